Background: an optimization exercise with open tools, aiming at small area. Do not read the settings as production practice. Only simulation tests tie the RTL to the original design; equivalence was not proved. Runs are listed by start time; runs that overlapped did not see each other's results, and the first one shown may already differ from the original design. Some runs may be left out. An edit can pass the tests and still lose a function that they never use. Power figures rest on the tool's default switching activity, not on a simulated workload.

### design.v
`default_nettype none
package bpred_pkg;
  typedef logic [32-1:0] pcT;
  typedef struct packed {
    logic call;
    logic ret;
    logic jump;
    logic branch;
  } iClassT;
  typedef struct packed {
    logic   valid;
    pcT     nextPc;
    iClassT iClass;
    logic   dirTaken;
  } predT;
  typedef struct packed {
    logic   valid;
    pcT     pc;
    iClassT iClass;
    logic   taken;
    pcT     target;
  } resolveT;
  typedef struct packed {
    logic bpWrong;
    logic dirWrong;
    logic classWrong;
  } reportT;
endpackage
`default_nettype wire
`timescale 1ns/100ps
`default_nettype none
module bp_rdmux #(
  parameter int N = 16,
  parameter int W = 1
) (
  input  logic [N-1:0]   sel,
  input  logic [N*W-1:0] data,
  output logic [W-1:0]   q
);
  logic [W-1:0] acc [N+1];
  assign acc[0] = '0;
  for (genvar i = 0; i < N; i++) begin : g_or
    assign acc[i+1] = acc[i] | (data[i*W +: W] & {W{sel[i]}});
  end
  assign q = acc[N];
endmodule
module bp_ctr (
  input  logic       clk,
  input  logic       rstN,
  input  logic [5:0] ixF,
  output logic       dirF,
  input  logic       train,
  input  logic [5:0] ixE,
  input  logic       taken
);
  logic [127:0] ctrQ;
  logic [63:0]  selE;
  logic [1:0]   rdE, cntE, nxtE;
  assign dirF = ctrQ[{ixF, 1'b1}];
  assign selE = 64'd1 << ixE;
  assign rdE  = {ctrQ[{ixE, 1'b1}], ctrQ[{ixE, 1'b0}]};
  assign cntE = rdE ^ 2'b01;
  always_comb begin
    nxtE = cntE;
    if (taken && cntE != 2'b11)  nxtE = cntE + 2'b01;
    if (!taken && cntE != 2'b00) nxtE = cntE - 2'b01;
  end
  always_ff @(posedge clk or negedge rstN) begin
    if (!rstN) begin
      ctrQ <= '0;
    end else begin
      for (int i = 0; i < 64; i++) begin
        if (train && selE[i]) ctrQ[i*2 +: 2] <= nxtE ^ 2'b01;
      end
    end
  end
endmodule
module bp_btb (
  input  logic        clk,
  input  logic        rstN,
  input  logic [31:0] pcF,
  output logic        hitF,
  output logic [31:0] tgtF,
  output logic [1:0]  clsF,
  input  logic        train,
  input  logic [31:0] pcE,
  input  logic [3:0]  clsE,
  input  logic [31:0] tgtE
);
  logic [15:0]      vldQ;
  logic [16*26-1:0] tagQ;
  logic [16*32-1:0] tgtQ;
  logic [16*2-1:0]  clsQ;
  logic [15:0] selF, selE;
  logic [25:0] tagRdF, tagRdE;
  logic        vldRdF, vldRdE, hitE, isCtrlE;
  assign selF = 16'd1 << pcF[5:2];
  assign selE = 16'd1 << pcE[5:2];
  bp_rdmux #(.N(16), .W(26)) rTagF (.sel(selF), .data(tagQ), .q(tagRdF));
  bp_rdmux #(.N(16), .W(32)) rTgtF (.sel(selF), .data(tgtQ), .q(tgtF));
  bp_rdmux #(.N(16), .W(2))  rClsF (.sel(selF), .data(clsQ), .q(clsF));
  bp_rdmux #(.N(16), .W(1))  rVldF (.sel(selF), .data(vldQ), .q(vldRdF));
  bp_rdmux #(.N(16), .W(26)) rTagE (.sel(selE), .data(tagQ), .q(tagRdE));
  bp_rdmux #(.N(16), .W(1))  rVldE (.sel(selE), .data(vldQ), .q(vldRdE));
  assign hitF    = vldRdF && (tagRdF == pcF[31:6]);
  assign hitE    = vldRdE && (tagRdE == pcE[31:6]);
  assign isCtrlE = |clsE;
  always_ff @(posedge clk or negedge rstN) begin
    if (!rstN) begin
      vldQ <= '0;
    end else if (train) begin
      for (int i = 0; i < 16; i++) begin
        if (selE[i] && isCtrlE)   vldQ[i] <= 1'b1;
        else if (selE[i] && hitE) vldQ[i] <= 1'b0;
      end
    end
  end
  always_ff @(posedge clk) begin
    for (int i = 0; i < 16; i++) begin
      if (train && isCtrlE && selE[i]) begin
        tagQ[i*26 +: 26] <= pcE[31:6];
        tgtQ[i*32 +: 32] <= tgtE;
        clsQ[i*2 +: 2]   <= {clsE[3] | clsE[2], clsE[1] | clsE[2]};
      end
    end
  end
endmodule
module bp_ras (
  input  logic        clk,
  input  logic        rstN,
  output logic [31:0] topF,
  input  logic        push,
  input  logic        pop,
  input  logic [31:0] link
);
  logic [4*32-1:0] rasQ;
  logic [3:0]      wrQ;
  logic [1:0]      ptrQ;
  logic [3:0]      selT, selW;
  logic [31:0]     rd;
  assign selW = 4'd1 << ptrQ;
  assign selT = 4'd1 << (ptrQ - 2'd1);
  bp_rdmux #(.N(4), .W(32)) rTop (.sel(selT & wrQ), .data(rasQ), .q(topF));
  always_ff @(posedge clk or negedge rstN) begin
    if (!rstN) begin
      ptrQ <= '0;
      wrQ  <= '0;
    end else if (push) begin
      ptrQ <= ptrQ + 2'd1;
      wrQ  <= wrQ | selW;
    end else if (pop) begin
      ptrQ <= ptrQ - 2'd1;
    end
  end
  always_ff @(posedge clk) begin
    for (int i = 0; i < 4; i++) begin
      if (push && selW[i]) rasQ[i*32 +: 32] <= link;
    end
  end
endmodule
module bpred_top (
  input  logic        clk,
  input  logic        rstN,
  input  logic        stall,
  input  logic        flush,
  input  logic        fetchValid,
  input  logic [31:0] pcF,
  output logic        predValidF,
  output logic [31:0] predNextPcF,
  output logic [3:0]  predClassF,
  output logic        predDirTakenF,
  input  logic        resolveValidE,
  input  logic [31:0] resolvePcE,
  input  logic [3:0]  resolveClassE,
  input  logic        resolveTakenE,
  input  logic [31:0] resolveTargetE,
  output logic        bpWrongE,
  output logic [31:0] pcCorrectE,
  output logic [2:0]  reportM
);
  logic [2:0]  kindD, kindE;
  logic [31:0] npcD, npcE;
  logic [5:0]  ixD, ixE;
  logic        trainE;
  logic        hitF, dirF;
  logic [31:0] tgtF, rasTopF, linkE;
  logic [1:0]  clsF;
  assign trainE = resolveValidE && !stall;
  assign linkE  = resolvePcE + 32'd4;
  bp_ctr ctr (
    .clk, .rstN, .ixF(pcF[7:2]), .dirF,
    .train(trainE && resolveClassE[0]), .ixE, .taken(resolveTakenE)
  );
  bp_btb btb (
    .clk, .rstN, .pcF, .hitF, .tgtF, .clsF,
    .train(trainE), .pcE(resolvePcE), .clsE(resolveClassE), .tgtE(resolveTargetE)
  );
  bp_ras ras (
    .clk, .rstN, .topF(rasTopF),
    .push(trainE && resolveClassE[3]), .pop(trainE && resolveClassE[2]),
    .link(linkE)
  );
  logic isRetF, isJmpF, isCallF, isBrF;
  assign isRetF  = hitF &&  clsF[1] &&  clsF[0];
  assign isCallF = hitF &&  clsF[1] && !clsF[0];
  assign isJmpF  = hitF && !clsF[1] &&  clsF[0];
  assign isBrF   = hitF && !clsF[1] && !clsF[0];
  always_comb begin
    if (isRetF)
      predNextPcF = rasTopF;
    else if (isCallF || isJmpF || (isBrF && dirF))
      predNextPcF = tgtF;
    else
      predNextPcF = pcF + 32'd4;
  end
  assign predValidF    = fetchValid;
  assign predClassF    = {isCallF, isRetF, isJmpF, isBrF};
  assign predDirTakenF = dirF;
  logic [2:0] kindF;
  always_comb begin
    if (!fetchValid)  kindF = 3'd0;
    else if (isBrF)   kindF = {2'b11, dirF};
    else if (isJmpF)  kindF = 3'd2;
    else if (isRetF)  kindF = 3'd3;
    else if (isCallF) kindF = 3'd4;
    else              kindF = 3'd1;
  end
  always_ff @(posedge clk or negedge rstN) begin
    if (!rstN) begin
      kindD <= '0;
      ixD   <= '0;
      kindE <= '0;
      ixE   <= '0;
    end else if (flush) begin
      kindD <= '0;
      ixD   <= '0;
      kindE <= '0;
      ixE   <= '0;
    end else if (!stall) begin
      kindD <= kindF;
      ixD   <= pcF[7:2];
      kindE <= kindD;
      ixE   <= ixD;
    end
  end
  always_ff @(posedge clk) begin
    if (!stall) begin
      npcD <= predNextPcF;
      npcE <= npcD;
    end
  end
  logic checkE, pBrE, pJmpE, pRetE, pCallE, dirWrongE, classWrongE;
  assign pcCorrectE = resolveTakenE ? resolveTargetE : linkE;
  assign checkE = resolveValidE && (kindE != 3'd0);
  assign pBrE   = kindE[2] &&  kindE[1];
  assign pCallE = kindE[2] && !kindE[1];
  assign pJmpE  = kindE == 3'd2;
  assign pRetE  = kindE == 3'd3;
  assign bpWrongE    = checkE && (npcE != pcCorrectE);
  assign dirWrongE   = checkE && resolveClassE[0] && pBrE && (kindE[0] != resolveTakenE);
  assign classWrongE = checkE && ({pCallE, pRetE, pJmpE, pBrE} != resolveClassE);
  always_ff @(posedge clk or negedge rstN) begin
    if (!rstN) begin
      reportM <= '0;
    end else if (flush) begin
      reportM <= '0;
    end else if (!stall) begin
      reportM <= {bpWrongE, dirWrongE, classWrongE};
    end
  end
endmodule
`default_nettype wire
### run.sh
#!/bin/bash
# synth_recipe.tcl (not shown) runs the flow's synth.tcl, then flattens the netlist and writes it again
# the make line also repeats each setting of config.mk as NAME=value (left out here)
make -C /OpenROAD-flow-scripts/flow DESIGN_CONFIG=/design/flow/config.mk WORK_HOME=/design/flow/orfs CLKGATE_MAP_FILE= SYNTH_SCRIPT=/design/flow/synth_recipe.tcl finish
### config.mk
export PLATFORM = sky130hd
export DESIGN_NAME = bpred_top
export DESIGN_NICKNAME = bpred_top
export VERILOG_FILES = /design/flow/design.v
export SDC_FILE = /design/flow/constraint.sdc
export NUM_CORES = 4
export LEC_CHECK = 0
export CAP_MARGIN = 20
export CORE_MARGIN = 2
export CORE_UTILIZATION = 45
export CTS_BUF_LIST = sky130_fd_sc_hd__clkbuf_8
export CTS_CLUSTER_DIAMETER = 50
export CTS_CLUSTER_SIZE = 12
export SETUP_SLACK_MARGIN = 0.2
export SLEW_MARGIN = 20
### constraint.sdc
create_clock -name core_clock -period 8.0 [get_ports {clk}]
set_input_delay 1.6000 -clock core_clock [delete_from_list [all_inputs] [get_ports {clk}]]
set_output_delay 1.6000 -clock core_clock [all_outputs]
set_load 0.01 [all_outputs]
==> metrics.cfg, run 1 <==
[logic_synthesis]
ys_top_cells_by_area=edfxtp_1 (59%), dfrtp_1 (7.3%), mux2_2 (4.1%), a22oi_1 (2.9%), mux2i_1 (2.6%)
yosys_most_used_dff=edfxtp_1
count_of_flip_flops_with_a_built_in_enable_after_synthesis=1152
async_flop_share_pct=12.9
netlist.top_cell.by_area=edfxtp_1
synth.top_cell.area_share_pct=59.2
syn_nets=4151
synthesis.instances=4026
netlist_top_cells_count=edfxtp_1 (1152), a22oi_1 (223), clkbuf_1 (216)
synth-seq-cells=1323
synth_sequential_area_ratio_pct=66.6
synth_cell_type_count=83
postSynthAreaPerCell_um2=14.5
yosysWarnings=14
syn-cell-area_mm2=0.0584
most_common_cell_in_the_synthesized_netlist=edfxtp_1

[die]
initial_standard_cell_utilization_of_the_core_pct=45.2
top_level_ports=181
die_height_um=364
core_mm2=0.129
floorplan_row_count=132
die-area_mm2=0.133
die_width_um=364

[outcome]
status=timing/DRC/antenna clean

[final_layout]
final_util_pct=51.9
multiInputGateArea_mm2=0.0184
sequential_area_mm2=0.0389
filler_cell_count=11000
final-instance-count-excl-fill=6193
fraction_of_final_layout_cells_with_drive_strength_greater_than_1_pct=20.0
num-nets-final=4472
area_growth_syn_to_layout_pct=14.8

[global_route]
grt_antenna_before_repair=17
first_global_vias=40000
grt_pass1_wl_um=319000
grtUsageTotal_pct=34.7
grt_remaining_overflow=0
grt_start_max_net_pins=75

[worst_setup_path]
worstPathBufferInverterCount=5
worst-endpoint-required_ns=6.40
critical_path.max_stage_delay_ns=0.69
crit_path_end_kind=output pin
worstPathCellList=clkdlybuf4s50_1, ha_1, nand4_1, nor4_1, xor2_1, mux2_2, xor2_1, buf_4, a2111oi_0, buf_4, nand4_1, buf_4, nor2b_1, clkdlybuf4s50_1
worst_ep_arrival_time_ns=6.17
ff2ff_path_depth=15
worstReg2RegStart=ixE[0]
r2r_setup_slack_ns=3.09
crit_path_start_kind=input pin
timing_worst_setup_path_type=input pin to output pin
cpMostUsedCell=buf_4
worstReg2RegEnd=ctr.ctrQ[19]
critPathTopFamily=buffers and inverters
critical_path.slowest_cell=clkdlybuf4s50_1
biggest_fanout_along_the_worst_timing_path=5
cp-startpoint=resolvePcE[2]

[sta]
final_max_slew_viol_count=0
rsz0062_at_grt=false
post-route-min-period_ns=7.77
worst_slack_ns=0.228
setup_tns_ns=0
fin_worst_skew_ns=0.0490
slew_headroom_pct=16.4
worst_hold_slack_ns=0.420
timing_worst_slew_pin_value_ns=1.25
final.period_utilization_pct=97.2
final-hold-violation-count=0
highest_attainable_clock_frequency_mhz=129
timing.final.setup_violations=0

[worst_hold_path]
hold_path.class=flip-flop to flip-flop
hold_end=npcE[21]
whs_path_depth=0
holdCritStartpoint=npcD[21]

[place]
globalplace.congestion=1.01
dp_slack_ns=-0.241
buffer_ports.inserted=180
placed_cells=5933
estimated_wirelength_of_the_detail_placed_design_um=154000

[route]
avgRoutedWirePerCell_um=37.6
drt.antenna.violating_nets=0
detail_route.vias_per_cell=6.81
postRouteWirelength_um=233000
number_of_search_and_repair_iterations_in_the_first_detailed_routing_pass=8
drc=0
drt-initial-drc-count=7364
vias=42200

[pwr]
max-vdd-ir-drop_uv=171
power_density_mw_per_mm2=222
leakage_uw=0.0228

[clock_network]
root_buffer=clkbuf_8
clock_insertion_delay_worst_skew_ns=0.93
cts_made_buffers=152
hold_bufs_at_cts=0
longest_clk_path_bufs=3
cts.htree.levels=4
cts_tree=done
number_of_sinks_handled_by_clock_tree_synthesis=1323
clk_pin_slew_worst_setup_hold_paths_ns=0.08

[job]
number_of_violations_of_the_max_capacitance_limit=0

==> worst max path at each step <==
stage                            endpoint  cells past startpoint  slack (ns)
after floorplan              btb.clsQ[14]                      7        0.69
after global placement    predNextPcF[23]                     16       -0.23
after detailed placement  predNextPcF[23]                     16       -0.24
after CTS                 predNextPcF[23]                     16        0.23
after global routing             bpWrongE                     14        0.22
final                            bpWrongE                     14        0.23
==> layer usage <==
layer	part of all wire, %	vias to the layer above	track usage, %
met5	0.078	-	0
met4	5.6	18	16.7
met3	14	657	10.5
met2	43	3289	50.4
met1	38	21400	47.7
li1	-	16800	-
==> sequential cells by signal, indices dropped and copies added, names as in the netlist <==
signal and count:
ras.ptrQ 2, ctr.ctrQ 128, ras.wrQ 4, npcD 32
btb.clsQ 32, btb.tgtQ 512, npcE 32, btb.tagQ 416
ixD 6, btb.vldQ 16, ras.rasQ 128, kindE 3
kindD 3, reportM 3, ixE 6
==> per-stage QoR <==
step           total power, uW  instance area, um2
2_1_floorplan             9030               58400
3_3_place_gp             10100               63900
3_5_place_dp             10100               63900
4_1_cts                  14800               67000
5_1_grt                  15300               67100
6_report                 14900               67100
==> where the power goes <==
part	total [uW]	internal, uW	switching, uW	leakage [uW]
registers	7810	7690	113	0.0128
clock network	4880	2230	2650	0.00158
logic	2200	699	1500	0.00841
total	14900	10600	4260	0.0228
==> cells in the final DEF, fill, tap and decap left out, types with 25 or more instances in the layout <==
cell,count
and3_1,31
mux2i_1,149
a221o_1,31
nand2_1,210
dfrtp_1,169
a22oi_1,222
a21oi_1,129
nand4_1,63
o211ai_1,26
xor2_1,54
edfxtp_1,1152
a22o_1,85
a31oi_1,26
o31ai_1,35
inv_1,61
xnor2_1,67
nand3_1,88
a222oi_1,58
clkdlybuf4s50_1,171
buf_12,29
a221oi_1,125
mux4_2,60
nor3_1,37
o2bb2ai_1,33
nor2_1,176
clkbuf_8,158
nor2b_1,25
mux2_2,211
buf_4,272
o21ai_0,74
==> cells by family after synthesis <==
logic type                 after synthesis  share of synthesized area (%)
AOI/OAI and AO/OA                      984                           12.8
adders and majority gates               18                          0.386
muxes                                  422                           8.99
DFF                                   1323                           66.6
xor gates and xnor gates               127                           2.00
buffers and inverters                  359                           2.58
and+or+nand+nor                        793                           6.74
==> final cells by class <==
type	count	area share [%]
multi-input combinational	2344	27.4
clock buffer	157	3.22
antenna	3	0.0112
clock inverter	98	1.29
timing repair buffer	482	6.61
inverter	44	0.246
sequential	1323	58.0
tap	1742	3.25
==> repair_timing <==
item                                    4_1_cts  5_1_grt
gates resized for setup                      12       14
pin swaps                                     1        2
endpoints found under the setup margin       36       36
setup buffers                                 0        2
==> inputs of run 2 (changes only) <==
==> flow/run.sh (new file) <==
#!/bin/bash
# Standard ORFS layout with smaller port buffers and no CTS dummy loads.
set -euo pipefail
bash standard.sh \
  BUFFER_PORTS_ARGS="-buffer_cell sky130_fd_sc_hd__buf_1" \
  CTS_ARGS="-sink_clustering_enable -repair_clock_nets -dont_use_dummy_load -buf_list sky130_fd_sc_hd__clkbuf_8 -sink_clustering_size 12 -sink_clustering_max_diameter 50" \
  finish > standard_run.log 2>&1
==> standard.sh (new file) <==
#!/bin/bash
# synth_recipe.tcl (not shown) runs the flow's synth.tcl, then flattens the netlist and writes it again
# the make line also repeats each setting of config.mk as NAME=value (left out here)
make -C /OpenROAD-flow-scripts/flow DESIGN_CONFIG=/design/flow/config.mk WORK_HOME=/design/flow/orfs CLKGATE_MAP_FILE= SYNTH_SCRIPT=/design/flow/synth_recipe.tcl "${@:-finish}"
removed: run.sh
==> run 2 against run 1 <==
Still clean on timing, DRC and antenna; via count increased by 0.40%; combinational power decreased by 4%; non-clock buffer count decreased by 50; worst setup slack got worse by 0.079 ns; register-to-register slack got worse by 0.22 ns; count of clock-buffer cells in the layout decreased by 7; power decreased by 6.7%; flip-flop and latch count unchanged; clock power decreased by 19%; fmax decreased by 1.0%; largest cell class unchanged.
==> metrics.cfg, run 2 <==
[pwr]
max-vdd-ir-drop_uv=178
leakage_uw=0.0215
power_density_mw_per_mm2=215
post-layout-total-power_uw=13900

[final_layout]
multiInputGateArea_mm2=0.0183
mostFrequentLayoutCell=edfxtp_1
biggest_registers_after_layout=btb.tgtQ x512, btb.tagQ x416
fraction_of_final_layout_cells_with_drive_strength_greater_than_1_pct=17.9
sequential_area_mm2=0.0389
largest_register=btb.tgtQ
area_growth_syn_to_layout_pct=10.4
filler_cell_count=11200
num-nets-final=4420
most_frequent_cells_in_the_layout=edfxtp_1 (1152), buf_4 (232), a22oi_1 (223)
max_ffs_per_register=512

[outcome]
status=timing/DRC/antenna clean

[sta]
post-route-min-period_ns=7.85
fin_worst_skew_ns=0.0966
highest_attainable_clock_frequency_mhz=127
timing.final.setup_violations=0
final-hold-violation-count=0
timing_worst_slew_pin_value_ns=1.27
slew_headroom_pct=15.0
rsz0062_at_grt=false
final.period_utilization_pct=98.1
final_max_slew_viol_count=0
setup_tns_ns=0

[logic_synthesis]
count_of_flip_flops_with_a_built_in_enable_after_synthesis=1152
netlist_top_cells_count=edfxtp_1 (1152), a22oi_1 (223), clkbuf_1 (216)
synth_sequential_area_ratio_pct=66.6
netlist.top_cell.by_area=edfxtp_1
most_common_cell_in_the_synthesized_netlist=edfxtp_1
yosysWarnings=14
async_flop_share_pct=12.9
synth.top_cell.area_share_pct=59.2
synthesis.instances=4026
synth_cell_type_count=83
yosys_most_used_dff=edfxtp_1
syn_nets=4151
postSynthAreaPerCell_um2=14.5
syn-cell-area_mm2=0.0584
synth-seq-cells=1323
ys_top_cells_by_area=edfxtp_1 (59%), dfrtp_1 (7.3%), mux2_2 (4.1%), a22oi_1 (2.9%), mux2i_1 (2.6%)

[die]
die-area_mm2=0.133
initial_standard_cell_utilization_of_the_core_pct=45.2
top_level_ports=181
core_mm2=0.129
floorplan_row_count=132
die_height_um=364
die_width_um=364

[place]
buffer_ports.inserted=180
estimated_wirelength_of_the_detail_placed_design_um=153000
globalplace.congestion=1.04

[worst_setup_path]
timing_worst_setup_path_type=input pin to output pin
critical_path.endpoint=predNextPcF[8]
worst-endpoint-required_ns=6.40
crit_path_start_kind=input pin
worst_ep_arrival_time_ns=6.25
ff2ff_path_depth=15
worstReg2RegStart=ixE[0]
biggest_fanout_along_the_worst_timing_path=20
r2r_setup_slack_ns=2.87
cp-startpoint=pcF[3]
worstReg2RegEnd=ctr.ctrQ[103]
crit_path_end_kind=output pin

[clock_network]
number_of_sinks_handled_by_clock_tree_synthesis=1323
clock_insertion_delay_worst_skew_ns=0.91
root_buffer=clkbuf_8
clk_pin_slew_worst_setup_hold_paths_ns=0.08
longest_clk_path_bufs=3
cts.htree.levels=4
cts_made_buffers=150
cts_tree=done

[global_route]
first_global_vias=40200
grt_antenna_before_repair=24
grt_start_max_net_pins=160
grt_pass1_wl_um=321000
grtUsageTotal_pct=34.9
grt_remaining_overflow=0

[route]
avgRoutedWirePerCell_um=38.7
drt.antenna.violating_nets=0
drt-initial-drc-count=7426
detail_route.vias_per_cell=7.00
vias=42400
drc=0
number_of_search_and_repair_iterations_in_the_first_detailed_routing_pass=9
postRouteWirelength_um=234000

[job]
number_of_violations_of_the_max_capacitance_limit=0

[worst_hold_path]
hold_path.class=flip-flop to flip-flop

run 2: cell counts after synthesis:
No cell type changed its count.
run 2: worst min-delay path by stage:
stage                     startpoint       end  slack, ns  depth (start not counted)
after floorplan              npcD[0]   npcE[0]       0.40                          0
after global placement      npcD[15]  npcE[15]       0.40                          0
after detailed placement     npcD[1]   npcE[1]       0.41                          0
after CTS                   npcD[19]  npcE[19]       0.42                          0
after global routing         npcD[5]   npcE[5]       0.43                          0
final                       npcD[19]  npcE[19]       0.42                          0
run 2: final cells by class:
type                       count  share of cell area [%]
tap                         1742                    3.38
sequential                  1323                    60.3
inverter                      44                   0.256
antenna                       16                  0.0621
timing repair buffer         432                    4.40
multi-input combinational   2344                    28.4
clock buffer                 150                    3.20
run 2: layer usage:
metal	GRT usage [%]	wire [um]	up-vias
li1	-	-	16600
met4	16.1	12500	20
met3	11.6	33300	697
met5	0	228	-
met2	50.6	99500	3485
met1	47.5	88500	21600
run 2: repair_timing:
item	in CTS	in global routing
setup endpoints to repair	0	33
hold buffers	0	0
resized for setup	0	7
setup buffers	0	0
run 2: power by group:
| part | switching (uW) | internal (uW) | leakage [uW] | total, uW |
|---|---|---|---|---|
| combinational | 1480 | 625 | 0.00761 | 2110 |
| clock | 2310 | 1660 | 0.00108 | 3970 |
| sequential | 111 | 7700 | 0.0128 | 7810 |
| total | 3910 | 9980 | 0.0215 | 13900 |
run 2: logic make-up (layout without fill, tap and decap cells):
logic type | after synthesis | count (layout) | share of synthesized area, %
and+or+nand+nor | 793 | 793 | 6.74
AOI/OAI and AO/OA | 984 | 984 | 12.8
DFF | 1323 | 1323 | 66.6
adders and majority gates | 18 | 18 | 0.386
muxes | 422 | 422 | 8.99
buffers and inverters | 359 | 626 | 2.58
other | 0 | 16 | 0
xor gates and xnor gates | 127 | 127 | 2.00
run 2: worst max-delay path: stages:
cell and delay, ns:
clkbuf_2 0.21, inv_1 0.17, ha_2 0.23, nor2b_1 0.82
buf_4 0.32, a221o_1 0.15, o21ai_0 0.13, and3_1 0.21
or4_1 0.52, nor4b_2 0.38, buf_4 0.17, nand4_1 0.22
nand2b_2 0.32, buf_12 0.19, a21oi_1 0.36, buf_1 0.20
run 2: per-stage QoR:
step / hold WS (ns) / instances / utilization [%] / cell area [um2] / setup slack (ns)
floorplan: 0.400 / 4026 / - / 58400 / 0.690
global placement: 0.405 / 5883 / 48.3 / 62300 / 0.339
detailed placement: 0.409 / 5884 / 48.3 / 62300 / 0.255
CTS: 0.420 / 6034 / 49.9 / 64400 / 0.247
global route: 0.433 / 6040 / 49.9 / 64500 / 0.232
finish: 0.418 / 6051 / 49.9 / 64500 / 0.149
==> inputs of run 3 (changes only) <==
==> run.sh (new file) <==
#!/bin/bash
# synth_recipe.tcl (not shown) runs the flow's synth.tcl, then flattens the netlist and writes it again
# the make line also repeats each setting of config.mk as NAME=value (left out here)
make -C /OpenROAD-flow-scripts/flow DESIGN_CONFIG=/design/flow/config.mk WORK_HOME=/design/flow/orfs CLKGATE_MAP_FILE= SYNTH_SCRIPT=/design/flow/synth_recipe.tcl finish
--- a/config.mk
+++ b/config.mk
@@ -6,10 +6,10 @@
 export NUM_CORES = 4
 export LEC_CHECK = 0
-export CAP_MARGIN = 20
+export CAP_MARGIN = 5
 export CORE_MARGIN = 2
 export CORE_UTILIZATION = 45
 export CTS_BUF_LIST = sky130_fd_sc_hd__clkbuf_8
 export CTS_CLUSTER_DIAMETER = 50
-export CTS_CLUSTER_SIZE = 12
+export CTS_CLUSTER_SIZE = 16
 export SETUP_SLACK_MARGIN = 0.2
-export SLEW_MARGIN = 20
+export SLEW_MARGIN = 5
removed: flow/run.sh
removed: standard.sh
==> run 3 against run 2 <==
Still clean on timing, DRC and antenna; global-route usage down 0.054 points; synthesized cell count unchanged; sequential power hardly changed; routed wire length hardly changed; fmax increased by 0.91%; die area stayed put; largest power group unchanged.
==> metrics.cfg, run 3 <==
[sta]
slew_headroom_pct=7.12
rsz0062_at_grt=false
timing.final.setup_violations=0
final-hold-violation-count=0
highest_attainable_clock_frequency_mhz=129
final_max_slew_viol_count=0
setup_tns_ns=0
worst_hold_slack_ns=0.427
timing_worst_slew_pin_value_ns=1.39
post-route-min-period_ns=7.78
final.period_utilization_pct=97.2
fin_worst_skew_ns=0.0430
worst_slack_ns=0.220

[final_layout]
num-nets-final=4458
sequential_area_mm2=0.0389
filler_cell_count=11000
max_ffs_per_register=512
largest_register=btb.tgtQ
biggest_registers_after_layout=btb.tgtQ x512, btb.tagQ x416
most_frequent_cells_in_the_layout=edfxtp_1 (1152), buf_4 (271), a22oi_1 (222)
area_growth_syn_to_layout_pct=15.3
multiInputGateArea_mm2=0.0184
mostFrequentLayoutCell=edfxtp_1
fraction_of_final_layout_cells_with_drive_strength_greater_than_1_pct=20.6
final_util_pct=52.2

[clock_network]
clock_insertion_delay_worst_skew_ns=0.93
hold_bufs_at_cts=0
root_buffer=clkbuf_8
cts_tree=done
cts_made_buffers=140
number_of_sinks_handled_by_clock_tree_synthesis=1323
longest_clk_path_bufs=3
clk_pin_slew_worst_setup_hold_paths_ns=0.09
cts.htree.levels=4

[place]
buffer_ports.inserted=180
estimated_wirelength_of_the_detail_placed_design_um=153000
dp_slack_ns=-0.227
globalplace.congestion=1.01

[die]
die-area_mm2=0.133
die_width_um=364
floorplan_row_count=132
top_level_ports=181
initial_standard_cell_utilization_of_the_core_pct=45.2
die_height_um=364
core_mm2=0.129

[global_route]
grtUsageTotal_pct=34.8
grt_pass1_wl_um=320000
grt_antenna_before_repair=16
grt_remaining_overflow=0
grt_start_max_net_pins=75
first_global_vias=39800

[pwr]
leakage_uw=0.0228
post-layout-total-power_uw=15200
power_density_mw_per_mm2=226
max-vdd-ir-drop_uv=170

[worst_setup_path]
biggest_fanout_along_the_worst_timing_path=5
worst_ep_arrival_time_ns=6.18
worst-endpoint-required_ns=6.40
crit_path_start_kind=input pin
timing_worst_setup_path_type=input pin to output pin
crit_path_end_kind=output pin

[outcome]
status=timing/DRC/antenna clean

[logic_synthesis]
syn_nets=4151
count_of_flip_flops_with_a_built_in_enable_after_synthesis=1152
most_common_cell_in_the_synthesized_netlist=edfxtp_1
netlist.top_cell.by_area=edfxtp_1
synth_sequential_area_ratio_pct=66.6
synth_cell_type_count=83
synth.top_cell.area_share_pct=59.2
yosys_most_used_dff=edfxtp_1
netlist_top_cells_count=edfxtp_1 (1152), a22oi_1 (223), clkbuf_1 (216)
synth-seq-cells=1323
async_flop_share_pct=12.9
yosysWarnings=14
syn-cell-area_mm2=0.0584
synthesis.instances=4026
postSynthAreaPerCell_um2=14.5
ys_top_cells_by_area=edfxtp_1 (59%), dfrtp_1 (7.3%), mux2_2 (4.1%), a22oi_1 (2.9%), mux2i_1 (2.6%)

[route]
drt-initial-drc-count=7253
number_of_search_and_repair_iterations_in_the_first_detailed_routing_pass=10
drt.antenna.violating_nets=0
postRouteWirelength_um=234000
avgRoutedWirePerCell_um=37.7
drc=0
detail_route.vias_per_cell=6.81
vias=42200

[worst_hold_path]
hold_path.class=flip-flop to flip-flop

[job]
number_of_violations_of_the_max_capacitance_limit=0

run 3: cell types whose count changed in the layout (fill, tap and decap cells not counted), sizes merged:
| cell | previous run | this run |
|---|---|---|
| buf | 426 | 305 |
| bufinv | 0 | 21 |
| clkbuf | 156 | 151 |
| clkdlybuf4s50 | 0 | 171 |
| clkinv | 2 | 36 |
| clkinvlp | 0 | 15 |
| diode | 16 | 7 |
| dlygate4sd2 | 0 | 1 |
| dlymetal6s2s | 0 | 2 |
| inv | 42 | 76 |
run 3: per-layer routing:
| layer | global-route usage (%) | up-vias | wire, um |
|---|---|---|---|
| li1 | - | 16800 | - |
| met1 | 48.0 | 21400 | 89300 |
| met5 | 0 | - | 89 |
| met4 | 15.6 | 14 | 11800 |
| met2 | 51.3 | 3297 | 101000 |
| met3 | 10.0 | 631 | 31100 |
run 3: stage by stage:
step           cell area (um2)  std cells
6_report                 67400       6194
5_1_grt                  67300       6190
4_1_cts                  67300       6187
3_5_place_dp             63900       5932
3_3_place_gp             63900       5932
2_1_floorplan            58400       4026
run 3: logic make-up (layout without fill, tap and decap cells):
family          after synthesis  in the layout  share of synthesized area [%]
compound gates              984            984                           12.8
xor+xnor                    127            127                           2.00
fa+ha+maj                    18             18                          0.386
buf+inv                     359            778                           2.58
flops                      1323           1323                           66.6
mux                         422            422                           8.99
other cells                   0              7                              0
simple gates                793            793                           6.74
run 3: worst max-delay path: stages:
cell and delay [ns]:
clkdlybuf4s50_1 0.70, ha_1 0.38, nand4_1 0.18, nor4_1 0.52, xor2_1 0.50, mux2_2 0.33
xor2_1 0.10, buf_4 0.20, a2111oi_0 0.43, buf_4 0.20, nand4_1 0.13, buf_4 0.24
nor2b_1 0.15, clkdlybuf4s50_1 0.50
run 3: area by class of cell:
| cell class | instances | share of cell area, % |
|---|---|---|
| sequential | 1323 | 57.7 |
| multi-input combinational | 2344 | 27.3 |
| timing repair buffer | 480 | 6.55 |
| tap | 1742 | 3.24 |
| clock buffer | 150 | 3.06 |
| clock inverter | 104 | 1.85 |
| inverter | 44 | 0.245 |
| antenna | 7 | 0.0260 |
run 3: final timing paths:
path	start	end	slack [ns]	cells after the start
setup reg to reg	ixE[0]	ctr.ctrQ[85]	3.08	15
hold reg to reg	npcD[21]	npcE[21]	0.43	0
setup / recovery	resolvePcE[2]	bpWrongE	0.22	14
min in group asynchronous	rstN	ras.wrQ[2]	0.64	1
hold / removal	npcD[21]	npcE[21]	0.43	0
max in group asynchronous	rstN	ctr.ctrQ[4]	5.82	2
run 3: repair_timing:
item | CTS | global route
resized for setup | 12 | 19
setup buffers | 1 | 0
pin swaps | 1 | 1
setup endpoints to repair | 36 | 36
run 3: power by group:
group	leakage (uW)	total, uW	switching [uW]	internal (uW)
sequential	0.0128	7810	114	7690
clock	0.00166	5240	2720	2520
combinational	0.00839	2200	1510	699
==> inputs of run 4 (changes only) <==
==> flow/run.sh (new file) <==
#!/bin/bash
# Standard ORFS layout with smaller port buffers and no CTS dummy loads.
set -euo pipefail
bash standard.sh \
  BUFFER_PORTS_ARGS="-buffer_cell sky130_fd_sc_hd__buf_1" \
  CTS_ARGS="-sink_clustering_enable -repair_clock_nets -dont_use_dummy_load -buf_list sky130_fd_sc_hd__clkbuf_8 -sink_clustering_size 16 -sink_clustering_max_diameter 50" \
  finish > standard_run.log 2>&1
==> standard.sh (new file) <==
#!/bin/bash
# synth_recipe.tcl (not shown) runs the flow's synth.tcl, then flattens the netlist and writes it again
# the make line also repeats each setting of config.mk as NAME=value (left out here)
make -C /OpenROAD-flow-scripts/flow DESIGN_CONFIG=/design/flow/config.mk WORK_HOME=/design/flow/orfs CLKGATE_MAP_FILE= SYNTH_SCRIPT=/design/flow/synth_recipe.tcl "${@:-finish}"
--- a/config.mk
+++ b/config.mk
@@ -6,10 +6,10 @@
 export NUM_CORES = 4
 export LEC_CHECK = 0
-export CAP_MARGIN = 5
+export CAP_MARGIN = 10
 export CORE_MARGIN = 2
-export CORE_UTILIZATION = 45
+export CORE_UTILIZATION = 55
 export CTS_BUF_LIST = sky130_fd_sc_hd__clkbuf_8
 export CTS_CLUSTER_DIAMETER = 50
 export CTS_CLUSTER_SIZE = 16
 export SETUP_SLACK_MARGIN = 0.2
-export SLEW_MARGIN = 5
+export SLEW_MARGIN = 10
removed: run.sh
==> run 4 against run 3 <==
Clock skew grew 0.041 ns; clock power shrank 28%; critical path depth increased by 3; sequential share of layout area up 3.4 points; count of clock-buffer cells in the layout decreased by 10; fmax grew 0.73%; global-route usage grew 6.3 points; flip-flop and latch count did not move; first-iteration DRC count rose by 2.8%; area after synthesis is the same; register-to-register slack got worse by 0.91 ns; largest power group unchanged; highest routed layer unchanged.
==> metrics.cfg, run 4 <==
[pwr]
netSwitchingPower_uw=3800
power.clock.fraction_pct=27.7
power_density_mw_per_mm2=215
max-vdd-ir-drop_uv=230
p_int_uw=9870
switching_share_pct=27.8
leakage_uw=0.0213
pwr-share-comb_pct=15.2
power.share.sequential_pct=57.1

[final_layout]
fraction_of_final_layout_cells_with_drive_strength_greater_than_1_pct=17.0
biggest_registers_after_layout=btb.tgtQ x512, btb.tagQ x416
most_frequent_cells_in_the_layout=edfxtp_1 (1152), a22oi_1 (223), mux2_2 (211)
mostFrequentLayoutCell=edfxtp_1
area_growth_syn_to_layout_pct=8.96
stdcell_area_mm2=0.0636
max_ffs_per_register=512
largest_register=btb.tgtQ
num-nets-final=4382
filler_cell_count=8055

[logic_synthesis]
yosysWarnings=14
synthesis.instances=4026
async_flop_share_pct=12.9
synth_cell_type_count=83
postSynthAreaPerCell_um2=14.5
most_common_cell_in_the_synthesized_netlist=edfxtp_1
netlist.top_cell.by_area=edfxtp_1
yosys_most_used_dff=edfxtp_1
syn_nets=4151
synth-seq-cells=1323
count_of_flip_flops_with_a_built_in_enable_after_synthesis=1152
synth.top_cell.area_share_pct=59.2
ys_top_cells_by_area=edfxtp_1 (59%), dfrtp_1 (7.3%), mux2_2 (4.1%), a22oi_1 (2.9%), mux2i_1 (2.6%)
synth_sequential_area_ratio_pct=66.6
syn-cell-area_mm2=0.0584
netlist_top_cells_count=edfxtp_1 (1152), a22oi_1 (223), clkbuf_1 (216)

[sta]
final-hold-violation-count=0
worst_hold_slack_ns=0.427
final.period_utilization_pct=96.5
post-route-min-period_ns=7.72
worst_slack_ns=0.276
fin_worst_skew_ns=0.0837
timing.final.setup_violations=0
final_max_slew_viol_count=0
highest_attainable_clock_frequency_mhz=129
slew_headroom_pct=8.61
rsz0062_at_grt=false
timing_worst_slew_pin_value_ns=1.37

[outcome]
status=timing/DRC/antenna clean

[die]
top_level_ports=181
die_height_um=330
floorplan_row_count=119
initial_standard_cell_utilization_of_the_core_pct=55.5
core_mm2=0.105
die_width_um=330
die-area_mm2=0.109

[route]
drt-initial-drc-count=7453
vias=41900
avgRoutedWirePerCell_um=39.8
drt.antenna.violating_nets=0
postRouteWirelength_um=225000
drc=0
number_of_search_and_repair_iterations_in_the_first_detailed_routing_pass=10
detail_route.vias_per_cell=7.41

[worst_setup_path]
worst_ep_arrival_time_ns=6.12
crit_path_start_kind=input pin
worst-endpoint-required_ns=6.40
worstReg2RegEnd=ctr.ctrQ[97]
cp-startpoint=pcF[2]
ff2ff_path_depth=14
r2r_setup_slack_ns=2.17
crit_path_end_kind=output pin
timing_worst_setup_path_type=input pin to output pin
worstReg2RegStart=ixE[0]
biggest_fanout_along_the_worst_timing_path=45

[global_route]
grt_remaining_overflow=0
grt_antenna_before_repair=18
gr-usage-met3_pct=10.8
globalRoute.busiestLayer=met2
grt_pass1_wl_um=310000
grtUsageTotal_pct=41.1
global_routing_met2_resource_utilization_pct=60.9
grt_start_max_net_pins=83
grt_use_met1_pct=55.2
first_global_vias=40300

[clock_network]
cts_made_buffers=140
root_buffer=clkbuf_8
clk_pin_slew_worst_setup_hold_paths_ns=0.08
longest_clk_path_bufs=3
cts.htree.levels=4
number_of_sinks_handled_by_clock_tree_synthesis=1323
cts_tree=done
clock_insertion_delay_worst_skew_ns=0.87

[place]
estimated_wirelength_of_the_detail_placed_design_um=143000
globalplace.congestion=1.01
buffer_ports.inserted=180
dp_slack_ns=-0.0240
placedInstanceArea_mm2=0.0617

[job]
number_of_violations_of_the_max_capacitance_limit=0

[worst_hold_path]
hold_path.class=flip-flop to flip-flop
hold_end=npcE[29]
whs_path_depth=0
holdCritStartpoint=npcD[29]

run 4: changes by cell type in the layout (fill, tap and decap cells not counted), sizes merged, moves of 4 or more:
| cell | previous run | this run |
|---|---|---|
| clkdlybuf4s50 | 171 | 0 |
| buf | 305 | 397 |
| clkinv | 36 | 2 |
| inv | 76 | 42 |
| bufinv | 21 | 0 |
| clkinvlp | 15 | 0 |
| clkbuf | 151 | 147 |
run 4: final cells by class:
cell class                      instances  area (um2)  share of cell area, %
Tap cell                             1391        1740                   2.73
Multi-Input combinational cell       2344       18300                   28.8
Antenna cell                            7        17.5                 0.0275
Inverter                               44         168                  0.263
Sequential cell                      1323       38900                   61.1
Timing Repair Buffer                  404        2600                   4.08
Clock buffer                          140        1930                   3.03
run 4: cell families (layout without fill, tap and decap cells):
family,after synthesis,count (layout),synth area share [%]
AOI/OAI and AO/OA,984,984,12.8
xor gates and xnor gates,127,127,2.00
adders and majority gates,18,18,0.386
buffers and inverters,359,588,2.58
DFF,1323,1323,66.6
muxes,422,422,8.99
other,0,7,0
and+or+nand+nor,793,793,6.74
run 4: how the worst max path moves through the flow:
| stage | endpoint | slack [ns] |
|---|---|---|
| 6_report | predNextPcF[5] | 0.28 |
| 5_1_grt | predNextPcF[5] | 0.24 |
| 4_1_cts | predNextPcF[16] | 0.32 |
| 3_5_place_dp | predNextPcF[16] | -0.02 |
| 3_3_place_gp | predNextPcF[5] | -0.03 |
| 2_1_floorplan | btb.clsQ[14] | 0.69 |
run 4: worst max-delay path, stage by stage:
cell and delay (ns):
buf_1 0.13, buf_4 0.32, ha_2 0.27, buf_12 0.31
and3b_1 0.71, o2bb2ai_1 0.18, a221oi_1 0.08, and3_1 0.19
or4_1 0.53, nor4b_4 0.42, buf_4 0.18, nand4_1 0.08
buf_4 0.21, buf_12 0.17, a21oi_1 0.17, a21o_1 0.31
buf_1 0.20
run 4: power by group through the flow:
stage               combinational, uW  clock, uW  sequential, uW
finish                           2080       3790            7810
global route                     2150       4050            7820
CTS                              2010       3800            7800
detailed placement               2010          0            7950
global placement                 1980          0            7940
floorplan                        1120          0            7910
run 4: what timing repair did:
action                     in CTS  in global routing
gates resized for setup         2                  2
hold endpoints to repair        0                  0
pin swaps                       0                  0
setup buffers                   0                  0
hold buffers                    0                  0
setup endpoints to repair      34                 28
run 4: through the flow:
stage / util [%] / power (uW) / cells / TNS (ns)
after detailed placement: 58.6 / 9960 / 5505 / -0.0476
after CTS: 60.4 / 13600 / 5645 / 0
after global routing: 60.4 / 14000 / 5649 / 0
after global placement: 58.6 / 9920 / 5504 / -0.0262
after floorplan: - / 9030 / 4026 / 0
final: 60.5 / 13700 / 5653 / 0
run 4: routing by layer:
metal  vias to the layer above  part of all wire (%)
li1                      16500                     -
met1                     21000                    36
met2                      3570                    44
met3                       755                    13
met4                        12                   7.0
met5                         -                 0.043
==> inputs of run 5 (changes only) <==
--- a/design.v
+++ b/design.v
@@ -45,4 +45,39 @@
   assign q = acc[N];
 endmodule
+module bp_dec #(
+  parameter int B = 4
+) (
+  input  logic [B-1:0]      idx,
+  output logic [(1<<B)-1:0] sel
+);
+  for (genvar i = 0; i < (1 << B); i++) begin : g_sel
+    assign sel[i] = (idx == B'(i));
+  end
+endmodule
+module bp_inc4 (
+  input  logic [31:0] a,
+  output logic [31:0] y
+);
+  logic [31:0] c;
+  logic [7:0]  bp;
+  logic [8:0]  bc;
+  assign bc[0] = 1'b1;
+  for (genvar b = 0; b < 8; b++) begin : g_blk
+    localparam int lo = 2 + 4*b;
+    localparam int hi = (lo + 3 > 31) ? 31 : lo + 3;
+    assign bp[b]   = &a[hi:lo];
+    assign bc[b+1] = bc[b] & bp[b];
+  end
+  assign y[1:0] = a[1:0];
+  assign c[1:0] = 2'b00;
+  for (genvar k = 2; k < 32; k++) begin : g_bit
+    if ((k - 2) % 4 == 0) begin : g_first
+      assign c[k] = bc[(k-2)/4];
+    end else begin : g_next
+      assign c[k] = c[k-1] & a[k-1];
+    end
+    assign y[k] = a[k] ^ c[k];
+  end
+endmodule
 module bp_ctr (
   input  logic       clk,
@@ -58,5 +93,5 @@
   logic [1:0]   rdE, cntE, nxtE;
   assign dirF = ctrQ[{ixF, 1'b1}];
-  assign selE = 64'd1 << ixE;
+  bp_dec #(.B(6)) decE (.idx(ixE), .sel(selE));
   assign rdE  = {ctrQ[{ixE, 1'b1}], ctrQ[{ixE, 1'b0}]};
   assign cntE = rdE ^ 2'b01;
@@ -95,6 +130,6 @@
   logic [25:0] tagRdF, tagRdE;
   logic        vldRdF, vldRdE, hitE, isCtrlE;
-  assign selF = 16'd1 << pcF[5:2];
-  assign selE = 16'd1 << pcE[5:2];
+  bp_dec #(.B(4)) decF (.idx(pcF[5:2]), .sel(selF));
+  bp_dec #(.B(4)) decE (.idx(pcE[5:2]), .sel(selE));
   bp_rdmux #(.N(16), .W(26)) rTagF (.sel(selF), .data(tagQ), .q(tagRdF));
   bp_rdmux #(.N(16), .W(32)) rTgtF (.sel(selF), .data(tgtQ), .q(tgtF));
@@ -139,6 +174,6 @@
   logic [3:0]      selT, selW;
   logic [31:0]     rd;
-  assign selW = 4'd1 << ptrQ;
-  assign selT = 4'd1 << (ptrQ - 2'd1);
+  bp_dec #(.B(2)) decW (.idx(ptrQ), .sel(selW));
+  bp_dec #(.B(2)) decT (.idx(ptrQ - 2'd1), .sel(selT));
   bp_rdmux #(.N(4), .W(32)) rTop (.sel(selT & wrQ), .data(rasQ), .q(topF));
   always_ff @(posedge clk or negedge rstN) begin
@@ -186,6 +221,8 @@
   logic [31:0] tgtF, rasTopF, linkE;
   logic [1:0]  clsF;
+  logic [31:0] pcPlus4F;
+  bp_inc4 incF (.a(pcF), .y(pcPlus4F));
   assign trainE = resolveValidE && !stall;
-  assign linkE  = resolvePcE + 32'd4;
+  bp_inc4 incE (.a(resolvePcE), .y(linkE));
   bp_ctr ctr (
     .clk, .rstN, .ixF(pcF[7:2]), .dirF,
@@ -212,5 +249,5 @@
       predNextPcF = tgtF;
     else
-      predNextPcF = pcF + 32'd4;
+      predNextPcF = pcPlus4F;
   end
   assign predValidF    = fetchValid;
==> flow/run.sh (replaced) <==
#!/bin/bash
# Standard ORFS layout with smaller port buffers and no CTS dummy loads.
set -euo pipefail
bash standard.sh \
  BUFFER_PORTS_ARGS="-buffer_cell sky130_fd_sc_hd__buf_1" \
  CTS_ARGS="-sink_clustering_enable -repair_clock_nets -dont_use_dummy_load -buf_list sky130_fd_sc_hd__clkbuf_8 -sink_clustering_size 16 -sink_clustering_max_diameter 80" \
  finish > standard_run.log 2>&1
--- a/config.mk
+++ b/config.mk
@@ -6,10 +6,10 @@
 export NUM_CORES = 4
 export LEC_CHECK = 0
-export CAP_MARGIN = 10
+export CAP_MARGIN = 20
 export CORE_MARGIN = 2
-export CORE_UTILIZATION = 55
+export CORE_UTILIZATION = 45
 export CTS_BUF_LIST = sky130_fd_sc_hd__clkbuf_8
-export CTS_CLUSTER_DIAMETER = 50
+export CTS_CLUSTER_DIAMETER = 80
 export CTS_CLUSTER_SIZE = 16
 export SETUP_SLACK_MARGIN = 0.2
-export SLEW_MARGIN = 10
+export SLEW_MARGIN = 20
==> run 5 against run 4 <==
Critical endpoint is now bpWrongE; routed wire length decreased by 7.9%; via count fell by 7.6%; cell area shrank 2.9%; highest routed layer unchanged; final cell count fell by 1.1%.
==> metrics.cfg, run 5 <==
[clock_network]
cts.htree.levels=3
root_buffer=clkbuf_8
postCtsSetupRepairBufs=0
number_of_sinks_handled_by_clock_tree_synthesis=1323
clock_insertion_delay_worst_skew_ns=0.85
cts_made_buffers=93
cts_tree=done
longest_clk_path_bufs=3
clk_pin_slew_worst_setup_hold_paths_ns=0.10

[worst_setup_path]
ff2ff_path_depth=11
biggest_fanout_along_the_worst_timing_path=5
worstPathBufferInverterCount=4
worstReg2RegEnd=ctr.ctrQ[98]
critical_path.max_stage_delay_ns=0.57
crit_path_start_kind=input pin
worstReg2RegStart=ixE[0]
crit_path_end_kind=output pin
worst-endpoint-required_ns=6.40
critPathTopFamily=simple AND/OR/NAND/NOR gates
worst_ep_arrival_time_ns=6.22
timing_worst_setup_path_type=input pin to output pin
critical_path.slowest_cell=nor2_1
r2r_setup_slack_ns=2.95
worstPathCellList=buf_1, ha_4, nand2_1, nor4_1, buf_4, nand2_1, nor3_1, ha_1, xor2_1, mux2_2, xnor2_1, nand4_1, nor2_1, nand4_1, buf_4, o311a_1, buf_1

[final_layout]
most_frequent_cells_in_the_layout=edfxtp_1 (1152), a22oi_1 (289), mux2_2 (193)
fraction_of_final_layout_cells_with_drive_strength_greater_than_1_pct=16.2
area_growth_syn_to_layout_pct=8.84
biggest_registers_after_layout=btb.tgtQ x512, btb.tagQ x416
max_ffs_per_register=512
largest_register=btb.tgtQ
filler_cell_count=10600
final-instance-count-excl-fill=5588
mostFrequentLayoutCell=edfxtp_1
num-nets-final=4094

[global_route]
globalRoute.busiestLayer=met2
gr-usage-met3_pct=8.35
grt_remaining_overflow=0
grtUsageTotal_pct=31.3
first_global_vias=36800
grt_antenna_before_repair=16
grt_start_max_net_pins=172
grt_pass1_wl_um=288000
global_routing_met2_resource_utilization_pct=47.0
grt_use_met1_pct=43.9

[logic_synthesis]
async_flop_share_pct=12.9
netlist_top_cells_count=edfxtp_1 (1152), a22oi_1 (289), mux2_2 (193)
synthesis.instances=3751
yosys_most_used_dff=edfxtp_1
synth_sequential_area_ratio_pct=68.4
postSynthAreaPerCell_um2=15.1
ys_top_cells_by_area=edfxtp_1 (61%), dfrtp_1 (7.5%), mux2_2 (3.8%), a22oi_1 (3.8%), mux4_2 (2.6%)
syn-cell-area_mm2=0.0568
netlist.top_cell.by_area=edfxtp_1
count_of_flip_flops_with_a_built_in_enable_after_synthesis=1152
synth-seq-cells=1323
synth.top_cell.area_share_pct=60.9
syn_nets=3912
synth_cell_type_count=77
most_common_cell_in_the_synthesized_netlist=edfxtp_1
yosysWarnings=14

[sta]
final-hold-violation-count=0
highest_attainable_clock_frequency_mhz=128
final_max_slew_viol_count=0
final.period_utilization_pct=97.8
setup_tns_ns=0
fin_worst_skew_ns=0.134
worst_hold_slack_ns=0.345
timing_worst_slew_pin_value_ns=1.20
slew_headroom_pct=20.1
rsz0062_at_grt=true
timing.final.setup_violations=0
post-route-min-period_ns=7.82

[die]
floorplan_row_count=130
top_level_ports=181
die-area_mm2=0.129
core_mm2=0.125
die_height_um=359
die_width_um=359
initial_standard_cell_utilization_of_the_core_pct=45.3

[worst_hold_path]
hold_path.class=flip-flop to flip-flop
holdCritStartpoint=npcD[12]
hold_end=npcE[12]
whs_path_depth=0

[route]
number_of_search_and_repair_iterations_in_the_first_detailed_routing_pass=9
avgRoutedWirePerCell_um=37.1
detail_route.vias_per_cell=6.93
drt.antenna.violating_nets=0
drt-initial-drc-count=6701
postRouteWirelength_um=207000
vias=38700
drc=0

[pwr]
power_density_mw_per_mm2=207
post-layout-total-power_uw=12800
max-vdd-ir-drop_uv=134
leakage_uw=0.0203

[place]
estimated_wirelength_of_the_detail_placed_design_um=129000
placed_cells=5486
globalplace.congestion=0.964
buffer_ports.inserted=180

[outcome]
status=timing/DRC/antenna clean

[job]
number_of_violations_of_the_max_capacitance_limit=0

[run 5: through the flow]
step / utilization [%] / worst slack (ns) / instance area (um2)
after global placement: 48.2 / 0.250 / 60400
final: 49.3 / 0.177 / 61800
after CTS: 49.2 / 0.217 / 61700
after floorplan: - / 0.976 / 56800
after detailed placement: 48.2 / 0.225 / 60500
after global routing: 49.3 / 0.0755 / 61800
[run 5: kinds of logic (layout without fill, tap and decap cells)]
logic type	Yosys count	after routing	share of synthesized area, %
AND/OR/NAND/NOR	630	630	5.59
AO/OA/AOI/OAI	998	998	13.2
XOR/XNOR	88	88	1.36
other	0	7	0
buffers and inverters	327	507	2.52
adder cells (fa/ha/maj)	54	54	1.19
flip-flops	1323	1323	68.4
multiplexers	331	331	7.73
[run 5: report_power, final]
group          leakage [uW]  internal, uW  switching (uW)
clock              0.000669          1040            2130
combinational       0.00693           563            1300
sequential           0.0127          7670            76.4
total                0.0203          9280            3500
[run 5: worst max-delay path by stage]
stage	cells after the start	from	to
after floorplan	17	pcF[3]	predNextPcF[16]
after global placement	15	pcF[3]	predClassF[1]
after detailed placement	15	pcF[3]	predClassF[1]
after CTS	15	pcF[3]	predClassF[1]
after global routing	17	resolvePcE[3]	bpWrongE
final	17	resolvePcE[3]	bpWrongE
[run 5: final cells by class]
class | instances | area (um2) | share of cell area (%)
antenna | 7 | 17.5 | 0.0283
clock buffer | 93 | 1280 | 2.07
inverter | 37 | 140 | 0.227
multi-input combinational | 2101 | 16900 | 27.3
sequential | 1323 | 38900 | 62.9
tap | 1650 | 2060 | 3.34
timing repair buffer | 377 | 2580 | 4.18
[run 5: repair_timing]
action	4_1_cts	5_1_grt
endpoints found under the setup margin	0	5
hold buffers	0	0
gates resized for setup	0	6
[run 5: worst reg2reg max path, cell delays in order (launching register included)]
cell and delay [ns]:
dfrtp_2 1.00, buf_4 0.47, mux4_2 0.59, mux4_2 0.49, mux4_2 0.56, inv_1 0.09
ha_1 0.16, nand2_1 0.07, and2_1 0.21, xor2_4 0.67, buf_4 0.44, mux2_2 0.23
[run 5: layer usage]
metal | up-vias | wire length, um
met5 | - | 64
met4 | 8 | 8470
met3 | 464 | 27900
met2 | 2989 | 91500
met1 | 19800 | 79100
li1 | 15500 | -
==> inputs of run 6 (changes only) <==
--- a/design.v
+++ b/design.v
@@ -94,5 +94,5 @@
   assign dirF = ctrQ[{ixF, 1'b1}];
   bp_dec #(.B(6)) decE (.idx(ixE), .sel(selE));
-  assign rdE  = {ctrQ[{ixE, 1'b1}], ctrQ[{ixE, 1'b0}]};
+  bp_rdmux #(.N(64), .W(2)) rCtrE (.sel(selE), .data(ctrQ), .q(rdE));
   assign cntE = rdE ^ 2'b01;
   always_comb begin
==> flow/run.sh (replaced) <==
#!/bin/bash
# Standard ORFS layout with smaller port buffers and no CTS dummy loads.
set -euo pipefail
bash standard.sh \
  BUFFER_PORTS_ARGS="-buffer_cell sky130_fd_sc_hd__buf_1" \
  CTS_ARGS="-sink_clustering_enable -repair_clock_nets -dont_use_dummy_load -buf_list sky130_fd_sc_hd__clkbuf_8 -sink_clustering_size 16 -sink_clustering_max_diameter 50" \
  finish > standard_run.log 2>&1
--- a/config.mk
+++ b/config.mk
@@ -6,10 +6,10 @@
 export NUM_CORES = 4
 export LEC_CHECK = 0
-export CAP_MARGIN = 20
+export CAP_MARGIN = 10
 export CORE_MARGIN = 2
-export CORE_UTILIZATION = 45
+export CORE_UTILIZATION = 55
 export CTS_BUF_LIST = sky130_fd_sc_hd__clkbuf_8
-export CTS_CLUSTER_DIAMETER = 80
+export CTS_CLUSTER_DIAMETER = 50
 export CTS_CLUSTER_SIZE = 16
 export SETUP_SLACK_MARGIN = 0.2
-export SLEW_MARGIN = 20
+export SLEW_MARGIN = 10
==> run 6 against run 5 <==
Still clean on timing, DRC and antenna; synthesized cell count is 0.80% higher; combinational power is 3% lower; worst hold slack better by 0.058 ns; final cell count is 3.1% lower; die area is 19% lower; non-clock buffer count is 27 higher; utilization is 11 points higher.
==> metrics.cfg, run 6 <==
[outcome]
status=timing/DRC/antenna clean

[worst_setup_path]
biggest_fanout_along_the_worst_timing_path=32
worst-endpoint-required_ns=6.40
crit_path_end_kind=output pin
timing_worst_setup_path_type=input pin to output pin
worst_ep_arrival_time_ns=6.18
crit_path_start_kind=input pin

[place]
estimated_wirelength_of_the_detail_placed_design_um=138000
buffer_ports.inserted=180
globalplace.congestion=0.987

[final_layout]
fraction_of_final_layout_cells_with_drive_strength_greater_than_1_pct=15.0
largest_register=btb.tgtQ
mostFrequentLayoutCell=edfxtp_1
num-nets-final=4197
most_frequent_cells_in_the_layout=edfxtp_1 (1152), a22oi_1 (280), buf_4 (206)
area_growth_syn_to_layout_pct=9.43
filler_cell_count=7838
biggest_registers_after_layout=btb.tgtQ x512, btb.tagQ x416
max_ffs_per_register=512

[logic_synthesis]
synth.top_cell.area_share_pct=61.4
most_common_cell_in_the_synthesized_netlist=edfxtp_1
synth_sequential_area_ratio_pct=69.0
async_flop_share_pct=12.9
ys_top_cells_by_area=edfxtp_1 (61%), dfrtp_1 (7.6%), a22oi_1 (3.7%), a221oi_1 (2.6%), a22o_1 (2.5%)
netlist.top_cell.by_area=edfxtp_1
netlist_top_cells_count=edfxtp_1 (1152), a22oi_1 (280), nor2_1 (204)
syn_nets=3942
yosys_most_used_dff=edfxtp_1
synth_cell_type_count=88
synthesis.instances=3781
yosysWarnings=16
count_of_flip_flops_with_a_built_in_enable_after_synthesis=1152
postSynthAreaPerCell_um2=14.9
synth-seq-cells=1323
syn-cell-area_mm2=0.0563

[job]
number_of_violations_of_the_max_capacitance_limit=0

[route]
detail_route.vias_per_cell=7.51
postRouteWirelength_um=219000
vias=40600
drt.antenna.violating_nets=0
drt-initial-drc-count=7158
avgRoutedWirePerCell_um=40.5
number_of_search_and_repair_iterations_in_the_first_detailed_routing_pass=10
drc=0

[clock_network]
clock_insertion_delay_worst_skew_ns=0.87
cts.htree.levels=4
clk_pin_slew_worst_setup_hold_paths_ns=0.09
cts_tree=done
hold_bufs_at_cts=0
cts_made_buffers=135
longest_clk_path_bufs=3
number_of_sinks_handled_by_clock_tree_synthesis=1323
root_buffer=clkbuf_8

[global_route]
grt_start_max_net_pins=73
grt_pass1_wl_um=301000
grtUsageTotal_pct=41.5
grt_remaining_overflow=0
first_global_vias=38900
grt_antenna_before_repair=8

[die]
die-area_mm2=0.105
initial_standard_cell_utilization_of_the_core_pct=55.4
die_width_um=324
core_mm2=0.102
die_height_um=324
top_level_ports=181
floorplan_row_count=117

[sta]
highest_attainable_clock_frequency_mhz=129
final.period_utilization_pct=97.2
final-hold-violation-count=0
post-route-min-period_ns=7.78
timing_worst_slew_pin_value_ns=1.27
slew_headroom_pct=14.3
rsz0062_at_grt=false
fin_worst_skew_ns=0.0796
timing.final.setup_violations=0
final_max_slew_viol_count=0
setup_tns_ns=0

[pwr]
leakage_uw=0.0207
post-layout-total-power_uw=13300
power_density_mw_per_mm2=216
max-vdd-ir-drop_uv=184

[worst_hold_path]
hold_path.class=flip-flop to flip-flop

## run 6: critical path, stage by stage
cell and delay, ns:
buf_1 0.11, buf_4 0.26, ha_4 0.33, buf_16 0.22, nand2b_2 0.32, o221ai_1 0.18, a2111oi_0 0.66, buf_4 0.24
xor2_1 0.19, o211a_1 0.24, nand4_1 0.11, or4_4 0.61, nand2b_4 0.46, a21o_1 0.43, buf_1 0.19
## run 6: cell type report
type	instances	area, um2	share of cell area (%)
Sequential cell	1323	38900	63.1
Multi-Input combinational cell	2143	16400	26.6
Timing Repair Buffer	404	2610	4.24
Clock buffer	135	1860	3.02
Tap cell	1368	1710	2.78
Inverter	29	110	0.179
Antenna cell	11	27.5	0.0447
## run 6: final timing paths
kind                       startpoint               to  slack, ns  cells after the start
hold reg to reg              npcD[24]         npcE[24]       0.40                      0
min in group asynchronous        rstN       ras.wrQ[1]       0.75                      1
hold / removal               npcD[24]         npcE[24]       0.40                      0
setup / recovery               pcF[3]  predNextPcF[28]       0.22                     15
setup reg to reg               ixE[0]     ctr.ctrQ[25]       2.72                     14
max in group asynchronous        rstN    ctr.ctrQ[118]       5.89                      2
## run 6: report_power, final
group | internal, uW | switching (uW)
clock | 1500 | 2210
combinational | 510 | 1290
sequential | 7690 | 92.9
## run 6: kinds of logic after synthesis
kind of cell    after synthesis  share of synthesized area [%]
compound gates             1102                           15.2
xor+xnor                     90                           1.40
fa+ha+maj                    55                           1.22
buf+inv                     315                           2.41
flops                      1323                           69.0
mux                         210                           4.41
simple gates                686                           6.27
## run 6: stage by stage
step           hold WS (ns)  std cells  worst slack [ns]  utilization [%]  area, um2
2_1_floorplan         0.400       3781             0.856                -      56300
3_3_place_gp          0.401       5265             0.146             58.7      59700
3_5_place_dp          0.405       5265            0.0968             58.7      59700
4_1_cts               0.407       5400             0.223             60.6      61500
5_1_grt               0.417       5404             0.221             60.6      61600
6_report              0.403       5413             0.221             60.6      61600
## run 6: timing repair
action / 4_1_cts / 5_1_grt
pin swaps: 0 / 2
endpoints found under the setup margin: 7 / 3
gates resized for setup: 2 / 1
setup buffers: 0 / 2
## run 6: routing by layer
| layer | GRT usage [%] | up-vias | wire (um) | share of wire (%) |
|---|---|---|---|---|
| li1 | - | 15800 | - | - |
| met4 | 20.6 | 6 | 13000 | 5.9 |
| met5 | 0 | - | 61 | 0.028 |
| met1 | 56.3 | 20400 | 79900 | 36 |
| met2 | 61.2 | 3636 | 95200 | 43 |
| met3 | 12.7 | 750 | 31300 | 14 |
==> inputs of run 7 (changes only) <==
==> flow/run.sh (replaced) <==
#!/bin/bash
# Standard ORFS layout with smaller port buffers and no CTS dummy loads.
set -euo pipefail
bash standard.sh \
  BUFFER_PORTS_ARGS="-buffer_cell sky130_fd_sc_hd__buf_1" \
  CTS_ARGS="-sink_clustering_enable -repair_clock_nets -dont_use_dummy_load -buf_list sky130_fd_sc_hd__clkbuf_8 -sink_clustering_size 16 -sink_clustering_max_diameter 60" \
  finish > standard_run.log 2>&1
--- a/config.mk
+++ b/config.mk
@@ -8,7 +8,7 @@
 export CAP_MARGIN = 10
 export CORE_MARGIN = 2
-export CORE_UTILIZATION = 55
+export CORE_UTILIZATION = 65
 export CTS_BUF_LIST = sky130_fd_sc_hd__clkbuf_8
-export CTS_CLUSTER_DIAMETER = 50
+export CTS_CLUSTER_DIAMETER = 60
 export CTS_CLUSTER_SIZE = 16
 export SETUP_SLACK_MARGIN = 0.2
==> run 7 against run 6 <==
Still clean on timing, DRC and antenna; die area decreased by 15%; synthesized cell count unchanged; area after synthesis stayed put; cell area fell by 1.7%; global-route usage grew 4.0 points; final cell count decreased by 5.4%; clock power is 13% lower; worst hold slack improved by 0.0082 ns; clock skew up 0.028 ns; routed wire length shrank 6.7%; critical endpoint is now predNextPcF[27].
==> metrics.cfg, run 7 <==
[sta]
setup_tns_ns=0
rsz0062_at_grt=false
slew_headroom_pct=6.12
final.period_utilization_pct=96.4
worst_hold_slack_ns=0.411
post-route-min-period_ns=7.72
final_max_slew_viol_count=0
final-hold-violation-count=0
timing.final.setup_violations=0
highest_attainable_clock_frequency_mhz=130
timing_worst_slew_pin_value_ns=1.40
fin_worst_skew_ns=0.108

[global_route]
grt_start_max_net_pins=80
first_global_vias=39100
grt_pass1_wl_um=286000
grt_antenna_before_repair=15
grtUsageTotal_pct=45.6
grt_remaining_overflow=0

[logic_synthesis]
syn-cell-area_mm2=0.0563
yosysWarnings=16
synthesis.instances=3781
netlist_top_cells_count=edfxtp_1 (1152), a22oi_1 (280), nor2_1 (204)
yosys_most_used_dff=edfxtp_1
synth_cell_type_count=88
ys_top_cells_by_area=edfxtp_1 (61%), dfrtp_1 (7.6%), a22oi_1 (3.7%), a221oi_1 (2.6%), a22o_1 (2.5%)
syn_nets=3942
synth_sequential_area_ratio_pct=69.0
count_of_flip_flops_with_a_built_in_enable_after_synthesis=1152
most_common_cell_in_the_synthesized_netlist=edfxtp_1
postSynthAreaPerCell_um2=14.9
async_flop_share_pct=12.9
synth.top_cell.area_share_pct=61.4
netlist.top_cell.by_area=edfxtp_1
synth-seq-cells=1323

[route]
drc=0
avgRoutedWirePerCell_um=40.0
vias=40600
postRouteWirelength_um=205000
drt.antenna.violating_nets=0
drt-initial-drc-count=8110
number_of_search_and_repair_iterations_in_the_first_detailed_routing_pass=14
detail_route.vias_per_cell=7.93

[worst_setup_path]
ff2ff_path_depth=14
crit_path_end_kind=output pin
worstReg2RegEnd=ctr.ctrQ[103]
critical_path.endpoint=predNextPcF[27]
biggest_fanout_along_the_worst_timing_path=32
critical_path.slowest_cell=or4_4
worstReg2RegStart=ixE[2]
critical_path.max_stage_delay_ns=0.51
timing_worst_setup_path_type=input pin to output pin
worst_ep_arrival_time_ns=6.12
cpMostUsedCell=buf_4
worstPathCellList=clkbuf_2, inv_1, ha_4, buf_4, nand2b_1, o221ai_1, a2111oi_1, buf_4, xor2_1, o211a_1, nand4_1, or4_4, nand2b_4, a21o_2, buf_1
cp-startpoint=pcF[2]
worst-endpoint-required_ns=6.40
crit_path_start_kind=input pin
r2r_setup_slack_ns=3.28

[die]
floorplan_row_count=107
die-area_mm2=0.0890
die_width_um=298
core_mm2=0.0855
top_level_ports=181
die_height_um=298
initial_standard_cell_utilization_of_the_core_pct=65.8

[pwr]
leakage_uw=0.0203
max-vdd-ir-drop_uv=182
power_density_mw_per_mm2=211
post-layout-total-power_uw=12800

[final_layout]
filler_cell_count=5552
sequential_area_mm2=0.0389
largest_register=btb.tgtQ
max_ffs_per_register=512
multiInputGateArea_mm2=0.0164
mostFrequentLayoutCell=edfxtp_1
fraction_of_final_layout_cells_with_drive_strength_greater_than_1_pct=13.4
biggest_registers_after_layout=btb.tgtQ x512, btb.tagQ x416
num-nets-final=4123
area_growth_syn_to_layout_pct=7.62
most_frequent_cells_in_the_layout=edfxtp_1 (1152), a22oi_1 (280), nor2_1 (201)

[place]
estimated_wirelength_of_the_detail_placed_design_um=127000
buffer_ports.inserted=180
globalplace.congestion=1.10

[clock_network]
cts_made_buffers=104
root_buffer=clkbuf_8
hold_bufs_at_cts=0
clk_pin_slew_worst_setup_hold_paths_ns=0.10
longest_clk_path_bufs=3
cts_tree=done
clock_insertion_delay_worst_skew_ns=0.81
number_of_sinks_handled_by_clock_tree_synthesis=1323
cts.htree.levels=3

[job]
number_of_violations_of_the_max_capacitance_limit=0

[worst_hold_path]
hold_path.class=flip-flop to flip-flop

[outcome]
status=timing/DRC/antenna clean

-- run 7: cell counts after synthesis --
Identical to the previous run, type by type.
-- run 7: worst min-delay path by stage --
stage              from       end  slack [ns]  depth (start not counted)
6_report       npcD[13]  npcE[13]        0.41                          0
3_3_place_gp   npcD[21]  npcE[21]        0.40                          0
3_5_place_dp   npcD[11]  npcE[11]        0.40                          0
5_1_grt        npcD[27]  npcE[27]        0.42                          0
4_1_cts        npcD[13]  npcE[13]        0.41                          0
2_1_floorplan   npcD[0]   npcE[0]        0.40                          0
-- run 7: metal layers --
metal  part of all wire (%)  up-vias  routed length [um]  global-route usage (%)
li1                       -    15700                   -                       -
met1                     33    19900               67700                    60.6
met2                     43     4170               88500                    67.0
met3                     17      905               34300                    15.5
met4                    6.9       10               14100                    24.3
met5                  0.037        -                  75                   0.159
-- run 7: area by class of cell --
cell class              instances  area share [%]
diodes                         14          0.0578
clock buffers                 104            2.36
inverters                      29           0.182
multi-input cells            2143            27.1
flip-flops and latches       1323            64.2
well taps                    1144            2.36
repair buffers                361            3.80
-- run 7: repair_timing --
item | 4_1_cts | 5_1_grt
resized for setup | 0 | 3
endpoints found under the setup margin | 0 | 9
setup buffers | 0 | 0
hold endpoints to repair | 0 | 0
-- run 7: per-stage QoR --
stage                     cell area, um2  std cells  setup slack, ns  util [%]
after floorplan                    56300       3781            0.856         -
after global placement             59100       4999            0.512      69.1
after detailed placement           59100       4999            0.517      69.1
after CTS                          60500       5103            0.501      70.7
after global routing               60600       5109            0.233      70.8
final                              60600       5118            0.285      70.8
-- run 7: critical path, delay by kind of cell --
kind / cells / cell delay (ns)
compound gates: 4 / 1.40
xor+xnor: 1 / 0.25
fa+ha+maj: 1 / 0.33
buf+inv: 5 / 1.14
simple gates: 4 / 1.34
-- run 7: kinds of logic (layout without fill, tap and decap cells) --
kind of cell | Yosys count | in the layout | synth area share (%)
buffers and inverters | 315 | 494 | 2.41
adder cells (fa/ha/maj) | 55 | 55 | 1.22
flip-flops | 1323 | 1323 | 69.0
AND/OR/NAND/NOR | 686 | 686 | 6.27
multiplexers | 210 | 210 | 4.41
other | 0 | 14 | 0
AO/OA/AOI/OAI | 1102 | 1102 | 15.2
XOR/XNOR | 90 | 90 | 1.40
-- run 7: report_power, final --
part	internal, uW	leakage, uW	switching (uW)
combinational	496	0.00673	1260
clock	1160	0.000748	2090
sequential	7690	0.0128	92.9
==> inputs of run 8 (changes only) <==
==> flow/run.sh (replaced) <==
#!/bin/bash
# Standard ORFS layout with smaller port buffers and no CTS dummy loads.
set -euo pipefail
bash standard.sh \
  BUFFER_PORTS_ARGS="-buffer_cell sky130_fd_sc_hd__buf_1" \
  CTS_ARGS="-sink_clustering_enable -repair_clock_nets -dont_use_dummy_load -buf_list sky130_fd_sc_hd__clkbuf_8 -sink_clustering_size 16 -sink_clustering_max_diameter 70" \
  finish > standard_run.log 2>&1
--- a/config.mk
+++ b/config.mk
@@ -8,7 +8,7 @@
 export CAP_MARGIN = 10
 export CORE_MARGIN = 2
-export CORE_UTILIZATION = 65
+export CORE_UTILIZATION = 55
 export CTS_BUF_LIST = sky130_fd_sc_hd__clkbuf_8
-export CTS_CLUSTER_DIAMETER = 60
+export CTS_CLUSTER_DIAMETER = 70
 export CTS_CLUSTER_SIZE = 16
 export SETUP_SLACK_MARGIN = 0.2
==> run 8 against run 7 <==
Still clean; sequential share of layout area shrank 0.56 points; via count shrank 1.0%; clock skew shrank 0.023 ns; final cell count grew 5.1%; power grew 0.37%; combinational power grew 3%; cell area grew 0.87%; largest power group unchanged; highest routed layer unchanged.
==> metrics.cfg, run 8 <==
[final_layout]
max_ffs_per_register=512
mostFrequentLayoutCell=edfxtp_1
most_frequent_cells_in_the_layout=edfxtp_1 (1152), a22oi_1 (280), buf_4 (206)
biggest_registers_after_layout=btb.tgtQ x512, btb.tagQ x416
num-nets-final=4161
final-instance-count-excl-fill=5378
largest_register=btb.tgtQ
fraction_of_final_layout_cells_with_drive_strength_greater_than_1_pct=14.2
area_growth_syn_to_layout_pct=8.56

[logic_synthesis]
synth_simple_gate_area_share_pct=6.27
count_of_flip_flops_with_a_built_in_enable_after_synthesis=1152
post_synth_xor_area_fraction_pct=1.40
netlist.top_cell.by_area=edfxtp_1
synth_cell_type_count=88
syn-cell-area_mm2=0.0563
synth_comb_area_leader=compound AO/OA/AOI/OAI gates
synth_sequential_area_ratio_pct=69.0
synthesis.instances=3781
netlist_top_cells_count=edfxtp_1 (1152), a22oi_1 (280), nor2_1 (204)
most_common_cell_in_the_synthesized_netlist=edfxtp_1
synth-seq-cells=1323
post_synth_fa_ha_maj_area_fraction_pct=1.22
ys_top_cells_by_area=edfxtp_1 (61%), dfrtp_1 (7.6%), a22oi_1 (3.7%), a221oi_1 (2.6%), a22o_1 (2.5%)
yosysWarnings=16
yosys_most_used_dff=edfxtp_1
async_flop_share_pct=12.9
postSynthAreaPerCell_um2=14.9
post_synth_mux_area_share_pct=4.41
synth.top_cell.area_share_pct=61.4
fraction_of_the_mapped_netlist_area_in_compound_gates_pct=15.2
syn_nets=3942

[route]
maxUsedRoutingLayer=met5
wl_met2_um=94900
drc=0
met1Wirelength_um=80900
detail_route.vias_per_cell=7.47
drt.antenna.violating_nets=0
vias=40200
drt-initial-drc-count=7634
postRouteWirelength_um=219000
met3WireLength_um=29900
avgRoutedWirePerCell_um=40.6
number_of_search_and_repair_iterations_in_the_first_detailed_routing_pass=9

[clock_network]
number_of_sinks_handled_by_clock_tree_synthesis=1323
clk_pin_slew_worst_setup_hold_paths_ns=0.09
clock_insertion_delay_worst_skew_ns=0.81
cts_tree=done
cts_made_buffers=99
longest_clk_path_bufs=3
cts.htree.levels=3
root_buffer=clkbuf_8

[die]
die_height_um=324
top_level_ports=181
initial_standard_cell_utilization_of_the_core_pct=55.4
die-area_mm2=0.105
floorplan_row_count=117
die_width_um=324
core_mm2=0.102

[place]
globalplace.congestion=0.987
buffer_ports.inserted=180
dp_slack_ns=0.0968
placed_cells=5265
estimated_wirelength_of_the_detail_placed_design_um=138000

[outcome]
status=timing/DRC/antenna clean

[sta]
final_max_slew_viol_count=0
timing_worst_slew_pin_value_ns=1.29
highest_attainable_clock_frequency_mhz=129
final-hold-violation-count=0
post-route-min-period_ns=7.75
slew_headroom_pct=12.9
setup_tns_ns=0
fin_worst_skew_ns=0.0846
timing.final.setup_violations=0
rsz0062_at_grt=false
final.period_utilization_pct=96.9
worst_slack_ns=0.245

[global_route]
grt_remaining_overflow=0
grtUsageTotal_pct=41.3
grt_antenna_before_repair=6
grt_pass1_wl_um=300000
first_global_vias=38500
grt_start_max_net_pins=73

[pwr]
netSwitchingPower_uw=3520
power.share.sequential_pct=60.7
power.clock.fraction_pct=25.3
power_density_mw_per_mm2=210
p_int_uw=9300
switching_share_pct=27.5
pwr-share-comb_pct=14.0
leakage_uw=0.0205
max-vdd-ir-drop_uv=182

[worst_setup_path]
timing_worst_setup_path_type=input pin to output pin
r2r_setup_slack_ns=2.77
critical_path.endpoint=predNextPcF[28]
worst-endpoint-required_ns=6.40
worst_ep_arrival_time_ns=6.15
worstReg2RegEnd=ctr.ctrQ[25]
cp-startpoint=pcF[3]
worstReg2RegStart=ixE[0]
crit_path_start_kind=input pin
biggest_fanout_along_the_worst_timing_path=32
crit_path_end_kind=output pin
ff2ff_path_depth=14

[worst_hold_path]
hold_path.class=flip-flop to flip-flop

[job]
number_of_violations_of_the_max_capacitance_limit=0

run 8: cell count changes in the layout (fill, tap and decap cells not counted), sizes merged:
cell / delta
diode: -2
buf: +44
clkbuf: -6
run 8: area by class of cell:
| cell class | instances | area (um2) |
|---|---|---|
| fill | 7872 | 40500 |
| clock buffer | 99 | 1360 |
| tap | 1368 | 1710 |
| timing repair buffer | 404 | 2610 |
| sequential | 1323 | 38900 |
| inverter | 29 | 110 |
| multi-input combinational | 2143 | 16400 |
| antenna | 12 | 30.0 |
run 8: kinds of logic (layout without fill, tap and decap cells):
group	after synthesis	count (layout)
compound gates	1102	1102
mux	210	210
flops	1323	1323
buf+inv	315	532
xor+xnor	90	90
fa+ha+maj	55	55
simple gates	686	686
other cells	0	12
run 8: power by group through the flow:
stage	combinational [uW]	clock, uW	sequential (uW)
2_1_floorplan	950	0	7900
3_3_place_gp	1700	0	7920
3_5_place_dp	1730	0	7930
4_1_cts	1730	3240	7780
5_1_grt	1860	3460	7790
6_report	1800	3250	7780
run 8: worst min path at each step:
stage	startpoint	endpoint	slack [ns]	depth (start not counted)
floorplan	npcD[0]	npcE[0]	0.40	0
global placement	npcD[29]	npcE[29]	0.40	0
detailed placement	npcD[7]	npcE[7]	0.41	0
CTS	npcD[13]	npcE[13]	0.42	0
global route	npcD[23]	npcE[23]	0.42	0
finish	npcD[23]	npcE[23]	0.42	0
run 8: timing repair:
item | in CTS | in global routing
hold buffers | 0 | 0
gates resized for setup | 2 | 1
endpoints found under the setup margin | 7 | 8
pin swaps | 0 | 2
setup buffers | 0 | 2
endpoints found under the hold margin | 0 | 0
run 8: critical path, cell delays in order:
cell	delay [ns]
buf_1	0.11
buf_4	0.26
ha_4	0.33
buf_16	0.22
nand2b_2	0.33
o221ai_1	0.18
a2111oi_0	0.64
buf_4	0.23
xor2_1	0.18
o211a_1	0.24
nand4_1	0.11
or4_4	0.61
nand2b_4	0.46
a21o_1	0.43
buf_1	0.19
run 8: per-layer routing:
metal  GRT usage (%)  vias up
met3            11.6      693
met2            61.0     3407
li1                -    15800
met5               0        -
met4            20.1        4
met1            56.7    20300
run 8: per-stage QoR:
step	instance area, um2	total power [uW]	util, %	hold WS (ns)
after floorplan	56300	8850	-	0.400
after global placement	59700	9620	58.7	0.401
after detailed placement	59700	9660	58.7	0.405
after CTS	61000	12800	60.1	0.420
after global routing	61100	13100	60.1	0.423
final	61100	12800	60.2	0.421
==> inputs of run 9 (changes only) <==
--- a/config.mk
+++ b/config.mk
@@ -14,2 +14,4 @@
 export SETUP_SLACK_MARGIN = 0.2
 export SLEW_MARGIN = 10
+export SYNTH_HIERARCHICAL = 1
+export SYNTH_MINIMUM_KEEP_SIZE = 0
==> run 9 against run 8 <==
Flip-flop and latch count unchanged; cell area down 3.4%; global-route usage down 5.8 points; worst hold slack worse by 0.0020 ns; utilization down 1.2 points; count of clock-buffer cells in the layout down 3; first-iteration DRC count down 30%; register-to-register slack better by 0.24 ns; combinational power up 4%; sequential share of layout area up 2.3 points; power up 0.13%; final cell count down 8.0%; critical path type unchanged.
==> metrics.cfg, run 9 <==
[final_layout]
mostFrequentLayoutCell=edfxtp_1
largest_register=btb.tgtQ
max_ffs_per_register=512
biggest_registers_after_layout=btb.tgtQ x512, btb.tagQ x416
fraction_of_final_layout_cells_with_drive_strength_greater_than_1_pct=10.5
area_growth_syn_to_layout_pct=6.10
num-nets-final=3799
filler_cell_count=7711
final_util_pct=58.9
most_frequent_cells_in_the_layout=edfxtp_1 (1152), a22o_1 (384), a221oi_1 (369)

[logic_synthesis]
ys_top_cells_by_area=edfxtp_1 (62%), dfrtp_1 (7.7%), a22o_1 (6.0%), a221oi_1 (5.8%), buf_6 (1.6%)
synth_cell_type_count=71
synthesis.instances=3475
async_flop_share_pct=12.9
synth_sequential_area_ratio_pct=69.9
yosysWarnings=22
syn-cell-area_mm2=0.0556
synth.top_cell.area_share_pct=62.2
synth-seq-cells=1323
postSynthAreaPerCell_um2=16.0
count_of_flip_flops_with_a_built_in_enable_after_synthesis=1152
yosys_most_used_dff=edfxtp_1
netlist_top_cells_count=edfxtp_1 (1152), a22o_1 (384), a221oi_1 (371)
syn_nets=3626
netlist.top_cell.by_area=edfxtp_1
most_common_cell_in_the_synthesized_netlist=edfxtp_1

[pwr]
leakage_uw=0.0196
power_density_mw_per_mm2=218
max-vdd-ir-drop_uv=201

[clock_network]
cts.htree.levels=3
clock_insertion_delay_worst_skew_ns=0.83
cts_tree=done
number_of_sinks_handled_by_clock_tree_synthesis=1323
longest_clk_path_bufs=3
cts_made_buffers=96
hold_bufs_at_cts=0
root_buffer=clkbuf_8
clk_pin_slew_worst_setup_hold_paths_ns=0.10

[route]
vias=36900
avgRoutedWirePerCell_um=37.6
drt-initial-drc-count=5376
number_of_search_and_repair_iterations_in_the_first_detailed_routing_pass=6
drt.antenna.violating_nets=0
detail_route.vias_per_cell=7.45
drc=0
postRouteWirelength_um=186000

[sta]
setup_tns_ns=0
final_max_slew_viol_count=0
final.period_utilization_pct=96.5
slew_headroom_pct=20.1
timing.final.setup_violations=0
final-hold-violation-count=0
fin_worst_skew_ns=0.104
worst_hold_slack_ns=0.419
timing_worst_slew_pin_value_ns=1.20
post-route-min-period_ns=7.72
highest_attainable_clock_frequency_mhz=130
rsz0062_at_grt=false

[worst_setup_path]
ff2ff_path_depth=13
biggest_fanout_along_the_worst_timing_path=32
timing_worst_setup_path_type=input pin to output pin
cpMostUsedCell=buf_4
critical_path.max_stage_delay_ns=0.65
worst-endpoint-required_ns=6.40
critical_path.slowest_cell=or4_1
crit_path_start_kind=input pin
crit_path_end_kind=output pin
worst_ep_arrival_time_ns=6.12
worstPathCellList=buf_1, buf_12, and4bb_4, buf_4, a221oi_1, nand4_1, xnor2_1, nand4_1, or4_1, nor4_2, buf_4, a21boi_0, buf_4, o31ai_4, buf_12, mux2i_1, o21ai_0, buf_1

[place]
estimated_wirelength_of_the_detail_placed_design_um=110000
globalplace.congestion=0.889
buffer_ports.inserted=180

[die]
core_mm2=0.100
top_level_ports=181
initial_standard_cell_utilization_of_the_core_pct=55.5
floorplan_row_count=116
die_height_um=322
die-area_mm2=0.104
die_width_um=322

[worst_hold_path]
whs_path_depth=0
hold_path.class=flip-flop to flip-flop

[global_route]
grtUsageTotal_pct=35.5
grt_pass1_wl_um=260000
grt_start_max_net_pins=97
grt_antenna_before_repair=8
first_global_vias=35000
grt_remaining_overflow=0

[outcome]
status=timing/DRC/antenna clean

[job]
number_of_violations_of_the_max_capacitance_limit=0

run 9: timing repair:
| action | 4_1_cts | 5_1_grt |
|---|---|---|
| cloned | 1 | 3 |
| setup buffers | 2 | 0 |
| pin swaps | 1 | 2 |
| resized for setup | 2 | 10 |
| endpoints found under the setup margin | 11 | 32 |
run 9: per-stage QoR:
stage                     std cells  instance area [um2]  power (uW)  setup WS, ns
after floorplan                3475                55600        8990         0.910
after global placement         4842                57600        9730         0.280
after detailed placement       4842                57600        9770         0.174
after CTS                      4941                59000       12800         0.225
after global routing           4947                59000       13200         0.198
final                          4950                59000       12800         0.281
run 9: logic make-up after synthesis:
kind of cell	count (synthesis)	share of synthesized area, %
XOR/XNOR	106	1.68
adder cells (fa/ha/maj)	44	0.990
AND/OR/NAND/NOR	465	5.06
flip-flops	1323	69.9
AO/OA/AOI/OAI	1164	16.7
buffers and inverters	274	3.41
multiplexers	99	2.32
run 9: power breakdown:
group          switching (uW)  internal (uW)  total (uW)
Combinational            1370            508        1880
Sequential               99.6           7690        7790
Clock                    2100           1070        3180
run 9: path summary, 6_finish.rpt:
kind | startpoint | to | slack [ns]
max | pcF[5] | predNextPcF[26] | 0.28
min in group asynchronous | rstN | ctr.ctrQ[92] | 0.72
min reg2reg | npcD[28] | npcE[28] | 0.42
min | npcD[28] | npcE[28] | 0.42
max reg2reg | ixE[0] | ctr.ctrQ[95] | 3.01
max in group asynchronous | rstN | ctr.ctrQ[19] | 5.91
run 9: cell type report:
class	count	area [um2]	area share [%]
clock buffer	96	1320	2.24
tap	1298	1620	2.75
multi-input combinational	1882	15100	25.7
inverter	17	65.1	0.110
antenna	6	15.0	0.0254
timing repair buffer	328	1980	3.35
sequential	1323	38900	65.9
run 9: modules after synthesis, one instance, submodules excluded, a selection:
module     copies in the design  area (um2)  cells
bp_inc4                       2         463     47
bp_ctr                        1        5510    491
bp_btb                        1       30300   1123
bp_ras                        1        4120    153
bpred_top                     1        4450    353
run 9: critical path, delay by kind of cell:
family                 cells  cell delay, ns
multiplexers               1            0.18
AND/OR/NAND/NOR            5            1.70
AO/OA/AOI/OAI              4            0.91
buffers and inverters      7            1.34
XOR/XNOR                   1            0.23
run 9: per-layer routing:
layer | wire (um) | global-route usage [%]
met3 | 21000 | 7.58
met1 | 72200 | 49.7
met4 | 8540 | 13.9
met2 | 84500 | 54.7
met5 | 41 | 0
==> inputs of run 10 (changes only) <==
==> flow/run.sh (replaced) <==
#!/bin/bash
# Standard ORFS layout with smaller port buffers and no CTS dummy loads.
set -euo pipefail
bash standard.sh \
  BUFFER_PORTS_ARGS="-buffer_cell sky130_fd_sc_hd__buf_1" \
  CTS_ARGS="-sink_clustering_enable -repair_clock_nets -dont_use_dummy_load -buf_list sky130_fd_sc_hd__clkbuf_8 -sink_clustering_size 18 -sink_clustering_max_diameter 70" \
  finish > standard_run.log 2>&1
--- a/config.mk
+++ b/config.mk
@@ -11,5 +11,5 @@
 export CTS_BUF_LIST = sky130_fd_sc_hd__clkbuf_8
 export CTS_CLUSTER_DIAMETER = 70
-export CTS_CLUSTER_SIZE = 16
+export CTS_CLUSTER_SIZE = 18
 export SETUP_SLACK_MARGIN = 0.2
 export SLEW_MARGIN = 10
==> run 10 against run 9 <==
Still clean; via count shrank 0.41%; power is 0.65% lower; count of clock-buffer cells in the layout decreased by 6; clock skew shrank 0.017 ns; area after synthesis is the same; sequential share of layout area grew 0.12 points; worst setup slack improved by 0.030 ns; register-to-register slack improved by 0.11 ns; final cell count is 0.22% lower; sequential power about the same; critical path depth stayed put; critical path type unchanged; critical endpoint is now predNextPcF[15].
==> metrics.cfg, run 10 <==
[outcome]
status=timing/DRC/antenna clean

[logic_synthesis]
yosys_most_used_dff=edfxtp_1
count_of_flip_flops_with_a_built_in_enable_after_synthesis=1152
netlist_top_cells_count=edfxtp_1 (1152), a22o_1 (384), a221oi_1 (371)
synth-seq-cells=1323
yosysWarnings=22
syn-cell-area_mm2=0.0556
synthesis.instances=3475
synth.top_cell.area_share_pct=62.2
netlist.top_cell.by_area=edfxtp_1
syn_nets=3626
most_common_cell_in_the_synthesized_netlist=edfxtp_1
ys_top_cells_by_area=edfxtp_1 (62%), dfrtp_1 (7.7%), a22o_1 (6.0%), a221oi_1 (5.8%), buf_6 (1.6%)
postSynthAreaPerCell_um2=16.0
synth_cell_type_count=71
synth_sequential_area_ratio_pct=69.9
async_flop_share_pct=12.9

[place]
estimated_wirelength_of_the_detail_placed_design_um=110000
placedInstanceArea_mm2=0.0576
buffer_ports.inserted=180
placed_cells=4842
globalplace.congestion=0.889

[die]
core_mm2=0.100
die-area_mm2=0.104
initial_standard_cell_utilization_of_the_core_pct=55.5
die_width_um=322
top_level_ports=181
die_height_um=322
floorplan_row_count=116

[global_route]
grt_antenna_before_repair=8
first_global_vias=35000
grtUsageTotal_pct=35.5
grt_pass1_wl_um=260000
grt_remaining_overflow=0
grt_start_max_net_pins=97

[sta]
final-hold-violation-count=0
timing.final.setup_violations=0
post-route-min-period_ns=7.69
slew_headroom_pct=19.0
final_max_slew_viol_count=0
timing_worst_slew_pin_value_ns=1.21
rsz0062_at_grt=false
final.period_utilization_pct=96.1
fin_worst_skew_ns=0.0868
highest_attainable_clock_frequency_mhz=130
setup_tns_ns=0

[pwr]
power_density_mw_per_mm2=217
max-vdd-ir-drop_uv=200
power.share.sequential_pct=61.0
switching_share_pct=27.8
pwr-share-comb_pct=14.7
power.clock.fraction_pct=24.3
p_int_uw=9200
leakage_uw=0.0196
netSwitchingPower_uw=3550

[final_layout]
mostFrequentLayoutCell=edfxtp_1
fraction_of_final_layout_cells_with_drive_strength_greater_than_1_pct=10.4
final-instance-count-excl-fill=4939
area_growth_syn_to_layout_pct=5.92
final_util_pct=58.8
biggest_registers_after_layout=btb.tgtQ x512, btb.tagQ x416
num-nets-final=3792
filler_cell_count=7705
stdcell_area_mm2=0.0589
most_frequent_cells_in_the_layout=edfxtp_1 (1152), a22o_1 (384), a221oi_1 (369)
largest_register=btb.tgtQ
max_ffs_per_register=512

[route]
detail_route.vias_per_cell=7.43
drt.antenna.violating_nets=0
postRouteWirelength_um=186000
vias=36700
avgRoutedWirePerCell_um=37.6
drc=0
drt-initial-drc-count=5184
number_of_search_and_repair_iterations_in_the_first_detailed_routing_pass=9

[clock_network]
number_of_sinks_handled_by_clock_tree_synthesis=1323
clk_pin_slew_worst_setup_hold_paths_ns=0.11
hold_bufs_at_cts=0
cts.htree.levels=3
clock_insertion_delay_worst_skew_ns=0.82
longest_clk_path_bufs=3
root_buffer=clkbuf_8
cts_made_buffers=90
cts_tree=done

[worst_setup_path]
critical_path.slowest_cell=or4_1
timing_worst_setup_path_type=input pin to output pin
crit_path_end_kind=output pin
biggest_fanout_along_the_worst_timing_path=32
crit_path_start_kind=input pin
critical_path.max_stage_delay_ns=0.63
worst-endpoint-required_ns=6.40
worst_ep_arrival_time_ns=6.09
worstPathCellList=buf_1, buf_12, and4b_4, buf_4, a221oi_1, nand4_1, xnor2_1, nand4_1, or4_1, nor4_2, buf_4, a21boi_0, buf_4, o31ai_4, buf_12, mux2i_1, o21ai_0, buf_1
cpMostUsedCell=buf_4

[job]
number_of_violations_of_the_max_capacitance_limit=0

[worst_hold_path]
hold_path.class=flip-flop to flip-flop

==> run 10: cell counts after synthesis <==
No cell type changed its count.
==> run 10: layout make-up <==
cell class	count	area (um2)	area share, %
Clock buffer	90	1240	2.10
Antenna cell	2	5.00	0.00849
Inverter	17	65.1	0.110
Tap cell	1298	1620	2.76
Timing Repair Buffer	328	1980	3.36
Multi-Input combinational cell	1881	15100	25.7
Sequential cell	1323	38900	66.0
==> run 10: logic make-up after synthesis <==
family	count (synthesis)	synth area share [%]
flops	1323	69.9
compound gates	1164	16.7
mux	99	2.32
simple gates	465	5.06
buf+inv	274	3.41
xor+xnor	106	1.68
fa+ha+maj	44	0.990
==> run 10: critical path: cells and delay by family <==
| kind | cells | cell delay (ns) |
|---|---|---|
| buf+inv | 7 | 1.34 |
| simple gates | 5 | 1.69 |
| compound gates | 4 | 0.92 |
| mux | 1 | 0.18 |
| xor+xnor | 1 | 0.21 |
==> run 10: timing repair <==
item / in CTS / in global routing
setup endpoints to repair: 11 / 32
pin swaps: 1 / 2
setup buffers: 2 / 0
gates cloned: 1 / 2
resized for setup: 2 / 9
==> run 10: per-module statistics from Yosys, one instance, submodules excluded, a selection <==
module	times used	area (um2)	flops+latches	cells inside
bp_ras	1	4120	134	153
bp_inc4	2	463	0	47
bpred_top	1	4450	85	353
bp_ctr	1	5510	128	491
bp_btb	1	30300	976	1123
==> run 10: path summary, 6_finish.rpt <==
kind	from	end	slack, ns	cells after the start
max reg2reg	ixE[0]	ctr.ctrQ[95]	3.12	13
max	pcF[5]	predNextPcF[15]	0.31	18
min	npcD[28]	npcE[28]	0.43	0
max in group asynchronous	rstN	ctr.ctrQ[34]	5.87	2
min in group asynchronous	rstN	ctr.ctrQ[24]	0.74	1
min reg2reg	npcD[28]	npcE[28]	0.43	0
==> run 10: layer usage <==
metal  share of wire (%)  track usage, %  vias to the layer above
met5               0.029           0.189                        -
met4                 4.6            14.1                        8
met3                  11            7.30                      482
met2                  46            54.7                     2447
met1                  39            49.6                    18900
li1                    -               -                    14900
==> run 10: power by group through the flow <==
stage | Sequential (uW) | Clock (uW) | Combinational, uW
finish | 7790 | 3100 | 1870
global route | 7800 | 3340 | 1940
CTS | 7780 | 3130 | 1830
detailed placement | 7940 | 0 | 1830
global placement | 7930 | 0 | 1800
floorplan | 7910 | 0 | 1080
==> run 10: stage by stage <==
stage	setup slack [ns]	hold slack (ns)	power (uW)
after detailed placement	0.174	0.405	9770
final	0.311	0.427	12800
after floorplan	0.910	0.400	8990
after global placement	0.280	0.403	9730
after global routing	0.201	0.429	13100
after CTS	0.225	0.426	12800
==> inputs of run 11 (changes only) <==
==> flow/run.sh (replaced) <==
#!/bin/bash
# Standard ORFS layout with smaller port buffers and no CTS dummy loads.
set -euo pipefail
bash standard.sh \
  BUFFER_PORTS_ARGS="-buffer_cell sky130_fd_sc_hd__buf_1" \
  CTS_ARGS="-sink_clustering_enable -repair_clock_nets -dont_use_dummy_load -buf_list sky130_fd_sc_hd__clkbuf_8 -sink_clustering_size 16 -sink_clustering_max_diameter 70" \
  finish > standard_run.log 2>&1
--- a/config.mk
+++ b/config.mk
@@ -8,8 +8,8 @@
 export CAP_MARGIN = 10
 export CORE_MARGIN = 2
-export CORE_UTILIZATION = 55
+export CORE_UTILIZATION = 65
 export CTS_BUF_LIST = sky130_fd_sc_hd__clkbuf_8
 export CTS_CLUSTER_DIAMETER = 70
-export CTS_CLUSTER_SIZE = 18
+export CTS_CLUSTER_SIZE = 16
 export SETUP_SLACK_MARGIN = 0.2
 export SLEW_MARGIN = 10
==> run 11 against run 10 <==
Synthesized cell count did not move; routed wire length decreased by 4.3%; sequential share of layout area is 0.22 points higher; utilization increased by 10 points; area after synthesis unchanged; critical path type unchanged; critical endpoint is now predNextPcF[25]; cell area shrank 0.33%; global-route usage rose by 4.7 points; largest power group unchanged; combinational power about the same.
==> metrics.cfg, run 11 <==
[outcome]
status=timing/DRC/antenna clean

[die]
initial_standard_cell_utilization_of_the_core_pct=65.4
core_mm2=0.0850
floorplan_row_count=107
top_level_ports=181
die_width_um=297
die_height_um=297
die-area_mm2=0.0879

[global_route]
grt_remaining_overflow=0
grt_start_max_net_pins=120
grt_antenna_before_repair=9
grtUsageTotal_pct=40.2
first_global_vias=35600
grt_pass1_wl_um=249000

[final_layout]
most_frequent_cells_in_the_layout=edfxtp_1 (1152), a22o_1 (384), a221oi_1 (371)
max_ffs_per_register=512
fraction_of_final_layout_cells_with_drive_strength_greater_than_1_pct=10.7
biggest_registers_after_layout=btb.tgtQ x512, btb.tagQ x416
area_growth_syn_to_layout_pct=5.57
num-nets-final=3803
largest_register=btb.tgtQ
final-instance-count-excl-fill=4799
mostFrequentLayoutCell=edfxtp_1
filler_cell_count=5765

[place]
buffer_ports.inserted=180
placed_cells=4699
globalplace.congestion=0.914
estimated_wirelength_of_the_detail_placed_design_um=110000

[worst_setup_path]
critical_path.slowest_cell=or4_1
crit_path_start_kind=input pin
worst-endpoint-required_ns=6.40
biggest_fanout_along_the_worst_timing_path=32
ff2ff_path_depth=13
worst_ep_arrival_time_ns=6.12
cpMostUsedCell=buf_4
worstPathCellList=buf_4, and4b_4, buf_4, a22o_1, a221oi_1, nand4_1, xnor2_1, nand4_1, or4_1, nor4_2, buf_4, a21boi_0, buf_4, o31ai_4, buf_12, mux2i_1, o21ai_0, buf_1
critical_path.max_stage_delay_ns=0.45
timing_worst_setup_path_type=input pin to output pin
crit_path_end_kind=output pin

[sta]
final.period_utilization_pct=96.5
final-hold-violation-count=0
fin_worst_skew_ns=0.0834
slew_headroom_pct=4.88
timing_worst_slew_pin_value_ns=1.42
rsz0062_at_grt=false
highest_attainable_clock_frequency_mhz=130
setup_tns_ns=0
final_max_slew_viol_count=0
timing.final.setup_violations=0
post-route-min-period_ns=7.72

[logic_synthesis]
netlist.top_cell.by_area=edfxtp_1
count_of_flip_flops_with_a_built_in_enable_after_synthesis=1152
async_flop_share_pct=12.9
synth_sequential_area_ratio_pct=69.9
syn_nets=3626
syn-cell-area_mm2=0.0556
netlist_top_cells_count=edfxtp_1 (1152), a22o_1 (384), a221oi_1 (371)
synth-seq-cells=1323
postSynthAreaPerCell_um2=16.0
ys_top_cells_by_area=edfxtp_1 (62%), dfrtp_1 (7.7%), a22o_1 (6.0%), a221oi_1 (5.8%), buf_6 (1.6%)
synthesis.instances=3475
synth.top_cell.area_share_pct=62.2
yosys_most_used_dff=edfxtp_1
yosysWarnings=22
most_common_cell_in_the_synthesized_netlist=edfxtp_1
synth_cell_type_count=71

[clock_network]
cts_tree=done
root_buffer=clkbuf_8
clock_insertion_delay_worst_skew_ns=0.79
number_of_sinks_handled_by_clock_tree_synthesis=1323
clk_pin_slew_worst_setup_hold_paths_ns=0.10
cts.htree.levels=3
longest_clk_path_bufs=3
postCtsSetupRepairBufs=0
hold_bufs_at_cts=0
cts_made_buffers=93

[pwr]
power_density_mw_per_mm2=216
max-vdd-ir-drop_uv=269
leakage_uw=0.0196

[route]
number_of_search_and_repair_iterations_in_the_first_detailed_routing_pass=6
drc=0
drt.antenna.violating_nets=0
vias=37300
postRouteWirelength_um=178000
detail_route.vias_per_cell=7.78
avgRoutedWirePerCell_um=37.1
drt-initial-drc-count=5527

[job]
number_of_violations_of_the_max_capacitance_limit=0

[worst_hold_path]
whs_path_depth=0
hold_path.class=flip-flop to flip-flop

run 11: final cells by class:
| cell class | instances | area (um2) | area share (%) |
|---|---|---|---|
| Tap cell | 1144 | 1430 | 2.44 |
| Sequential cell | 1323 | 38900 | 66.2 |
| Antenna cell | 5 | 12.5 | 0.0213 |
| Inverter | 17 | 65.1 | 0.111 |
| Clock buffer | 93 | 1280 | 2.18 |
| Multi-Input combinational cell | 1880 | 15100 | 25.7 |
| Timing Repair Buffer | 337 | 1940 | 3.31 |
run 11: logic make-up (layout without fill, tap and decap cells):
group,count (synthesis),after routing,synth area share [%]
XOR/XNOR,106,106,1.68
flip-flops,1323,1323,69.9
adder cells (fa/ha/maj),44,44,0.990
other,0,5,0
buffers and inverters,274,447,3.41
multiplexers,99,99,2.32
AND/OR/NAND/NOR,465,467,5.06
AO/OA/AOI/OAI,1164,1164,16.7
run 11: stage by stage:
stage	worst slack [ns]	utilization [%]	cell area, um2	hold slack, ns	power, uW
after floorplan	0.910	-	55600	0.400	8990
after global placement	0.236	67.5	57400	0.401	9670
after detailed placement	0.204	67.5	57400	0.405	9710
after CTS	0.201	69.0	58700	0.420	12600
after global routing	0.202	69.1	58700	0.434	13000
final	0.280	69.1	58700	0.419	12700
run 11: power breakdown:
group          internal, uW  switching [uW]
sequential             7680             101
clock                  1040            2030
combinational           507            1340
run 11: final timing paths:
kind | endpoint | from | slack (ns)
hold reg to reg | npcE[4] | npcD[4] | 0.42
setup reg to reg | ctr.ctrQ[97] | ixE[1] | 3.18
setup / recovery | predNextPcF[25] | pcF[4] | 0.28
hold / removal | npcE[4] | npcD[4] | 0.42
max in group asynchronous | ctr.ctrQ[95] | rstN | 5.64
min in group asynchronous | ctr.ctrQ[58] | rstN | 0.98
run 11: critical path, delay by kind of cell:
kind,cells,cell delay [ns]
AOI/OAI and AO/OA,5,1.08
xor gates and xnor gates,1,0.20
buffers and inverters,6,1.35
muxes,1,0.17
and+or+nand+nor,5,1.59
run 11: repair_timing:
item                                    CTS  global route
endpoints found under the setup margin    4            32
resized for setup                         1            17
cloned                                    0             2
pin swaps                                 0             2
run 11: metal layers:
| metal | wire length, um | share of wire, % | vias up | track usage [%] |
|---|---|---|---|---|
| li1 | - | - | 14900 | - |
| met3 | 24300 | 14 | 589 | 10.8 |
| met1 | 64200 | 36 | 18800 | 55.1 |
| met5 | 137 | 0.077 | - | 0 |
| met4 | 9530 | 5.4 | 6 | 18.9 |
| met2 | 79800 | 45 | 2963 | 60.5 |
run 11: Yosys stat by module (local to each module, per instance), a selection:
module     cell area (um2)  times used  flops+latches
bp_btb               30300           1            976
bp_ctr                5510           1            128
bpred_top             4450           1             85
bp_ras                4120           1            134
bp_inc4                463           2              0
==> inputs of run 12 (changes only) <==
--- a/design.v
+++ b/design.v
@@ -55,4 +55,15 @@
   end
 endmodule
+module bp_dece #(
+  parameter int B = 6
+) (
+  input  logic              en,
+  input  logic [B-1:0]      idx,
+  output logic [(1<<B)-1:0] sel
+);
+  for (genvar i = 0; i < (1 << B); i++) begin : g_sel
+    assign sel[i] = en && (idx == B'(i));
+  end
+endmodule
 module bp_inc4 (
   input  logic [31:0] a,
@@ -93,5 +104,5 @@
   logic [1:0]   rdE, cntE, nxtE;
   assign dirF = ctrQ[{ixF, 1'b1}];
-  bp_dec #(.B(6)) decE (.idx(ixE), .sel(selE));
+  bp_dece #(.B(6)) decE (.en(train), .idx(ixE), .sel(selE));
   bp_rdmux #(.N(64), .W(2)) rCtrE (.sel(selE), .data(ctrQ), .q(rdE));
   assign cntE = rdE ^ 2'b01;
@@ -106,5 +117,5 @@
     end else begin
       for (int i = 0; i < 64; i++) begin
-        if (train && selE[i]) ctrQ[i*2 +: 2] <= nxtE ^ 2'b01;
+        if (selE[i]) ctrQ[i*2 +: 2] <= nxtE ^ 2'b01;
       end
     end
@@ -131,5 +142,5 @@
   logic        vldRdF, vldRdE, hitE, isCtrlE;
   bp_dec #(.B(4)) decF (.idx(pcF[5:2]), .sel(selF));
-  bp_dec #(.B(4)) decE (.idx(pcE[5:2]), .sel(selE));
+  bp_dece #(.B(4)) decE (.en(train), .idx(pcE[5:2]), .sel(selE));
   bp_rdmux #(.N(16), .W(26)) rTagF (.sel(selF), .data(tagQ), .q(tagRdF));
   bp_rdmux #(.N(16), .W(32)) rTgtF (.sel(selF), .data(tgtQ), .q(tgtF));
@@ -144,5 +155,5 @@
     if (!rstN) begin
       vldQ <= '0;
-    end else if (train) begin
+    end else begin
       for (int i = 0; i < 16; i++) begin
         if (selE[i] && isCtrlE)   vldQ[i] <= 1'b1;
@@ -153,5 +164,5 @@
   always_ff @(posedge clk) begin
     for (int i = 0; i < 16; i++) begin
-      if (train && isCtrlE && selE[i]) begin
+      if (isCtrlE && selE[i]) begin
         tagQ[i*26 +: 26] <= pcE[31:6];
         tgtQ[i*32 +: 32] <= tgtE;
==> run 12 against run 11 <==
Global-route usage grew 0.11 points; combinational power shrank 18%; fmax is essentially flat; highest routed layer unchanged; first-iteration DRC count grew 6.4%; cell area shrank 0.61%.
==> metrics.cfg, run 12 <==
[final_layout]
stdcell_area_mm2=0.0584
max_ffs_per_register=512
final_util_pct=69.7
fraction_of_final_layout_cells_with_drive_strength_greater_than_1_pct=11.0
area_growth_syn_to_layout_pct=6.19
largest_register=btb.tgtQ
num-nets-final=3797
biggest_registers_after_layout=btb.tgtQ x512, btb.tagQ x416
final-instance-count-excl-fill=4782
most_frequent_cells_in_the_layout=edfxtp_1 (1152), a22o_1 (384), a221oi_1 (371)
mostFrequentLayoutCell=edfxtp_1

[global_route]
gr-usage-met3_pct=11.0
grt_use_met1_pct=55.2
grt_antenna_before_repair=9
grt_start_max_net_pins=77
first_global_vias=35000
grt_pass1_wl_um=247000
globalRoute.busiestLayer=met2
grtUsageTotal_pct=40.3
grt_remaining_overflow=0
global_routing_met2_resource_utilization_pct=60.8

[worst_setup_path]
crit_path_end_kind=output pin
r2r_setup_slack_ns=2.96
worstReg2RegEnd=ctr.ctrQ[101]
worstReg2RegStart=ixE[5]
biggest_fanout_along_the_worst_timing_path=26
ff2ff_path_depth=12
worst_ep_arrival_time_ns=6.12
worst-endpoint-required_ns=6.40
timing_worst_setup_path_type=input pin to output pin
crit_path_start_kind=input pin

[sta]
final.period_utilization_pct=96.5
setup_tns_ns=0
slew_headroom_pct=15.5
highest_attainable_clock_frequency_mhz=130
final-hold-violation-count=0
final_max_slew_viol_count=0
timing.final.setup_violations=0
fin_worst_skew_ns=0.0654
rsz0062_at_grt=false
timing_worst_slew_pin_value_ns=1.27
post-route-min-period_ns=7.72

[logic_synthesis]
ys_top_cells_by_area=edfxtp_1 (63%), dfrtp_1 (7.8%), a22o_1 (6.1%), a221oi_1 (5.9%), nor2_1 (1.7%)
netlist.top_cell.by_area=edfxtp_1
synth-seq-cells=1323
synth.top_cell.area_share_pct=62.9
count_of_flip_flops_with_a_built_in_enable_after_synthesis=1152
yosysWarnings=22
yosys_most_used_dff=edfxtp_1
syn_nets=3577
async_flop_share_pct=12.9
synth_cell_type_count=75
postSynthAreaPerCell_um2=16.0
synthesis.instances=3426
netlist_top_cells_count=edfxtp_1 (1152), a22o_1 (384), a221oi_1 (371)
syn-cell-area_mm2=0.0550
most_common_cell_in_the_synthesized_netlist=edfxtp_1
synth_sequential_area_ratio_pct=70.7

[pwr]
max-vdd-ir-drop_uv=198
p_int_uw=9160
power_density_mw_per_mm2=212
pwr-share-comb_pct=12.2
post-layout-total-power_uw=12400
power.clock.fraction_pct=24.9
switching_share_pct=25.9
leakage_uw=0.0196
power.share.sequential_pct=62.9
netSwitchingPower_uw=3210

[worst_hold_path]
hold_end=npcE[3]
holdCritStartpoint=npcD[3]
hold_path.class=flip-flop to flip-flop
whs_path_depth=0

[clock_network]
longest_clk_path_bufs=3
hold_bufs_at_cts=0
cts_made_buffers=92
cts_tree=done
cts.htree.levels=3
root_buffer=clkbuf_8
number_of_sinks_handled_by_clock_tree_synthesis=1323
clock_insertion_delay_worst_skew_ns=0.80
clk_pin_slew_worst_setup_hold_paths_ns=0.10

[route]
number_of_search_and_repair_iterations_in_the_first_detailed_routing_pass=8
postRouteWirelength_um=176000
vias=36400
drt.antenna.violating_nets=0
detail_route.vias_per_cell=7.62
drt-initial-drc-count=5883
drc=0
avgRoutedWirePerCell_um=36.7

[die]
die_height_um=295
floorplan_row_count=106
core_mm2=0.0837
die_width_um=295
initial_standard_cell_utilization_of_the_core_pct=65.7
die-area_mm2=0.0869
top_level_ports=181

[place]
estimated_wirelength_of_the_detail_placed_design_um=109000
placed_cells=4682
globalplace.congestion=0.954
buffer_ports.inserted=180
placedInstanceArea_mm2=0.0570

[job]
number_of_violations_of_the_max_capacitance_limit=0

[outcome]
status=timing/DRC/antenna clean

==> run 12: cell count changes after synthesis, sizes merged, moves of 7 or more <==
cell / change
clkbuf: -30
xnor2: +7
nor2: +142
a31oi: -128
xor2: -7
nand4: -14
a41oi: +16
buf: -10
nand2: -18
o32a: -16
nor2b: +10
==> run 12: power by group through the flow <==
stage	Sequential [uW]	Clock (uW)	Combinational (uW)
2_1_floorplan	7910	0	848
3_3_place_gp	7920	0	1420
3_5_place_dp	7930	0	1450
4_1_cts	7780	3070	1460
5_1_grt	7800	3290	1560
6_report	7780	3080	1510
==> run 12: routing by layer <==
metal | wire, um | vias to the layer above
met4 | 9300 | 10
li1 | - | 14600
met5 | 63 | -
met1 | 63100 | 18300
met2 | 78900 | 2942
met3 | 24200 | 596
==> run 12: timing repair <==
| action | in CTS | in global routing |
|---|---|---|
| pin swaps | 0 | 5 |
| setup buffers | 0 | 3 |
| gates resized for setup | 1 | 13 |
| gates cloned | 0 | 1 |
| endpoints found under the setup margin | 1 | 32 |
==> run 12: critical path, cell delays in order <==
cell and delay (ns):
buf_1 0.12, buf_12 0.20, and4bb_4 0.34, buf_4 0.21, a22o_1 0.21, a221oi_1 0.22
nand4_1 0.26, xnor2_2 0.36, nand4_1 0.11, or4_1 0.52, nor4_2 0.31, buf_4 0.23
a21boi_0 0.19, buf_4 0.15, o31ai_4 0.12, buf_12 0.24, mux2i_1 0.14, o21ai_0 0.31
buf_1 0.19
==> run 12: kinds of logic (layout without fill, tap and decap cells) <==
family	Yosys count	after routing	synth area share, %
simple gates	584	585	5.78
buf+inv	234	451	3.09
fa+ha+maj	44	44	1.00
other cells	0	4	0
compound gates	1036	1036	15.4
flops	1323	1323	70.7
xor+xnor	106	106	1.70
mux	99	99	2.34
==> run 12: layout make-up <==
class	count	area, um2
sequential	1323	38900
clock buffer	92	1270
fill	5635	25300
inverter	17	65.1
antenna	4	10.0
timing repair buffer	342	2080
tap	1134	1420
multi-input combinational	1870	14700
==> run 12: how the worst max path moves through the flow <==
| stage | start | end | slack (ns) | depth (start not counted) |
|---|---|---|---|---|
| finish | pcF[5] | predNextPcF[0] | 0.28 | 19 |
| global route | pcF[5] | predNextPcF[17] | 0.20 | 19 |
| CTS | pcF[4] | predNextPcF[8] | 0.24 | 19 |
| detailed placement | pcF[3] | predNextPcF[17] | 0.22 | 18 |
| global placement | pcF[3] | predNextPcF[8] | 0.29 | 19 |
| floorplan | pcF[3] | predNextPcF[0] | 0.91 | 16 |
==> run 12: modules after synthesis, one instance, submodules excluded, excerpt <==
| module | times used | flops+latches |
|---|---|---|
| bp_ctr | 1 | 128 |
| bp_ras | 1 | 134 |
| bpred_top | 1 | 85 |
| bp_inc4 | 2 | 0 |
| bp_btb | 1 | 976 |
==> run 12: per-stage QoR <==
stage	setup slack [ns]	hold WS (ns)
after global placement	0.287	0.402
after floorplan	0.910	0.400
after detailed placement	0.221	0.405
after global routing	0.204	0.422
after CTS	0.245	0.409
final	0.283	0.413
==> inputs of run 13 (changes only) <==
--- a/config.mk
+++ b/config.mk
@@ -8,5 +8,5 @@
 export CAP_MARGIN = 10
 export CORE_MARGIN = 2
-export CORE_UTILIZATION = 65
+export CORE_UTILIZATION = 55
 export CTS_BUF_LIST = sky130_fd_sc_hd__clkbuf_8
 export CTS_CLUSTER_DIAMETER = 70
==> run 13 against run 12 <==
First-iteration DRC count shrank 4.2%; utilization down 10 points; global-route usage down 4.3 points; combinational power about the same; synthesized cell count unchanged; clock power rose by 3%; routed wire length grew 7.1%; highest routed layer unchanged; power is 0.93% higher; worst setup slack better by 0.098 ns; critical path type unchanged.
==> metrics.cfg, run 13 <==
[global_route]
grt_pass1_wl_um=261000
first_global_vias=34800
grtUsageTotal_pct=36.0
grt_start_max_net_pins=78
grt_antenna_before_repair=11
grt_remaining_overflow=0

[route]
postRouteWirelength_um=188000
avgRoutedWirePerCell_um=38.1
detail_route.vias_per_cell=7.38
vias=36400
drc=0
drt-initial-drc-count=5636
drt.antenna.violating_nets=0
number_of_search_and_repair_iterations_in_the_first_detailed_routing_pass=8

[outcome]
status=timing/DRC/antenna clean

[worst_setup_path]
crit_path_end_kind=output pin
crit_path_start_kind=input pin
biggest_fanout_along_the_worst_timing_path=32
worst-endpoint-required_ns=6.40
timing_worst_setup_path_type=input pin to output pin
worst_ep_arrival_time_ns=6.02

[clock_network]
cts_made_buffers=96
cts_tree=done
clock_insertion_delay_worst_skew_ns=0.81
root_buffer=clkbuf_8
clk_pin_slew_worst_setup_hold_paths_ns=0.09
number_of_sinks_handled_by_clock_tree_synthesis=1323
cts.htree.levels=3
longest_clk_path_bufs=3
hold_bufs_at_cts=0

[sta]
worst_slack_ns=0.381
final-hold-violation-count=0
timing_worst_slew_pin_value_ns=1.26
slew_headroom_pct=15.4
rsz0062_at_grt=false
post-route-min-period_ns=7.62
final_max_slew_viol_count=0
timing.final.setup_violations=0
fin_worst_skew_ns=0.0993
highest_attainable_clock_frequency_mhz=131
final.period_utilization_pct=95.2
setup_tns_ns=0

[logic_synthesis]
synth.top_cell.area_share_pct=62.9
synth_cell_type_count=75
yosysWarnings=22
syn-cell-area_mm2=0.0550
count_of_flip_flops_with_a_built_in_enable_after_synthesis=1152
most_common_cell_in_the_synthesized_netlist=edfxtp_1
synth_sequential_area_ratio_pct=70.7
syn_nets=3577
netlist_top_cells_count=edfxtp_1 (1152), a22o_1 (384), a221oi_1 (371)
async_flop_share_pct=12.9
ys_top_cells_by_area=edfxtp_1 (63%), dfrtp_1 (7.8%), a22o_1 (6.1%), a221oi_1 (5.9%), nor2_1 (1.7%)
synthesis.instances=3426
yosys_most_used_dff=edfxtp_1
synth-seq-cells=1323
postSynthAreaPerCell_um2=16.0
netlist.top_cell.by_area=edfxtp_1

[die]
top_level_ports=181
core_mm2=0.0987
floorplan_row_count=115
die_width_um=320
initial_standard_cell_utilization_of_the_core_pct=55.7
die-area_mm2=0.102
die_height_um=320

[final_layout]
final_util_pct=59.5
mostFrequentLayoutCell=edfxtp_1
largest_register=btb.tgtQ
filler_cell_count=7484
fraction_of_final_layout_cells_with_drive_strength_greater_than_1_pct=11.1
biggest_registers_after_layout=btb.tgtQ x512, btb.tagQ x416
max_ffs_per_register=512
num-nets-final=3802
area_growth_syn_to_layout_pct=6.93
most_frequent_cells_in_the_layout=edfxtp_1 (1152), a22o_1 (384), a221oi_1 (371)

[pwr]
power_density_mw_per_mm2=212
post-layout-total-power_uw=12500
leakage_uw=0.0197
max-vdd-ir-drop_uv=226

[place]
globalplace.congestion=0.946
estimated_wirelength_of_the_detail_placed_design_um=114000
dp_slack_ns=0.203
buffer_ports.inserted=180

[job]
number_of_violations_of_the_max_capacitance_limit=0

[worst_hold_path]
hold_path.class=flip-flop to flip-flop

==> run 13: changes by cell type in the layout (fill, tap and decap cells not counted), moves of 4 or more <==
cell	before	now
buf_12	14	19
buf_4	149	142
clkbuf_8	92	96
nor2_2	12	0
nor2_4	0	12
==> run 13: logic make-up (layout without fill, tap and decap cells) <==
group | count (synthesis) | after routing | synth area share (%)
flops | 1323 | 1323 | 70.7
compound gates | 1036 | 1036 | 15.4
simple gates | 584 | 588 | 5.78
buf+inv | 234 | 453 | 3.09
xor+xnor | 106 | 106 | 1.70
mux | 99 | 99 | 2.34
fa+ha+maj | 44 | 44 | 1.00
other cells | 0 | 3 | 0
==> run 13: area by class of cell <==
type	instances	area [um2]	share of cell area [%]
Clock buffer	96	1320	2.25
Multi-Input combinational cell	1873	14700	25.1
Timing Repair Buffer	340	2160	3.68
Inverter	17	65.1	0.111
Antenna cell	3	7.51	0.0128
Sequential cell	1323	38900	66.1
Tap cell	1287	1610	2.74
==> run 13: per-module statistics from Yosys, one instance, submodules excluded, a selection <==
module	copies in the design	cells inside
bp_ras	1	153
bp_btb	1	1101
bp_inc4	2	47
bpred_top	1	353
bp_ctr	1	463
==> run 13: metrics by stage <==
stage | instance area [um2] | hold WS, ns | cells
global placement | 57300 | 0.404 | 4835
CTS | 58700 | 0.429 | 4932
finish | 58800 | 0.428 | 4939
global route | 58800 | 0.434 | 4938
detailed placement | 57400 | 0.405 | 4836
floorplan | 55000 | 0.400 | 3426
==> run 13: per-layer routing <==
metal,wire (um),track usage (%),vias to the layer above
li1,-,-,14600
met1,71800,49.8,18700
met2,84800,55.0,2564
met3,22800,9.01,505
met4,8590,14.6,12
met5,81,0,-
==> run 13: critical path: stages <==
cell      delay (ns)
buf_4           0.34
and4b_4         0.39
a22o_1          0.24
a221oi_1        0.27
nand4_1         0.18
xnor2_1         0.23
nand4_1         0.24
or4_1           0.62
nor4_2          0.28
buf_4           0.22
a21boi_0        0.20
buf_4           0.16
o31ai_4         0.07
buf_12          0.19
mux2i_1         0.16
o21ai_0         0.20
buf_4           0.17
buf_1           0.16
==> run 13: where the power goes <==
group / switching [uW] / internal (uW)
Combinational: 1080 / 444
Clock: 2100 / 1070
Sequential: 102 / 7690
==> run 13: final timing paths <==
path	cells past startpoint	startpoint	end	slack, ns
hold reg to reg	0	npcD[4]	npcE[4]	0.43
setup / recovery	18	pcF[4]	predNextPcF[8]	0.38
min in group asynchronous	1	rstN	ctr.ctrQ[98]	0.74
hold / removal	0	npcD[4]	npcE[4]	0.43
setup reg to reg	12	ixE[5]	ctr.ctrQ[23]	2.87
max in group asynchronous	2	rstN	ctr.ctrQ[47]	5.93
==> run 13: timing repair <==
item | 4_1_cts | 5_1_grt
resized for setup | 1 | 20
setup endpoints to repair | 1 | 31
setup buffers | 0 | 0
cloned | 0 | 4
pin swaps | 0 | 5

## static timing again, ports no longer ideal
No port has a modelled driver above. Below, the same layouts with a new extraction and two added sets of constraints.
Step 1, drivers: a clkbuf_16 drives clk and a buf_2 each remaining input, both assumed.
Step 2 moves the port delays by t, midway between the first and last clock arrival at a register: inputs arrive t later, outputs are due t later. That takes back most of the time a late clock gives input paths.
Slacks: no drivers / after step 1 / after step 2; pairs: no drivers / after step 1.
run | t, ns | setup slack, ns | pins driven straight from the clock port
run 1 | 0.978 | 0.228 / 0.121 / 0.121 | 1
run 2 | 0.940 | 0.149 / 0.126 / 0.126 | 1
run 3 | 0.977 | 0.220 / 0.129 / 0.129 | 1
run 4 | 0.904 | 0.276 / 0.249 / 0.249 | 1
run 5 | 0.856 | 0.177 / 0.151 / 0.151 | 1
run 6 | 0.895 | 0.221 / 0.198 / 0.198 | 1
run 7 | 0.825 | 0.285 / 0.253 / 0.253 | 1
run 8 | 0.839 | 0.245 / 0.220 / 0.220 | 1
run 9 | 0.847 | 0.281 / 0.253 / 0.253 | 1
run 10 | 0.838 | 0.311 / 0.282 / 0.282 | 1
run 11 | 0.822 | 0.280 / 0.218 / 0.218 | 1
run 12 | 0.843 | 0.283 / 0.253 / 0.253 | 1
run 13 | 0.831 | 0.381 / 0.235 / 0.235 | 1
After both steps setup and hold are still met in every run listed. The setup slack of run 13, which loses most, moves by -0.146 ns with the drivers and by -0.146 ns with both steps.
